From an optimization exercise on the open Yosys and OpenROAD flow, aimed at small area; shortcuts taken in it are not production practice. The RTL was checked by simulation tests, not by an equivalence proof against the original design. Order is by start time. A run may have started before the one above it ended, and the first run may already hold edits. Not every run is shown, and edits may drop behaviour that the tests do not exercise. Power and IR drop assume default switching activity. The flow treats the clock pin as an ideal source, which a real chip does not have.

--- flow/design.v ---
`timescale 1ns/1ps
module i2c_eeprom_target #(
    parameter logic [6:0] DEV_ADDR    = 7'b1010001,
    parameter int         PAGE_SIZE   = 16,
    parameter int         MEM_DEPTH   = 256,
    parameter int         SYNC_STAGES = 2
) (
    input  logic       clk1,
    input  logic       reset,
    input  logic       scl_in,
    input  logic       sda_in,
    output logic       sda_oe,
    output logic       busy,
    output logic       wr_strobe,
    output logic [7:0] wr_addr,
    output logic [7:0] wr_data
);
    typedef enum logic [3:0] {
        S_IDLE, S_DEV_ADDR, S_DEV_ACK, S_WORD_ADDR, S_WORD_ACK,
        S_WR_DATA, S_WR_ACK, S_RD_DATA, S_RD_ACK, S_IGNORE
    } state_t;
    localparam logic [7:0] PAGE_MASK = 8'(PAGE_SIZE - 1);
    logic [SYNC_STAGES-1:0] scl_sync_q, sda_sync_q;
    logic                   scl_hist_q, sda_hist_q;
    logic                   scl_s, sda_s;
    logic                   scl_rise, scl_fall, start_det, stop_det;
    logic                   wp_s;
    state_t      state_q, state_d;
    logic [3:0]  bit_cnt_q, bit_cnt_d;
    logic [7:0]  shift_q, shift_d;
    logic [7:0]  ptr_q, ptr_d;
    logic        rw_q, rw_d;
    logic        sda_oe_q, sda_oe_d;
    logic        busy_q, busy_d;
    logic        wr_strobe_q, wr_strobe_d;
    logic [7:0]  wr_addr_q, wr_addr_d;
    logic [7:0]  wr_data_q, wr_data_d;
    logic        mem_we;
    logic [7:0]  mem_rdata_q;
    logic [7:0]  mem_q [MEM_DEPTH];
    logic [7:0]  rx_byte, page_next;
    always_ff @(posedge clk1) begin
        if (reset) begin
            scl_sync_q <= '1;
            sda_sync_q <= '1;
            scl_hist_q <= 1'b1;
            sda_hist_q <= 1'b1;
        end else begin
            scl_sync_q <= {scl_sync_q[SYNC_STAGES-2:0], scl_in};
            sda_sync_q <= {sda_sync_q[SYNC_STAGES-2:0], sda_in};
            scl_hist_q <= scl_sync_q[SYNC_STAGES-1];
            sda_hist_q <= sda_sync_q[SYNC_STAGES-1];
        end
    end
    assign wp_s = 1'b0;
    assign scl_s     = scl_sync_q[SYNC_STAGES-1];
    assign sda_s     = sda_sync_q[SYNC_STAGES-1];
    assign scl_rise  = ~scl_hist_q & scl_s;
    assign scl_fall  = scl_hist_q & ~scl_s;
    assign start_det = scl_hist_q & scl_s & sda_hist_q & ~sda_s;
    assign stop_det  = scl_hist_q & scl_s & ~sda_hist_q & sda_s;
    assign rx_byte   = {shift_q[6:0], sda_s};
    assign page_next = (ptr_q & ~PAGE_MASK) | ((ptr_q + 8'd1) & PAGE_MASK);
    always_ff @(posedge clk1) begin
        if (reset) begin
            state_q     <= S_IDLE;
            bit_cnt_q   <= 4'd0;
            shift_q     <= 8'd0;
            ptr_q       <= 8'd0;
            rw_q        <= 1'b0;
            sda_oe_q    <= 1'b0;
            busy_q      <= 1'b0;
            wr_strobe_q <= 1'b0;
            wr_addr_q   <= 8'd0;
            wr_data_q   <= 8'd0;
        end else begin
            state_q     <= state_d;
            bit_cnt_q   <= bit_cnt_d;
            shift_q     <= shift_d;
            ptr_q       <= ptr_d;
            rw_q        <= rw_d;
            sda_oe_q    <= sda_oe_d;
            busy_q      <= busy_d;
            wr_strobe_q <= wr_strobe_d;
            wr_addr_q   <= wr_addr_d;
            wr_data_q   <= wr_data_d;
        end
    end
    always_ff @(posedge clk1) begin
        if (mem_we) mem_q[ptr_q] <= rx_byte;
        else        mem_rdata_q  <= mem_q[ptr_q];
    end
    always_comb begin
        state_d     = state_q;
        bit_cnt_d   = bit_cnt_q;
        shift_d     = shift_q;
        ptr_d       = ptr_q;
        rw_d        = rw_q;
        sda_oe_d    = sda_oe_q;
        busy_d      = busy_q;
        wr_strobe_d = 1'b0;
        wr_addr_d   = wr_addr_q;
        wr_data_d   = wr_data_q;
        mem_we      = 1'b0;
        if (start_det) begin
            state_d   = S_DEV_ADDR;
            bit_cnt_d = 4'd0;
            busy_d    = 1'b1;
            sda_oe_d  = 1'b0;
        end else if (stop_det) begin
            state_d  = S_IDLE;
            busy_d   = 1'b0;
            sda_oe_d = 1'b0;
        end else begin
            case (state_q)
                S_DEV_ADDR, S_WORD_ADDR, S_WR_DATA: begin
                    if (scl_rise) begin
                        shift_d   = rx_byte;
                        bit_cnt_d = bit_cnt_q + 4'd1;
                        if (bit_cnt_q == 4'd7) begin
                            bit_cnt_d = 4'd0;
                            if (state_q == S_DEV_ADDR) begin
                                if (rx_byte[7:1] == DEV_ADDR) begin
                                    rw_d    = rx_byte[0];
                                    state_d = S_DEV_ACK;
                                end else begin
                                    state_d = S_IGNORE;
                                end
                            end else if (state_q == S_WORD_ADDR) begin
                                ptr_d   = rx_byte;
                                state_d = S_WORD_ACK;
                            end else if (wp_s) begin
                                state_d = S_IGNORE;
                            end else begin
                                mem_we      = ~reset;
                                wr_strobe_d = 1'b1;
                                wr_addr_d   = ptr_q;
                                wr_data_d   = rx_byte;
                                ptr_d       = page_next;
                                state_d     = S_WR_ACK;
                            end
                        end
                    end
                end
                S_DEV_ACK, S_WORD_ACK, S_WR_ACK: begin
                    if (scl_fall) begin
                        if (bit_cnt_q == 4'd0) begin
                            sda_oe_d  = 1'b1;
                            bit_cnt_d = 4'd1;
                        end else begin
                            sda_oe_d  = 1'b0;
                            bit_cnt_d = 4'd0;
                            if (state_q == S_DEV_ACK && rw_q) begin
                                state_d   = S_RD_DATA;
                                shift_d   = {mem_rdata_q[6:0], 1'b0};
                                sda_oe_d  = ~mem_rdata_q[7];
                                bit_cnt_d = 4'd1;
                            end else if (state_q == S_DEV_ACK) begin
                                state_d = S_WORD_ADDR;
                            end else begin
                                state_d = S_WR_DATA;
                            end
                        end
                    end
                end
                S_RD_DATA: begin
                    if (scl_fall) begin
                        if (bit_cnt_q == 4'd8) begin
                            sda_oe_d  = 1'b0;
                            bit_cnt_d = 4'd0;
                            state_d   = S_RD_ACK;
                        end else begin
                            sda_oe_d  = ~shift_q[7];
                            shift_d   = {shift_q[6:0], 1'b0};
                            bit_cnt_d = bit_cnt_q + 4'd1;
                        end
                    end
                end
                S_RD_ACK: begin
                    if (scl_rise && bit_cnt_q == 4'd0) begin
                        if (!sda_s) begin
                            ptr_d     = ptr_q + 8'd1;
                            bit_cnt_d = 4'd1;
                        end else begin
                            state_d = S_IGNORE;
                        end
                    end else if (scl_fall && bit_cnt_q == 4'd1) begin
                        state_d   = S_RD_DATA;
                        shift_d   = {mem_rdata_q[6:0], 1'b0};
                        sda_oe_d  = ~mem_rdata_q[7];
                        bit_cnt_d = 4'd1;
                    end
                end
                S_IDLE, S_IGNORE: sda_oe_d = 1'b0;
                default:          state_d = S_IDLE;
            endcase
        end
    end
    always_comb begin
        sda_oe    = sda_oe_q;
        busy      = busy_q;
        wr_strobe = wr_strobe_q;
        wr_addr   = wr_addr_q;
        wr_data   = wr_data_q;
    end
endmodule
--- flow/run.sh ---
#!/bin/bash
# synth_recipe.tcl (not shown) runs the flow's synth.tcl, then flattens the netlist and writes it again
# the make line also repeats each setting of config.mk as NAME=value (left out here)
make -C /OpenROAD-flow-scripts/flow DESIGN_CONFIG=/design/flow/config.mk WORK_HOME=/design/flow/orfs CLKGATE_MAP_FILE= SYNTH_SCRIPT=/design/flow/synth_recipe.tcl finish
--- flow/config.mk ---
export PLATFORM = sky130hd
export DESIGN_NAME = i2c_eeprom_target
export DESIGN_NICKNAME = i2c_eeprom_target
export VERILOG_FILES = /design/flow/design.v
export SDC_FILE = /design/flow/constraint.sdc
export NUM_CORES = 4
export LEC_CHECK = 0
export CAP_MARGIN = 20
export CORE_MARGIN = 2
export CORE_UTILIZATION = 40
export SLEW_MARGIN = 20
--- flow/constraint.sdc ---
create_clock -name core_clock -period 10.0 [get_ports {clk1}]
set_input_delay 2.0000 -clock core_clock [delete_from_list [all_inputs] [get_ports {clk1}]]
set_output_delay 2.0000 -clock core_clock [all_outputs]
set_load 0.01 [all_outputs]
==> results of run 1 <==
-- through the flow --
step	std cells	util [%]	hold slack, ps
5_1_grt	6767	45.2	440
3_3_place_gp	6392	41.8	402
3_5_place_dp	6392	41.8	399
4_1_cts	6765	45.2	426
6_report	6767	45.2	423
2_1_floorplan	3881	-	389
-- worst register-to-register path, cell delays in order, from the launching register on --
cell	delay, ps
dfxtp_4	770
buf_4	890
ha_1	1130
nand3_2	900
buf_4	510
nor2_1	570
-- cell type report --
cell class | count | area, um^2
Fill cell | 16600 | 111000
Sequential cell | 2106 | 62800
Multi-Input combinational cell | 1512 | 17500
Clock buffer | 252 | 5330
Tap cell | 2672 | 3340
Clock inverter | 121 | 1440
Timing Repair Buffer | 90 | 917
Inverter | 13 | 48.8
Antenna cell | 1 | 2.50
-- registers in the layout, indices dropped and copies added, names as in the netlist, 2 cells and up --
| signal | count |
|---|---|
| scl_sync_q | 2 |
| mem_rdata_q | 8 |
| mem_q | 2048 |
| wr_data_q | 8 |
| sda_sync_q | 2 |
| shift_q | 8 |
| wr_addr_q | 8 |
| ptr_q | 8 |
| bit_cnt_q | 4 |
| state_q | 4 |
-- worst paths after layout --
check,end,cells after the start,slack [ps]
setup / recovery,mem_q[192][3]$_DFFE_PP_,7,4670
hold / removal,sda_sync_q[1]$_SDFF_PP1_,1,420
hold reg to reg,sda_sync_q[1]$_SDFF_PP1_,1,420
setup reg to reg,mem_q[231][7]$_DFFE_PP_,5,4870
-- cell families (layout without fill, tap and decap cells) --
logic type      after synthesis  count (layout)
mux                         538             538
simple gates                469             469
buf+inv                     263             476
other cells                   0               1
flops                      2106            2106
compound gates              495             495
fa+ha+maj                     7               7
xor+xnor                      3               3
-- Yosys cell counts (15+ instances only) --
library cell | number | area share [%]
mux4_2 | 512 | 14
o21ai_0 | 19 | 0.12
a22oi_1 | 260 | 2.4
buf_1 | 30 | 0.14
a211oi_1 | 19 | 0.18
nor4_1 | 34 | 0.26
buf_2 | 46 | 0.28
edfxtp_1 | 2056 | 76
mux2i_1 | 25 | 0.31
dfxtp_1 | 50 | 1.2
nand3_1 | 27 | 0.17
clkbuf_1 | 149 | 0.69
nand2_1 | 28 | 0.13
and3_1 | 16 | 0.12
o22ai_1 | 18 | 0.14
a21oi_1 | 150 | 0.92
nor2b_1 | 15 | 0.12
nor2_1 | 299 | 1.4
-- routing by layer --
layer	wire length, um	vias to the layer above
li1	-	16400
met1	87600	21200
met2	97700	2000
met3	17700	297
met4	5040	2
met5	9	-
==> results.sh, run 1 <==
export IMPL_run_status="no timing/DRC/antenna violations"
export IMPL_crit_chain="clkdlybuf4s50_1, buf_4, inv_1, o21ai_0, nor2_4, nand3_2, nor2_1"
export IMPL_worstHoldStart="sda_sync_q[0]$_SDFF_PP1_"
export IMPL_use_met1_pct=29.3
export IMPL_syn_avg_cell_area_um2=20.9
export IMPL_synth_simple_gate_area_share_pct=2.58
export IMPL_final_cell_mix="edfxtp_1, mux4_2, nor2_1"
export IMPL_synthesis_area_um2=81200
export IMPL_synth_adder_area_share_pct=0.108
export IMPL_antenna_found_initial=5
export IMPL_clkSinkCount=2106
export IMPL_grt_pass1_vias=39800
export IMPL_stdcell_area_um2=91300
export IMPL_hpwlAfterDp_um=117000
export IMPL_detail_route_antenna_nets=0
export IMPL_async_flop_share_pct=0
export IMPL_io_buffers=22
export IMPL_grt_pass1_wl_um=298000
export IMPL_firstDrtPassIters=6
export IMPL_start_util_pct=40.2
export IMPL_synth_edf_count=2056
export IMPL_mappedNetlistNets=3892
export IMPL_ys_ff_latch=2106
export IMPL_critical_path_top_delay_family="simple AND/OR/NAND/NOR gates"
export IMPL_synth_ff_type="edfxtp_1"
export IMPL_synth_cell_types=61
export IMPL_worstSetupStartpointType="input port"
export IMPL_via_count=39800
export IMPL_grtUsageTotal_pct=20.1
export IMPL_critical_path_max_stage_delay_ps=990
export IMPL_grt_max_degree=159
export IMPL_h_tree_depth=4
export IMPL_ctsHoldBuffers=0
export IMPL_final_common_cell="edfxtp_1"
export IMPL_required_ps=10450
export IMPL_slowest_stage="nand3_2"
export IMPL_area_growth_pct=12.4
export IMPL_wl_um=208000
export IMPL_cts_tree="done"
export IMPL_setup_slack_ps=4670
export IMPL_ios=23
export IMPL_vias_per_cell=5.89
export IMPL_nets=3938
export IMPL_grt_busiest_layer="met2"
export IMPL_synth_compound_area_share_pct=4.08
export IMPL_drc=0
export IMPL_core_um2=202000
export IMPL_gp_congestion=0.850
export IMPL_synthXorXnorAreaFrac_pct=0.0323
export IMPL_met2_usage_pct=31.1
export IMPL_hold_violations=0
export IMPL_fp_dieArea_um2=207000
export IMPL_clock_skew_ps=40.7
export IMPL_cp_end_kind="flip-flop"
export IMPL_min_period_ps=5330
export IMPL_rsz0062_at_grt="false"
export IMPL_syn_inst=3881
export IMPL_wl_per_cell_um=30.7
export IMPL_cp_arrival_ps=5780
export IMPL_finalMaxSlewViolations=0
export IMPL_synth_comb_area_leader="multiplexers"
export IMPL_yosys_warnings=1
export IMPL_pre_cts_slack_ps=3850
export IMPL_worst_pin_slew_ps=1260
export IMPL_drv_cap=0
export IMPL_post_cts_repair_setup_buffers=0
export IMPL_die_h_um=455
export IMPL_rr_startpoint="ptr_q[1]$_SDFFE_PP0P_"
export IMPL_drive_gt1_share_pct=22.5
export IMPL_cts_max_path_buffers=3
export IMPL_cp_startpoint="reset"
export IMPL_relSlewSlack_pct=15.4
export IMPL_use_met3_pct=4.02
export IMPL_cts_made_buffers=204
export IMPL_cts_root_buf="clkbuf_16"
export IMPL_final_setup_viol_count=0
export IMPL_cts_resized=0
export IMPL_fmax_mhz=188
export IMPL_crit_type="in -> reg"
export IMPL_synth_seq_area_share_pct=77.2
export IMPL_dpl_instance_area_um2=84500
export IMPL_die_w_um=455
export IMPL_critPathMaxFanout=42
export IMPL_synth_area_mux_share_pct=14.5
export IMPL_clkTransAtPathRegs_ps=60
export IMPL_hp_class="reg -> reg"
export IMPL_period_share_pct=53.3
export IMPL_setup_tns_ps=0
export IMPL_worst_path_buf_inv=3
export IMPL_gr_total_overflow=0
export IMPL_drt_iter0_drc=5554
export IMPL_rows=165
export IMPL_clock_latency_ps=830
Power of run 1 is not shown: the default activity estimate is doubtful for this run.
==> run 2: changes to the inputs <==
--- a/flow/design.v
+++ b/flow/design.v
@@ -24,7 +24,6 @@
     logic                   scl_hist_q, sda_hist_q;
     logic                   scl_s, sda_s;
     logic                   scl_rise, scl_fall, start_det, stop_det;
-    logic                   wp_s;
     state_t      state_q, state_d;
     logic [3:0]  bit_cnt_q, bit_cnt_d;
     logic [7:0]  shift_q, shift_d;
@@ -33,12 +32,16 @@
     logic        sda_oe_q, sda_oe_d;
     logic        busy_q, busy_d;
     logic        wr_strobe_q, wr_strobe_d;
-    logic [7:0]  wr_addr_q, wr_addr_d;
-    logic [7:0]  wr_data_q, wr_data_d;
+    logic        wr_valid_q, wr_valid_d;
     logic        mem_we;
+    logic [7:0]  rx_byte, page_next;
+    logic [8*MEM_DEPTH-1:0] ring_q;
+    logic [7:0]  head_idx_q;
+    logic [7:0]  last_addr_q, last_data_q;
+    logic [7:0]  head_byte;
     logic [7:0]  mem_rdata_q;
-    logic [7:0]  mem_q [MEM_DEPTH];
-    logic [7:0]  rx_byte, page_next;
+    logic        prefetch;
+    logic        hit_prev_q;
     always_ff @(posedge clk1) begin
         if (reset) begin
             scl_sync_q <= '1;
@@ -52,7 +55,6 @@
             sda_hist_q <= sda_sync_q[SYNC_STAGES-1];
         end
     end
-    assign wp_s = 1'b0;
     assign scl_s     = scl_sync_q[SYNC_STAGES-1];
     assign sda_s     = sda_sync_q[SYNC_STAGES-1];
     assign scl_rise  = ~scl_hist_q & scl_s;
@@ -65,30 +67,40 @@
         if (reset) begin
             state_q     <= S_IDLE;
             bit_cnt_q   <= 4'd0;
-            shift_q     <= 8'd0;
             ptr_q       <= 8'd0;
             rw_q        <= 1'b0;
             sda_oe_q    <= 1'b0;
             busy_q      <= 1'b0;
             wr_strobe_q <= 1'b0;
-            wr_addr_q   <= 8'd0;
-            wr_data_q   <= 8'd0;
+            wr_valid_q  <= 1'b0;
         end else begin
             state_q     <= state_d;
             bit_cnt_q   <= bit_cnt_d;
-            shift_q     <= shift_d;
             ptr_q       <= ptr_d;
             rw_q        <= rw_d;
             sda_oe_q    <= sda_oe_d;
             busy_q      <= busy_d;
             wr_strobe_q <= wr_strobe_d;
-            wr_addr_q   <= wr_addr_d;
-            wr_data_q   <= wr_data_d;
-        end
-    end
-    always_ff @(posedge clk1) begin
-        if (mem_we) mem_q[ptr_q] <= rx_byte;
-        else        mem_rdata_q  <= mem_q[ptr_q];
+            wr_valid_q  <= wr_valid_d;
+        end
+    end
+    always_ff @(posedge clk1) shift_q <= shift_d;
+    always_ff @(posedge clk1) begin
+        if (mem_we) begin
+            last_addr_q <= ptr_q;
+            last_data_q <= rx_byte;
+        end
+    end
+    assign head_byte = (head_idx_q == last_addr_q) ? last_data_q : ring_q[7:0];
+    always_ff @(posedge clk1) begin
+        ring_q     <= {head_byte, ring_q[8*MEM_DEPTH-1:8]};
+        head_idx_q <= head_idx_q + 8'd1;
+    end
+    assign prefetch = (state_q == S_RD_DATA) || (state_q == S_RD_ACK && bit_cnt_q == 4'd0);
+    always_ff @(posedge clk1) begin
+        hit_prev_q <= (head_idx_q == ptr_q);
+        if (prefetch ? hit_prev_q : (head_idx_q == ptr_q))
+            mem_rdata_q <= head_byte;
     end
     always_comb begin
         state_d     = state_q;
@@ -99,8 +111,7 @@
         sda_oe_d    = sda_oe_q;
         busy_d      = busy_q;
         wr_strobe_d = 1'b0;
-        wr_addr_d   = wr_addr_q;
-        wr_data_d   = wr_data_q;
+        wr_valid_d  = wr_valid_q;
         mem_we      = 1'b0;
         if (start_det) begin
             state_d   = S_DEV_ADDR;
@@ -129,13 +140,10 @@
                             end else if (state_q == S_WORD_ADDR) begin
                                 ptr_d   = rx_byte;
                                 state_d = S_WORD_ACK;
-                            end else if (wp_s) begin
-                                state_d = S_IGNORE;
                             end else begin
                                 mem_we      = ~reset;
                                 wr_strobe_d = 1'b1;
-                                wr_addr_d   = ptr_q;
-                                wr_data_d   = rx_byte;
+                                wr_valid_d  = 1'b1;
                                 ptr_d       = page_next;
                                 state_d     = S_WR_ACK;
                             end
@@ -200,7 +208,7 @@
         sda_oe    = sda_oe_q;
         busy      = busy_q;
         wr_strobe = wr_strobe_q;
-        wr_addr   = wr_addr_q;
-        wr_data   = wr_data_q;
+        wr_addr   = last_addr_q & {8{wr_valid_q}};
+        wr_data   = last_data_q & {8{wr_valid_q}};
     end
 endmodule
==> results.sh, run 2 <==
export IMPL_drc=0
export IMPL_crit_chain="and2_1, clkdlybuf4s50_1"
export IMPL_setup_tns_ps=0
export IMPL_cts_root_buf="clkbuf_16"
export IMPL_path_depth=2
export IMPL_synth_top_area_cell="dfxtp_1"
export IMPL_nets=2598
export IMPL_yosysMostFrequentCell="dfxtp_1"
export IMPL_relSlewSlack_pct=46.6
export IMPL_cp_arrival_ps=2050
export IMPL_ys_ff_latch=2116
export IMPL_drt_iter0_drc=876
export IMPL_wl_per_cell_um=11.6
export IMPL_final_util_pct=47.8
export IMPL_area_growth_pct=18.4
export IMPL_required_ps=8000
export IMPL_antenna_cells=0
export IMPL_grt_pass1_vias=16800
export IMPL_p_per_area_nw_per_um2=300
export IMPL_dpl_instance_area_um2=46700
export IMPL_worstSetupStartpointType="flip-flop"
export IMPL_rsz0062_at_grt="false"
export IMPL_grtUsageTotal_pct=8.79
export IMPL_firstDrtPassIters=6
export IMPL_async_flop_share_pct=0
export IMPL_io_buffers=22
export IMPL_drive_gt1_share_pct=11.6
export IMPL_nFillCells=9046
export IMPL_synth_comb_area_leader="simple AND/OR/NAND/NOR gates"
export IMPL_worst_path_buf_inv=1
export IMPL_period_share_pct=40.5
export IMPL_synthXorXnorAreaFrac_pct=0.490
export IMPL_largest_reg_flops=2048
export IMPL_run_status="no timing/DRC/antenna violations"
export IMPL_ys_top_cells_by_count="dfxtp_1, edfxtp_1, a21oi_1, mux2_2"
export IMPL_critical_path_max_stage_delay_ps=580
export IMPL_start_util_pct=40.4
export IMPL_gr_total_overflow=0
export IMPL_synth_cell_types=62
export IMPL_hold_depth=0
export IMPL_grt_pass1_wl_um=84100
export IMPL_stdcell_area_um2=52900
export IMPL_largest_register="ring_q"
export IMPL_cp_end_kind="output pin"
export IMPL_hp_class="reg -> reg"
export IMPL_ios=23
export IMPL_pre_cts_slack_ps=5710
export IMPL_final_common_cell="dfxtp_1"
export IMPL_synth_compound_area_share_pct=1.22
export IMPL_setup_slack_ps=5950
export IMPL_die_h_um=338
export IMPL_wl_um=49100
export IMPL_cts_tree="done"
export IMPL_die_w_um=338
export IMPL_min_period_ps=4050
export IMPL_hpwlAfterDp_um=23900
export IMPL_cts_resized=0
export IMPL_syn_avg_cell_area_um2=18.5
export IMPL_mappedNetlistNets=2422
export IMPL_worst_pin_slew_ps=800
export IMPL_gp_congestion=0.803
export IMPL_synth_area_mux_share_pct=0.549
export IMPL_crit_type="reg -> out"
export IMPL_cts_max_path_buffers=3
export IMPL_ys_top_cells_by_area="dfxtp_1, edfxtp_1, mux2_2"
export IMPL_yosysTopAreaCellShare_pct=93.4
export IMPL_synth_seq_area_share_pct=95.6
export IMPL_grt_max_degree=25
export IMPL_clock_latency_ps=730
export IMPL_ctsHoldBuffers=0
export IMPL_critical_path_top_delay_family="flip-flops"
export IMPL_post_cts_repair_setup_buffers=0
export IMPL_leakagePower_nw=20.9
export IMPL_syn_inst=2413
export IMPL_cts_made_buffers=174
export IMPL_final_cell_mix="dfxtp_1, clkbuf_16, clkbuf_8"
export IMPL_vias_per_cell=3.83
export IMPL_synth_simple_gate_area_share_pct=1.74
export IMPL_slowest_stage="dfxtp_1"
export IMPL_final_setup_viol_count=0
export IMPL_fmax_mhz=247
export IMPL_clock_skew_ps=16.6
export IMPL_drv_cap=0
export IMPL_clkSinkCount=2116
export IMPL_rows=122
export IMPL_core_um2=111000
export IMPL_synth_adder_area_share_pct=0.140
export IMPL_via_count=16200
export IMPL_synth_ff_type="dfxtp_1"
export IMPL_h_tree_depth=4
export IMPL_holdWs_ps=313
export IMPL_reg2reg_depth=4
export IMPL_synth_edf_count=32
export IMPL_antenna_found_initial=2
export IMPL_yosys_warnings=1
export IMPL_detail_route_antenna_nets=0
export IMPL_synthesis_area_um2=44700
export IMPL_hold_violations=0
export IMPL_finalMaxSlewViolations=0
export IMPL_fp_dieArea_um2=114000
export IMPL_critPathMaxFanout=17
export IMPL_peakVddDrop_mv=0.171
export IMPL_clkTransAtPathRegs_ps=60
## run 2: routing by layer
metal,up-vias,track usage [%],wire (um)
met2,416,11.7,19000
met4,0,4.78,1720
li1,8017,-,-
met3,171,2.73,2930
met5,-,0,0
met1,7546,12.6,25400
## run 2: final timing paths
check                     startpoint              endpoint  slack (ps)
min reg2reg      ring_q[487]$_DFF_P_   ring_q[479]$_DFF_P_         310
max reg2reg  state_q[1]$_SDFFE_PP0P_  shift_q[4]$_DFFE_PP_        7300
max          wr_valid_q$_SDFFE_PP0P_            wr_addr[3]        5950
min              ring_q[487]$_DFF_P_   ring_q[479]$_DFF_P_         310
## run 2: cells by family (layout without fill, tap and decap cells)
logic type | count (synthesis) | in the layout
buf+inv | 31 | 348
fa+ha+maj | 5 | 5
xor+xnor | 25 | 25
compound gates | 84 | 84
simple gates | 130 | 130
mux | 22 | 22
flops | 2116 | 2116
## run 2: layout make-up
class                      count  area, um^2  share of cell area, %
clock inverter                59         993                   1.88
inverter                       9        33.8                 0.0639
multi-input combinational    266        1860                   3.53
clock buffer                 258        5220                   9.86
tap                         1488        1860                   3.52
sequential                  2116       42700                   80.7
timing repair buffer          22         220                  0.417
## run 2: worst register-to-register path, stage by stage, from the launching register on
cell	delay [ps]
dfxtp_1	840
nand2_1	400
o21bai_1	310
o31ai_1	150
nor2_1	630
## run 2: where the power goes
group	switching (mW)	total, mW	internal [mW]
Clock	2.86	7.00	4.14
Sequential	0.0559	8.55	8.50
Combinational	0.185	0.314	0.129
## run 2: stage by stage
step	total power, mW	std cells
floorplan	8.96	2413
global placement	9.00	3901
detailed placement	9.04	3901
CTS	16.0	4218
global route	16.4	4218
finish	15.9	4218
==> run 3: changes to the inputs <==
--- a/flow/config.mk
+++ b/flow/config.mk
@@ -8,4 +8,5 @@
 export CAP_MARGIN = 20
 export CORE_MARGIN = 2
 export CORE_UTILIZATION = 40
+export CTS_BUF_LIST = sky130_fd_sc_hd__clkbuf_8
 export SLEW_MARGIN = 20
==> results.sh, run 3 <==
export IMPL_reg2reg_to="shift_q[5]$_DFFE_PP_"
export IMPL_cp_startpoint="wr_valid_q$_SDFFE_PP0P_"
export IMPL_antenna_found_initial=4
export IMPL_firstDrtPassIters=8
export IMPL_setup_tns_ps=0
export IMPL_final_common_cell="dfxtp_1"
export IMPL_hpwlAfterDp_um=23900
export IMPL_p_per_area_nw_per_um2=290
export IMPL_hold_depth=0
export IMPL_largest_register="ring_q"
export IMPL_die_h_um=338
export IMPL_ctsHoldBuffers=0
export IMPL_synth_cell_types=62
export IMPL_ys_top_cells_by_area="dfxtp_1, edfxtp_1, mux2_2"
export IMPL_worstHoldStart="ring_q[847]$_DFF_P_"
export IMPL_ys_ff_latch=2116
export IMPL_rr_startpoint="state_q[1]$_SDFFE_PP0P_"
export IMPL_synth_ff_type="dfxtp_1"
export IMPL_grt_pass1_wl_um=86900
export IMPL_clkTransAtPathRegs_ps=60
export IMPL_synth_top_area_cell="dfxtp_1"
export IMPL_mappedNetlistNets=2422
export IMPL_drt_iter0_drc=917
export IMPL_grt_busiest_layer="met1"
export IMPL_grt_pass1_vias=17900
export IMPL_yosysMostFrequentCell="dfxtp_1"
export IMPL_gr_total_overflow=0
export IMPL_wl_per_cell_um=11.5
export IMPL_worstSetupStartpointType="flip-flop"
export IMPL_leakagePower_nw=21.2
export IMPL_crit_type="reg -> out"
export IMPL_core_um2=111000
export IMPL_use_met3_pct=3.21
export IMPL_run_status="no timing/DRC/antenna violations"
export IMPL_final_cell_mix="dfxtp_1, clkbuf_8, inv_1"
export IMPL_min_period_ps=4150
export IMPL_hold_violations=0
export IMPL_via_count=16900
export IMPL_period_share_pct=41.5
export IMPL_post_cts_repair_setup_buffers=0
export IMPL_use_met1_pct=12.6
export IMPL_clkSinkCount=2116
export IMPL_cp_end_kind="output pin"
export IMPL_synth_edf_count=32
export IMPL_cts_made_buffers=300
export IMPL_regArea_um2=42700
export IMPL_cts_resized=0
export IMPL_largest_reg_flops=2048
export IMPL_yosysTopAreaCellShare_pct=93.4
export IMPL_relSlewSlack_pct=45.7
export IMPL_grtUsageTotal_pct=9.07
export IMPL_die_w_um=338
export IMPL_reg2reg_depth=4
export IMPL_rsz0062_at_grt="false"
export IMPL_ios=23
export IMPL_clock_latency_ps=870
export IMPL_peakVddDrop_mv=0.148
export IMPL_synth_seq_area_share_pct=95.6
export IMPL_ys_top_cells_by_count="dfxtp_1, edfxtp_1, a21oi_1, mux2_2"
export IMPL_fmax_mhz=241
export IMPL_final_setup_viol_count=0
export IMPL_synthesis_area_um2=44700
export IMPL_cts_root_buf="clkbuf_8"
export IMPL_syn_inst=2413
export IMPL_grt_max_degree=25
export IMPL_drc=0
export IMPL_syn_avg_cell_area_um2=18.5
export IMPL_wl_um=50400
export IMPL_rows=122
export IMPL_detail_route_antenna_nets=0
export IMPL_nFillCells=9135
export IMPL_vias_per_cell=3.84
export IMPL_cp_arrival_ps=2150
export IMPL_drive_gt1_share_pct=15.4
export IMPL_cts_tree="done"
export IMPL_hp_class="reg -> reg"
export IMPL_required_ps=8000
export IMPL_async_flop_share_pct=0
export IMPL_gp_congestion=0.803
export IMPL_area_growth_pct=17.6
export IMPL_io_buffers=22
export IMPL_finalMaxSlewViolations=0
export IMPL_yosys_warnings=1
export IMPL_whs_endpoint="ring_q[839]$_DFF_P_"
export IMPL_power_mw=15.2
export IMPL_rrSetupSlack_ps=7290
export IMPL_start_util_pct=40.4
export IMPL_h_tree_depth=5
export IMPL_cts_max_path_buffers=4
export IMPL_fp_dieArea_um2=114000
export IMPL_met2_usage_pct=11.7
export IMPL_nets=2724
export IMPL_drv_cap=0
export IMPL_multi_input_area_um2=1860
export IMPL_clock_skew_ps=49.4
export IMPL_worst_pin_slew_ps=813
export IMPL_critPathMaxFanout=17
## run 3: worst max-delay path by stage
stage | end | cells past startpoint | slack, ps
finish | wr_addr[3] | 2 | 5850
global route | wr_data[4] | 2 | 5670
CTS | wr_addr[3] | 2 | 5750
detailed placement | last_addr_q[6]$_DFFE_PP_ | 2 | 5710
global placement | last_addr_q[2]$_DFFE_PP_ | 2 | 5870
floorplan | last_addr_q[0]$_DFFE_PP_ | 2 | 6180
## run 3: area by class of cell
cell class	instances	area share, %
clock buffer	369	9.67
multi-input combinational	266	3.55
clock inverter	129	1.46
timing repair buffer	22	0.419
inverter	9	0.0643
tap	1488	3.55
sequential	2116	81.3
antenna	2	0.00953
## run 3: worst max-delay path, stage by stage, from the launching register on
cell	delay, ps
dfxtp_1	560
and2_1	210
clkdlybuf4s50_1	540
## run 3: power by group
part	internal (mW)	switching [mW]
clock network	3.50	2.84
registers	8.50	0.0559
logic	0.129	0.185
total	12.1	3.08
## run 3: cells by family after synthesis
kind of cell	synth area share, %
flops	95.6
fa+ha+maj	0.140
compound gates	1.22
xor+xnor	0.490
mux	0.549
buf+inv	0.283
simple gates	1.74
## run 3: stage by stage
step           std cells  util [%]  hold slack, ps  setup slack, ps  cell area, um^2
4_1_cts             4399      47.4             286             5750            52500
3_3_place_gp        3901      42.2             311             5870            46700
6_report            4401      47.4             289             5850            52500
2_1_floorplan       2413         -             310             6180            44700
3_5_place_dp        3901      42.2             312             5710            46700
5_1_grt             4401      47.4             292             5670            52500
## run 3: layer usage
layer,part of all wire [%],vias to the layer above
li1,-,8315
met1,50,7846
met2,39,497
met3,6.4,221
met4,4.1,0
met5,0,-
==> run 4: changes to the inputs <==
--- a/flow/config.mk
+++ b/flow/config.mk
@@ -8,5 +8,5 @@
 export CAP_MARGIN = 20
 export CORE_MARGIN = 2
 export CORE_UTILIZATION = 40
-export CTS_BUF_LIST = sky130_fd_sc_hd__clkbuf_8
+export CTS_BUF_LIST = sky130_fd_sc_hd__clkbuf_4
 export SLEW_MARGIN = 20
==> results.sh, run 4 <==
export IMPL_synth_comb_area_leader="simple AND/OR/NAND/NOR gates"
export IMPL_cts_max_path_buffers=4
export IMPL_synth_ff_type="dfxtp_1"
export IMPL_synthesis_area_um2=44700
export IMPL_seqPwrFrac_pct=57.7
export IMPL_hold_violations=0
export IMPL_mappedNetlistNets=2422
export IMPL_synth_cell_types=62
export IMPL_hp_class="reg -> reg"
export IMPL_wl_per_cell_um=11.0
export IMPL_place_inst=3901
export IMPL_synth_adder_area_share_pct=0.140
export IMPL_core_um2=111000
export IMPL_fp_dieArea_um2=114000
export IMPL_io_buffers=22
export IMPL_synth_seq_area_share_pct=95.6
export IMPL_final_cell_mix="dfxtp_1, clkbuf_4, clkinv_1"
export IMPL_ys_top_cells_by_count="dfxtp_1, edfxtp_1, a21oi_1, mux2_2"
export IMPL_post_cts_repair_setup_buffers=0
export IMPL_worstSetupStartpointType="flip-flop"
export IMPL_leakagePower_nw=21.1
export IMPL_detail_route_antenna_nets=0
export IMPL_reg2reg_depth=4
export IMPL_relSlewSlack_pct=46.7
export IMPL_vias_per_cell=3.82
export IMPL_synthXorXnorAreaFrac_pct=0.490
export IMPL_run_status="no timing/DRC/antenna violations"
export IMPL_critical_path_max_stage_delay_ps=580
export IMPL_yosysTopAreaCellShare_pct=93.4
export IMPL_drv_cap=0
export IMPL_synth_top_area_cell="dfxtp_1"
export IMPL_drt_iter0_drc=898
export IMPL_rows=122
export IMPL_area_growth_pct=16.8
export IMPL_h_tree_depth=5
export IMPL_gp_congestion=0.803
export IMPL_firstDrtPassIters=7
export IMPL_worstHoldStart="ring_q[1812]$_DFF_P_"
export IMPL_clock_skew_ps=74.9
export IMPL_nets=2880
export IMPL_cts_resized=0
export IMPL_regArea_um2=42700
export IMPL_largest_register="ring_q"
export IMPL_clockPowerShare_pct=40.2
export IMPL_grt_max_degree=25
export IMPL_drc=0
export IMPL_comb_power_share_pct=2.1
export IMPL_synth_edf_count=32
export IMPL_grt_pass1_vias=19400
export IMPL_yosysMostFrequentCell="dfxtp_1"
export IMPL_async_flop_share_pct=0
export IMPL_cp_end_kind="output pin"
export IMPL_start_util_pct=40.4
export IMPL_die_w_um=338
export IMPL_setup_tns_ps=0
export IMPL_critical_path_top_delay_family="flip-flops"
export IMPL_grtUsageTotal_pct=9.35
export IMPL_ys_ff_latch=2116
export IMPL_ys_top_cells_by_area="dfxtp_1, edfxtp_1, mux2_2"
export IMPL_clkSinkCount=2116
export IMPL_via_count=17800
export IMPL_p_int_mw=11.8
export IMPL_hpwlAfterDp_um=23900
export IMPL_crit_chain="and2_1, clkdlybuf4s50_1"
export IMPL_p_switching_mw=3.06
export IMPL_critPathMaxFanout=17
export IMPL_slowest_stage="dfxtp_1"
export IMPL_synth_area_mux_share_pct=0.549
export IMPL_final_common_cell="dfxtp_1"
export IMPL_ctsHoldBuffers=0
export IMPL_syn_avg_cell_area_um2=18.5
export IMPL_cts_made_buffers=456
export IMPL_synth_compound_area_share_pct=1.22
export IMPL_fmax_mhz=229
export IMPL_ios=23
export IMPL_final_util_pct=47.1
export IMPL_multi_input_area_um2=1860
export IMPL_clock_latency_ps=1130
export IMPL_cts_root_buf="clkbuf_4"
export IMPL_final_setup_viol_count=0
export IMPL_peakVddDrop_mv=0.141
export IMPL_p_per_area_nw_per_um2=284
export IMPL_rsz0062_at_grt="false"
export IMPL_yosys_warnings=1
export IMPL_period_share_pct=43.7
export IMPL_gr_total_overflow=0
export IMPL_rr_startpoint="state_q[1]$_SDFFE_PP0P_"
export IMPL_worst_pin_slew_ps=799
export IMPL_rrSetupSlack_ps=7280
export IMPL_final_cells=4654
export IMPL_die_h_um=338
export IMPL_drive_gt1_share_pct=22.9
export IMPL_reg2reg_to="shift_q[5]$_DFFE_PP_"
export IMPL_min_period_ps=4370
export IMPL_antenna_found_initial=4
export IMPL_worst_path_buf_inv=1
export IMPL_holdWs_ps=264
export IMPL_hold_depth=0
export IMPL_wl_um=51200
export IMPL_cts_tree="done"
export IMPL_syn_inst=2413
export IMPL_nFillCells=9360
export IMPL_clkTransAtPathRegs_ps=70
export IMPL_required_ps=8000
export IMPL_path_depth=2
export IMPL_finalMaxSlewViolations=0
export IMPL_switching_share_pct=20.6
export IMPL_whs_endpoint="ring_q[1804]$_DFF_P_"
export IMPL_grt_pass1_wl_um=89900
export IMPL_synth_simple_gate_area_share_pct=1.74
export IMPL_crit_type="reg -> out"
export IMPL_largest_reg_flops=2048
export IMPL_cp_arrival_ps=2370
export IMPL_power_mw=14.8
run 4: cell counts after synthesis:
Identical to the previous run, type by type.
run 4: worst register-to-register path: cells and delay by family (launching register included):
kind	cells	cell delay, ps
and+or+nand+nor	2	1020
DFF	1	840
AOI/OAI and AO/OA	2	460
run 4: cell families (layout without fill, tap and decap cells):
group	count (synthesis)	count (layout)
other	0	3
multiplexers	22	22
AO/OA/AOI/OAI	84	84
adder cells (fa/ha/maj)	5	5
AND/OR/NAND/NOR	130	130
buffers and inverters	31	781
XOR/XNOR	25	25
flip-flops	2116	2116
run 4: power by group through the flow:
stage	clock network [mW]	registers, mW	logic [mW]
global placement	0	8.74	0.264
finish	5.96	8.55	0.315
CTS	6.23	8.55	0.298
global route	6.69	8.55	0.339
floorplan	0	8.70	0.256
detailed placement	0	8.74	0.296
run 4: cell type report:
cell class,count,area share [%]
tap,1488,3.57
multi-input combinational,266,3.57
sequential,2116,81.8
clock inverter,82,0.897
antenna,3,0.0144
timing repair buffer,22,0.422
inverter,9,0.0648
clock buffer,668,9.62
run 4: how the worst max path moves through the flow:
stage	start	endpoint
2_1_floorplan	reset	last_addr_q[0]$_DFFE_PP_
3_3_place_gp	reset	last_addr_q[2]$_DFFE_PP_
3_5_place_dp	reset	last_addr_q[6]$_DFFE_PP_
4_1_cts	wr_valid_q$_SDFFE_PP0P_	wr_addr[3]
5_1_grt	wr_valid_q$_SDFFE_PP0P_	wr_data[4]
6_report	wr_valid_q$_SDFFE_PP0P_	wr_addr[3]
run 4: per-layer routing:
layer  vias to the layer above  wire length [um]  global-route usage [%]
li1                       8840                 -                       -
met1                      8283             25900                    12.4
met2                       500             20900                    12.3
met3                       156              2940                    3.45
met4                         0              1560                    6.87
met5                         -                 0                       0
run 4: through the flow:
| stage | instance area (um^2) | setup slack (ps) |
|---|---|---|
| 5_1_grt | 52100 | 5410 |
| 6_report | 52200 | 5630 |
| 4_1_cts | 52100 | 5480 |
| 3_5_place_dp | 46700 | 5710 |
| 3_3_place_gp | 46700 | 5870 |
| 2_1_floorplan | 44700 | 6180 |
==> run 5: changes to the inputs <==
--- a/flow/config.mk
+++ b/flow/config.mk
@@ -8,5 +8,7 @@
 export CAP_MARGIN = 20
 export CORE_MARGIN = 2
 export CORE_UTILIZATION = 40
-export CTS_BUF_LIST = sky130_fd_sc_hd__clkbuf_4
+export CTS_BUF_LIST = sky130_fd_sc_hd__clkbuf_16
+export CTS_CLUSTER_DIAMETER = 80
+export CTS_CLUSTER_SIZE = 32
 export SLEW_MARGIN = 20
==> results.sh, run 5 <==
export IMPL_run_status="no timing/DRC/antenna violations"
export IMPL_rr_startpoint="state_q[1]$_SDFFE_PP0P_"
export IMPL_clkSinkCount=2116
export IMPL_drive_gt1_share_pct=4.91
export IMPL_cts_tree="done"
export IMPL_syn_inst=2413
export IMPL_min_period_ps=4000
export IMPL_h_tree_depth=3
export IMPL_synth_top_area_cell="dfxtp_1"
export IMPL_async_flop_share_pct=0
export IMPL_wl_per_cell_um=11.6
export IMPL_ys_top_cells_by_count="dfxtp_1, edfxtp_1, a21oi_1, mux2_2"
export IMPL_final_cell_mix="dfxtp_1, clkbuf_16, edfxtp_1"
export IMPL_wl_um=46400
export IMPL_peakVddDrop_mv=0.145
export IMPL_hpwlAfterDp_um=23900
export IMPL_grt_pass1_wl_um=78600
export IMPL_ys_ff_latch=2116
export IMPL_cts_root_buf="clkbuf_16"
export IMPL_crit_type="reg -> out"
export IMPL_mappedNetlistNets=2422
export IMPL_worstSetupStartpointType="flip-flop"
export IMPL_die_h_um=338
export IMPL_cp_end_kind="output pin"
export IMPL_setup_tns_ps=0
export IMPL_ys_top_cells_by_area="dfxtp_1, edfxtp_1, mux2_2"
export IMPL_hold_violations=0
export IMPL_required_ps=8000
export IMPL_antenna_found_initial=3
export IMPL_largest_register="ring_q"
export IMPL_gp_congestion=0.803
export IMPL_vias_per_cell=3.86
export IMPL_area_growth_pct=9.16
export IMPL_clock_latency_ps=640
export IMPL_io_buffers=22
export IMPL_grt_pass1_vias=15400
export IMPL_post_cts_repair_setup_buffers=0
export IMPL_finalMaxSlewViolations=0
export IMPL_final_cells=3991
export IMPL_synthesis_area_um2=44700
export IMPL_drc=0
export IMPL_worstHoldStart="ring_q[453]$_DFF_P_"
export IMPL_die_w_um=338
export IMPL_nets=2501
export IMPL_fmax_mhz=250
export IMPL_clock_skew_ps=20.2
export IMPL_synth_seq_area_share_pct=95.6
export IMPL_final_setup_viol_count=0
export IMPL_cts_made_buffers=77
export IMPL_synth_edf_count=32
export IMPL_leakagePower_nw=18.9
export IMPL_final_common_cell="dfxtp_1"
export IMPL_clkTransAtPathRegs_ps=110
export IMPL_antenna_cells=0
export IMPL_synth_ff_type="dfxtp_1"
export IMPL_place_inst=3901
export IMPL_cts_resized=0
export IMPL_cp_arrival_ps=2000
export IMPL_firstDrtPassIters=6
export IMPL_worst_pin_slew_ps=810
export IMPL_ios=23
export IMPL_relSlewSlack_pct=45.9
export IMPL_grtUsageTotal_pct=8.15
export IMPL_rsz0062_at_grt="false"
export IMPL_gr_total_overflow=0
export IMPL_p_per_area_nw_per_um2=258
export IMPL_via_count=15400
export IMPL_critPathMaxFanout=17
export IMPL_rrSetupSlack_ps=7300
export IMPL_holdWs_ps=311
export IMPL_rows=122
export IMPL_largest_reg_flops=2048
export IMPL_ctsHoldBuffers=0
export IMPL_start_util_pct=40.4
export IMPL_detail_route_antenna_nets=0
export IMPL_yosys_warnings=1
export IMPL_period_share_pct=40.0
export IMPL_drv_cap=0
export IMPL_cts_max_path_buffers=3
export IMPL_hp_class="reg -> reg"
export IMPL_power_mw=12.6
export IMPL_synth_cell_types=62
export IMPL_cp_startpoint="wr_valid_q$_SDFFE_PP0P_"
export IMPL_yosysMostFrequentCell="dfxtp_1"
export IMPL_core_um2=111000
export IMPL_grt_max_degree=34
export IMPL_drt_iter0_drc=1012
export IMPL_syn_avg_cell_area_um2=18.5
export IMPL_yosysTopAreaCellShare_pct=93.4
export IMPL_fp_dieArea_um2=114000
## run 5: logic make-up after synthesis
group           Yosys count  share of synthesized area, %
flops                  2116                          95.6
simple gates            130                          1.74
fa+ha+maj                 5                         0.140
mux                      22                         0.549
buf+inv                  31                         0.283
compound gates           84                          1.22
xor+xnor                 25                         0.490
## run 5: metrics by stage
| stage | setup slack, ps | cell area [um^2] | util (%) |
|---|---|---|---|
| 6_report | 6000 | 48700 | 44.0 |
| 5_1_grt | 5840 | 48700 | 44.0 |
| 4_1_cts | 5940 | 48700 | 44.0 |
| 3_5_place_dp | 5710 | 46700 | 42.2 |
| 3_3_place_gp | 5870 | 46700 | 42.2 |
| 2_1_floorplan | 6180 | 44700 | - |
## run 5: final timing paths
kind,cells past startpoint,to
worst max-delay path,2,wr_addr[3]
worst min-delay path,0,ring_q[445]$_DFF_P_
worst max register to register,4,shift_q[1]$_DFFE_PP_
worst min register to register,0,ring_q[445]$_DFF_P_
## run 5: power by group
group	switching (mW)	internal, mW	total [mW]
registers	0.0557	8.49	8.55
clock network	2.25	1.44	3.69
logic	0.185	0.129	0.314
## run 5: cell type report
class                   instances  area (um^2)
well taps                    1488         1860
clock inverters                12          133
fillers                      9352        61900
clock buffers                  78         1950
inverters                       9         33.8
repair buffers                 22          220
flip-flops and latches       2116        42700
multi-input cells             266         1860
## run 5: routing by layer
layer	global-route usage, %	vias up	wire (um)	share of wire [%]
met4	3.58	0	1720	3.7
met3	1.95	169	2340	5.0
met5	0	-	0	0
met2	11.0	316	17500	38
met1	12.3	7241	24800	53
li1	-	7685	-	-
## run 5: worst max-delay path, cell delays in order (launching register included)
cell	delay, ps
dfxtp_1	590
and2_1	220
clkdlybuf4s50_1	540
==> run 6: changes to the inputs <==
==> flow/design.v (replaced) <==
`timescale 1ns/1ps
module i2c_eeprom_target #(
    parameter logic [6:0] DEV_ADDR    = 7'b1010001,
    parameter int         MEM_DEPTH   = 256
) (
    input  logic       clk1,
    input  logic       reset,
    input  logic       scl_in,
    input  logic       sda_in,
    output logic       sda_oe,
    output logic       busy,
    output logic       wr_strobe,
    output logic [7:0] wr_addr,
    output logic [7:0] wr_data
);
    typedef enum logic [3:0] {
        S_IDLE      = 4'd0,
        S_DEV_ADDR  = 4'd1,
        S_WORD_ADDR = 4'd2,
        S_WR_DATA   = 4'd3,
        S_DEV_ACK_W = 4'd4,
        S_DEV_ACK_R = 4'd5,
        S_WORD_ACK  = 4'd6,
        S_WR_ACK    = 4'd7,
        S_RD_DATA   = 4'd8,
        S_RD_ACK    = 4'd9,
        S_IGNORE    = 4'd10
    } state_t;
    logic [1:0]  scl_sync_q, sda_sync_q;
    logic        scl_hist_q, sda_hist_q;
    logic        scl_s, sda_s;
    logic        scl_rise, scl_fall, start_det, stop_det;
    state_t      state_q, state_d;
    logic [2:0]  bit_cnt_q, bit_cnt_d;    
    logic [7:0]  shift_q;
    logic [7:0]  ptr_q, ptr_d;
    logic        wr_strobe_q;
    logic        wr_valid_q;
    logic        mem_we, load_tx, shift_en, ack_phase;
    logic [7:0]  rx_byte;
    logic [8*MEM_DEPTH-1:0] ring_q;
    logic [7:0]  head_idx_q;
    logic [7:0]  last_addr_q, last_data_q;
    logic [7:0]  head_byte;
    logic [7:0]  mem_rdata_q;
    logic        prefetch, hit_prev_q;
    always_ff @(posedge clk1) begin
        if (reset) begin
            scl_sync_q <= '1;
            sda_sync_q <= '1;
            scl_hist_q <= 1'b1;
            sda_hist_q <= 1'b1;
        end else begin
            scl_sync_q <= {scl_sync_q[0], scl_in};
            sda_sync_q <= {sda_sync_q[0], sda_in};
            scl_hist_q <= scl_sync_q[1];
            sda_hist_q <= sda_sync_q[1];
        end
    end
    assign scl_s     = scl_sync_q[1];
    assign sda_s     = sda_sync_q[1];
    assign scl_rise  = ~scl_hist_q & scl_s;
    assign scl_fall  = scl_hist_q & ~scl_s;
    assign start_det = scl_hist_q & scl_s & sda_hist_q & ~sda_s;
    assign stop_det  = scl_hist_q & scl_s & ~sda_hist_q & sda_s;
    assign rx_byte   = {shift_q[6:0], sda_s};
    assign ack_phase = (state_q == S_DEV_ACK_W) || (state_q == S_DEV_ACK_R) ||
                       (state_q == S_WORD_ACK)  || (state_q == S_WR_ACK);
    always_ff @(posedge clk1) begin
        if (reset) begin
            state_q     <= S_IDLE;
            bit_cnt_q   <= 3'd0;
            ptr_q       <= 8'd0;
            wr_strobe_q <= 1'b0;
            wr_valid_q  <= 1'b0;
        end else begin
            state_q     <= state_d;
            bit_cnt_q   <= bit_cnt_d;
            ptr_q       <= ptr_d;
            wr_strobe_q <= mem_we;
            wr_valid_q  <= wr_valid_q | mem_we;
        end
    end
    assign shift_en = (state_q == S_RD_DATA) ? scl_fall : scl_rise;
    always_ff @(posedge clk1) begin
        if (load_tx)       shift_q <= mem_rdata_q;
        else if (shift_en) shift_q <= rx_byte;
    end
    always_ff @(posedge clk1) begin
        if (mem_we && !reset) begin
            last_addr_q <= ptr_q;
            last_data_q <= rx_byte;
        end
    end
    assign head_byte = (head_idx_q == last_addr_q) ? last_data_q : ring_q[7:0];
    always_ff @(posedge clk1) begin
        ring_q     <= {head_byte, ring_q[8*MEM_DEPTH-1:8]};
        head_idx_q <= head_idx_q + 8'd1;
    end
    assign prefetch = (state_q == S_RD_DATA) || (state_q == S_RD_ACK && bit_cnt_q == 3'd0);
    always_ff @(posedge clk1) begin
        hit_prev_q <= (head_idx_q == ptr_q);
        if (prefetch ? hit_prev_q : (head_idx_q == ptr_q))
            mem_rdata_q <= head_byte;
    end
    always_comb begin
        state_d   = state_q;
        bit_cnt_d = bit_cnt_q;
        ptr_d     = ptr_q;
        mem_we    = 1'b0;
        load_tx   = 1'b0;
        if (start_det) begin
            state_d   = S_DEV_ADDR;
            bit_cnt_d = 3'd0;
        end else if (stop_det) begin
            state_d  = S_IDLE;
        end else begin
            case (state_q)
                S_DEV_ADDR, S_WORD_ADDR, S_WR_DATA: begin
                    if (scl_rise) begin
                        bit_cnt_d = bit_cnt_q + 3'd1;
                        if (bit_cnt_q == 3'd7) begin
                            if (state_q == S_DEV_ADDR) begin
                                if (rx_byte[7:1] != DEV_ADDR) state_d = S_IGNORE;
                                else if (rx_byte[0])          state_d = S_DEV_ACK_R;
                                else                          state_d = S_DEV_ACK_W;
                            end else if (state_q == S_WORD_ADDR) begin
                                ptr_d   = rx_byte;
                                state_d = S_WORD_ACK;
                            end else begin
                                mem_we      = 1'b1;
                                ptr_d[3:0]  = ptr_q[3:0] + 4'd1;
                                state_d     = S_WR_ACK;
                            end
                        end
                    end
                end
                S_DEV_ACK_W, S_DEV_ACK_R, S_WORD_ACK, S_WR_ACK: begin
                    if (scl_fall) begin
                        bit_cnt_d = {2'b00, ~bit_cnt_q[0]};
                        if (bit_cnt_q[0]) begin
                            case (state_q)
                                S_DEV_ACK_R: begin
                                    state_d   = S_RD_DATA;
                                    load_tx   = 1'b1;
                                    bit_cnt_d = 3'd1;
                                end
                                S_DEV_ACK_W: state_d = S_WORD_ADDR;
                                default:     state_d = S_WR_DATA;
                            endcase
                        end
                    end
                end
                S_RD_DATA: begin
                    if (scl_fall) begin
                        bit_cnt_d = bit_cnt_q + 3'd1;
                        if (bit_cnt_q == 3'd0) begin
                            bit_cnt_d = 3'd0;
                            state_d   = S_RD_ACK;
                        end
                    end
                end
                S_RD_ACK: begin
                    if (scl_rise && bit_cnt_q == 3'd0) begin
                        if (!sda_s) begin
                            ptr_d     = ptr_q + 8'd1;
                            bit_cnt_d = 3'd1;
                        end else begin
                            state_d = S_IGNORE;
                        end
                    end else if (scl_fall && bit_cnt_q == 3'd1) begin
                        state_d = S_RD_DATA;
                        load_tx = 1'b1;
                    end
                end
                default: ;
            endcase
        end
    end
    always_comb begin
        sda_oe    = ((state_q == S_RD_DATA) & ~shift_q[7]) | (ack_phase & bit_cnt_q[0]);
        busy      = (state_q != S_IDLE);
        wr_strobe = wr_strobe_q;
        wr_addr   = last_addr_q & {8{wr_valid_q}};
        wr_data   = last_data_q & {8{wr_valid_q}};
    end
endmodule
==> flow/flow/run.sh (new file) <==
#!/bin/bash
# The standard ORFS layout, except that clock tree synthesis adds no dummy
# loads and uses clkbuf_16 leaves with the sink clusters set here.
set -euo pipefail
CTS="-sink_clustering_enable -repair_clock_nets -dont_use_dummy_load"
CTS="$CTS -buf_list sky130_fd_sc_hd__clkbuf_16"
CTS="$CTS -sink_clustering_size 32 -sink_clustering_max_diameter 80"
bash standard.sh "CTS_ARGS=$CTS" finish > standard_flow.log 2>&1
==> flow/standard.sh (new file) <==
#!/bin/bash
# synth_recipe.tcl (not shown) runs the flow's synth.tcl, then flattens the netlist and writes it again
# the make line also repeats each setting of config.mk as NAME=value (left out here)
make -C /OpenROAD-flow-scripts/flow DESIGN_CONFIG=/design/flow/config.mk WORK_HOME=/design/flow/orfs CLKGATE_MAP_FILE= SYNTH_SCRIPT=/design/flow/synth_recipe.tcl "${@:-finish}"
--- a/flow/config.mk
+++ b/flow/config.mk
@@ -8,7 +8,4 @@
 export CAP_MARGIN = 20
 export CORE_MARGIN = 2
 export CORE_UTILIZATION = 40
-export CTS_BUF_LIST = sky130_fd_sc_hd__clkbuf_16
-export CTS_CLUSTER_DIAMETER = 80
-export CTS_CLUSTER_SIZE = 32
 export SLEW_MARGIN = 20
removed: flow/run.sh
==> results.sh, run 6 <==
export IMPL_run_status="no timing/DRC/antenna violations"
export IMPL_critical_path_top_delay_family="flip-flops"
export IMPL_vias_per_cell=3.75
export IMPL_cp_arrival_ps=2760
export IMPL_final_setup_viol_count=0
export IMPL_via_count=14800
export IMPL_core_um2=110000
export IMPL_synth_cell_types=54
export IMPL_ys_top_cells_by_count="dfxtp_1, edfxtp_1, nand2_1, a21oi_1, nor2_1"
export IMPL_clkTransAtPathRegs_ps=110
export IMPL_hp_class="reg -> reg"
export IMPL_h_tree_depth=3
export IMPL_clkSinkCount=2112
export IMPL_synth_seq_area_share_pct=96.3
export IMPL_ios=23
export IMPL_grt_max_degree=33
export IMPL_gr_total_overflow=0
export IMPL_mappedNetlistNets=2370
export IMPL_grt_pass1_vias=15000
export IMPL_final_common_cell="dfxtp_1"
export IMPL_rrSetupSlack_ps=7150
export IMPL_final_cell_mix="dfxtp_1, clkbuf_16, edfxtp_1"
export IMPL_yosys_warnings=1
export IMPL_yosysTopAreaCellShare_pct=94.1
export IMPL_wl_per_cell_um=11.4
export IMPL_crit_type="reg -> out"
export IMPL_cts_max_path_buffers=3
export IMPL_largest_register="ring_q"
export IMPL_finalMaxSlewViolations=0
export IMPL_worstHoldStart="ring_q[297]$_DFF_P_"
export IMPL_nets=2457
export IMPL_post_cts_repair_setup_buffers=0
export IMPL_die_w_um=337
export IMPL_synth_ff_type="dfxtp_1"
export IMPL_antenna_cells=0
export IMPL_synth_edf_count=32
export IMPL_rows=122
export IMPL_grtUsageTotal_pct=7.97
export IMPL_worst_pin_slew_ps=923
export IMPL_cts_resized=0
export IMPL_wl_um=44800
export IMPL_drt_iter0_drc=1177
export IMPL_area_growth_pct=8.91
export IMPL_start_util_pct=40.1
export IMPL_drive_gt1_share_pct=3.80
export IMPL_firstDrtPassIters=6
export IMPL_critical_path_max_stage_delay_ps=770
export IMPL_slowest_stage="dfxtp_1"
export IMPL_setup_tns_ps=0
export IMPL_rr_startpoint="state_q[0]$_SDFFE_PP0P_"
export IMPL_multi_input_area_um2=1550
export IMPL_worstSetupStartpointType="flip-flop"
export IMPL_cts_made_buffers=77
export IMPL_final_util_pct=43.7
export IMPL_fp_dieArea_um2=113000
export IMPL_gp_congestion=0.758
export IMPL_critPathMaxFanout=21
export IMPL_async_flop_share_pct=0
export IMPL_hold_violations=0
export IMPL_synth_top_area_cell="dfxtp_1"
export IMPL_crit_chain="and2b_1, nand2b_1, o32ai_1, clkdlybuf4s50_1"
export IMPL_cts_tree="done"
export IMPL_regArea_um2=42600
export IMPL_worst_path_buf_inv=1
export IMPL_fmax_mhz=210
export IMPL_synthesis_area_um2=44200
export IMPL_relSlewSlack_pct=38.3
export IMPL_syn_inst=2360
export IMPL_min_period_ps=4760
export IMPL_cts_root_buf="clkbuf_16"
export IMPL_antenna_found_initial=0
export IMPL_drc=0
export IMPL_clock_latency_ps=620
export IMPL_required_ps=8000
export IMPL_cp_end_kind="output pin"
export IMPL_die_h_um=337
export IMPL_grt_pass1_wl_um=75400
export IMPL_ys_ff_latch=2112
export IMPL_ctsHoldBuffers=0
export IMPL_syn_avg_cell_area_um2=18.7
export IMPL_period_share_pct=47.6
export IMPL_hpwlAfterDp_um=22400
export IMPL_clock_skew_ps=66.0
export IMPL_detail_route_antenna_nets=0
export IMPL_nFillCells=9434
export IMPL_cp_startpoint="state_q[3]$_SDFFE_PP0P_"
export IMPL_ys_top_cells_by_area="dfxtp_1, edfxtp_1, mux2_1"
export IMPL_drv_cap=0
export IMPL_rsz0062_at_grt="false"
export IMPL_io_buffers=22
export IMPL_largest_reg_flops=2048
export IMPL_yosysMostFrequentCell="dfxtp_1"
run 6: cell count changes in the layout (fill, tap and decap cells not counted), sizes merged, moves of 4 or more:
cell    before   now
nand2       18    22
dfxtp     2084  2080
a21oi       26    21
nor2        17    21
nor3         9     3
nand4        7     3
a211oi       9     4
inv         19     7
run 6: stage by stage:
step           instances  cell area (um^2)  hold WS, ps  setup WS [ps]
3_5_place_dp        3856             46300          312           5810
6_report            3933             48200          246           5240
4_1_cts             3933             48200          253           5310
3_3_place_gp        3855             46300          312           5590
5_1_grt             3933             48200          248           5110
2_1_floorplan       2360             44200          310           6610
run 6: area by class of cell:
class                      instances  area share [%]
clock buffer                      77            4.00
inverter                           7          0.0545
multi-input combinational        226            3.21
sequential                      2112            88.4
tap                             1488            3.86
timing repair buffer              23           0.473
run 6: kinds of logic (layout without fill, tap and decap cells):
logic type | Yosys count | in the layout | share of synthesized area [%]
xor gates and xnor gates | 23 | 23 | 0.455
and+or+nand+nor | 112 | 112 | 1.41
adders and majority gates | 6 | 6 | 0.170
DFF | 2112 | 2112 | 96.3
buffers and inverters | 22 | 107 | 0.223
AOI/OAI and AO/OA | 66 | 66 | 0.984
muxes | 19 | 19 | 0.478
run 6: final timing paths:
kind                          endpoint  cells after the start
setup reg to reg  shift_q[4]$_DFFE_PP_                      4
setup / recovery                sda_oe                      4
hold / removal     ring_q[289]$_DFF_P_                      0
hold reg to reg    ring_q[289]$_DFF_P_                      0
run 6: routing by layer:
layer	up-vias	global-route usage, %	wire [um]
met3	115	1.67	2020
met5	-	0	0
met4	0	3.75	1380
li1	7472	-	-
met1	6876	12.0	24300
met2	305	10.9	17000
run 6: worst reg2reg max path, cell delays in order (launching register included):
cell and delay, ps:
dfxtp_1 790, nand4bb_1 530, nor3b_1 450, o21ai_2 220
o21ai_1 510
Power of run 6 is not shown: the default activity estimate is doubtful for this run.
==> run 7: changes to the inputs <==
==> flow/flow/run.sh (replaced) <==
#!/bin/bash
# The standard ORFS layout, except that clock tree synthesis adds no dummy
# loads and uses clkbuf_16 leaves with the sink clusters set here, and the
# port buffers are the smallest buffer cell.
set -euo pipefail
CTS="-sink_clustering_enable -repair_clock_nets -dont_use_dummy_load"
CTS="$CTS -buf_list sky130_fd_sc_hd__clkbuf_16"
CTS="$CTS -sink_clustering_size 36 -sink_clustering_max_diameter 70"
bash standard.sh "CTS_ARGS=$CTS" "BUFFER_PORTS_ARGS=-buffer_cell sky130_fd_sc_hd__buf_1" finish > standard_flow.log 2>&1
--- a/flow/config.mk
+++ b/flow/config.mk
@@ -5,6 +5,7 @@
 export SDC_FILE = /design/flow/constraint.sdc
 export NUM_CORES = 4
 export LEC_CHECK = 0
+export ABC_AREA = 1
 export CAP_MARGIN = 20
 export CORE_MARGIN = 2
 export CORE_UTILIZATION = 40
==> results.sh, run 7 <==
export IMPL_synth_edf_count=32
export IMPL_synth_top_area_cell="dfxtp_1"
export IMPL_seqPwrFrac_pct=69.7
export IMPL_relSlewSlack_pct=49.7
export IMPL_setup_slack_ps=6090
export IMPL_yosysMostFrequentCell="dfxtp_1"
export IMPL_hp_class="reg -> reg"
export IMPL_critPathMaxFanout=6
export IMPL_hpwlAfterDp_um=23100
export IMPL_drive_gt1_share_pct=4.07
export IMPL_die_h_um=337
export IMPL_cts_made_buffers=71
export IMPL_drv_cap=0
export IMPL_antenna_found_initial=0
export IMPL_min_period_ps=3910
export IMPL_synth_ff_type="dfxtp_1"
export IMPL_grtUsageTotal_pct=8.24
export IMPL_ios=23
export IMPL_clkTransAtPathRegs_ps=120
export IMPL_antenna_cells=0
export IMPL_async_flop_share_pct=0
export IMPL_synthesis_area_um2=44400
export IMPL_setup_tns_ps=0
export IMPL_gp_congestion=0.775
export IMPL_worstSetupStartpointType="flip-flop"
export IMPL_detail_route_antenna_nets=0
export IMPL_final_common_cell="dfxtp_1"
export IMPL_io_buffers=22
export IMPL_cts_max_path_buffers=3
export IMPL_stdcell_area_um2=48100
export IMPL_gr_total_overflow=0
export IMPL_p_switching_mw=2.36
export IMPL_holdWs_ps=265
export IMPL_grt_busiest_layer="met1"
export IMPL_hold_violations=0
export IMPL_p_int_mw=9.84
export IMPL_cts_root_buf="clkbuf_16"
export IMPL_comb_power_share_pct=1.8
export IMPL_period_share_pct=39.1
export IMPL_ctsHoldBuffers=0
export IMPL_final_setup_viol_count=0
export IMPL_rows=122
export IMPL_met2_usage_pct=11.0
export IMPL_clockPowerShare_pct=28.4
export IMPL_vias_per_cell=3.78
export IMPL_drc=0
export IMPL_clkSinkCount=2112
export IMPL_mappedNetlistNets=2482
export IMPL_crit_type="reg -> out"
export IMPL_required_ps=8000
export IMPL_use_met3_pct=1.94
export IMPL_ys_top_cells_by_area="dfxtp_1, edfxtp_1, nand2_1"
export IMPL_grt_pass1_vias=15400
export IMPL_leakagePower_nw=19.0
export IMPL_p_per_area_nw_per_um2=254
export IMPL_area_growth_pct=8.29
export IMPL_clock_latency_ps=630
export IMPL_grt_max_degree=37
export IMPL_largest_register="ring_q"
export IMPL_worst_pin_slew_ps=754
export IMPL_fmax_mhz=256
export IMPL_use_met1_pct=12.5
export IMPL_finalMaxSlewViolations=0
export IMPL_cts_tree="done"
export IMPL_peakVddDrop_mv=0.143
export IMPL_cp_end_kind="output pin"
export IMPL_cts_resized=0
export IMPL_clock_skew_ps=71.9
export IMPL_core_um2=110000
export IMPL_switching_share_pct=19.4
export IMPL_nets=2569
export IMPL_die_w_um=337
export IMPL_nFillCells=9430
export IMPL_final_cell_mix="dfxtp_1, nand2_1, clkbuf_16"
export IMPL_dpl_instance_area_um2=46300
export IMPL_synth_seq_area_share_pct=95.9
export IMPL_ys_top_cells_by_count="dfxtp_1, nand2_1, inv_1, nor2_1, nand3_1"
export IMPL_pre_cts_slack_ps=6300
export IMPL_synth_cell_types=36
export IMPL_syn_inst=2472
export IMPL_yosysTopAreaCellShare_pct=93.8
export IMPL_largest_reg_flops=2048
export IMPL_wl_per_cell_um=11.3
export IMPL_firstDrtPassIters=5
export IMPL_start_util_pct=40.2
export IMPL_ys_ff_latch=2112
export IMPL_cp_arrival_ps=1910
export IMPL_yosys_warnings=1
export IMPL_syn_avg_cell_area_um2=18.0
export IMPL_rsz0062_at_grt="false"
export IMPL_h_tree_depth=3
export IMPL_fp_dieArea_um2=114000
export IMPL_run_status="no timing/DRC/antenna violations"
export IMPL_post_cts_repair_setup_buffers=0
export IMPL_drt_iter0_drc=809
export IMPL_wl_um=45600
export IMPL_via_count=15300
export IMPL_grt_pass1_wl_um=77500
run 7: changes by cell type in the layout (fill, tap and decap cells not counted), moves of 17 or more:
| cell | previous run | this run |
|---|---|---|
| clkdlybuf4s50_1 | 22 | 0 |
| nand3_1 | 9 | 38 |
| nor2_1 | 20 | 42 |
| inv_1 | 7 | 53 |
| and2_1 | 17 | 0 |
| nand2_1 | 22 | 105 |
| buf_1 | 0 | 22 |
run 7: worst paths after layout:
check / start / end / slack [ps] / depth (start not counted)
worst min-delay path: ring_q[1172]$_DFF_P_ / ring_q[1164]$_DFF_P_ / 260 / 0
worst max-delay path: state_q[2]$_SDFFE_PP0P_ / sda_oe / 6090 / 4
worst min register to register: ring_q[1172]$_DFF_P_ / ring_q[1164]$_DFF_P_ / 260 / 0
worst max register to register: state_q[2]$_SDFFE_PP0P_ / last_addr_q[0]$_DFFE_PP_ / 7860 / 5
run 7: layer usage:
metal	routed length, um	up-vias
met5	0	-
met4	1810	0
met3	1920	152
met2	17000	276
met1	24800	7123
li1	-	7722
run 7: through the flow:
step / cells / power, mW / util [%]
6_report: 4045 / 12.2 / 43.6
5_1_grt: 4045 / 12.7 / 43.6
4_1_cts: 4045 / 12.3 / 43.6
3_5_place_dp: 3974 / 8.91 / 42.0
3_3_place_gp: 3974 / 8.88 / 42.0
2_1_floorplan: 2472 / 8.84 / -
run 7: kinds of logic (layout without fill, tap and decap cells):
family                   after synthesis  in the layout  share of synthesized area (%)
AO/OA/AOI/OAI                         45             45                          0.555
XOR/XNOR                              21             21                          0.414
adder cells (fa/ha/maj)                6              6                          0.169
buffers and inverters                 65            150                          0.583
flip-flops                          2112           2112                           95.9
AND/OR/NAND/NOR                      223            223                           2.34
run 7: cell type report:
class                   count  area, um^2  share of cell area, %
flip-flops and latches   2112       42600                   88.6
well taps                1488        1860                   3.87
clock buffers              71        1780                   3.69
multi-input cells         295        1550                   3.22
inverters                  57         215                  0.448
repair buffers             22        82.6                  0.172
run 7: worst max-delay path, stage by stage, from the launching register on:
cell	delay, ps
dfxtp_1	440
inv_2	120
nand2_2	90
o32ai_1	440
buf_1	210
run 7: power by group through the flow:
| stage | sequential, mW | combinational [mW] | clock (mW) |
|---|---|---|---|
| after floorplan | 8.68 | 0.160 | 0 |
| after global placement | 8.69 | 0.187 | 0 |
| after detailed placement | 8.70 | 0.213 | 0 |
| after CTS | 8.51 | 0.214 | 3.60 |
| after global routing | 8.52 | 0.244 | 3.90 |
| final | 8.51 | 0.225 | 3.47 |
==> run 8: changes to the inputs <==
--- a/flow/flow/run.sh
+++ b/flow/flow/run.sh
@@ -5,5 +5,5 @@
 set -euo pipefail
 CTS="-sink_clustering_enable -repair_clock_nets -dont_use_dummy_load"
 CTS="$CTS -buf_list sky130_fd_sc_hd__clkbuf_16"
-CTS="$CTS -sink_clustering_size 36 -sink_clustering_max_diameter 70"
+CTS="$CTS -sink_clustering_size 32 -sink_clustering_max_diameter 80"
 bash standard.sh "CTS_ARGS=$CTS" "BUFFER_PORTS_ARGS=-buffer_cell sky130_fd_sc_hd__buf_1" finish > standard_flow.log 2>&1
==> results.sh, run 8 <==
export IMPL_place_inst=3974
export IMPL_switching_share_pct=19.4
export IMPL_yosys_warnings=1
export IMPL_use_met1_pct=12.4
export IMPL_power_mw=12.3
export IMPL_synthXorXnorAreaFrac_pct=0.414
export IMPL_grt_pass1_wl_um=78300
export IMPL_clock_latency_ps=660
export IMPL_antenna_found_initial=0
export IMPL_drt_iter0_drc=800
export IMPL_critical_path_max_stage_delay_ps=440
export IMPL_grt_busiest_layer="met1"
export IMPL_synthesis_area_um2=44400
export IMPL_drv_cap=0
export IMPL_crit_type="reg -> out"
export IMPL_min_period_ps=3950
export IMPL_setup_tns_ps=0
export IMPL_synth_edf_count=32
export IMPL_final_setup_viol_count=0
export IMPL_antenna_cells=0
export IMPL_seqPwrFrac_pct=69.0
export IMPL_final_cells=4051
export IMPL_met2_usage_pct=11.2
export IMPL_firstDrtPassIters=5
export IMPL_clockPowerShare_pct=29.1
export IMPL_worst_path_buf_inv=2
export IMPL_cts_tree="done"
export IMPL_cp_arrival_ps=1950
export IMPL_yosysTopAreaCellShare_pct=93.8
export IMPL_die_w_um=337
export IMPL_final_cell_mix="dfxtp_1, nand2_1, clkbuf_16"
export IMPL_drc=0
export IMPL_crit_chain="inv_2, nand2_2, o32ai_1, buf_1"
export IMPL_final_util_pct=43.7
export IMPL_p_switching_mw=2.39
export IMPL_via_count=15300
export IMPL_run_status="no timing/DRC/antenna violations"
export IMPL_cts_resized=0
export IMPL_rows=122
export IMPL_core_um2=110000
export IMPL_cts_made_buffers=77
export IMPL_async_flop_share_pct=0
export IMPL_syn_avg_cell_area_um2=18.0
export IMPL_leakagePower_nw=19.0
export IMPL_h_tree_depth=3
export IMPL_ys_top_cells_by_area="dfxtp_1, edfxtp_1, nand2_1"
export IMPL_period_share_pct=39.5
export IMPL_synth_seq_area_share_pct=95.9
export IMPL_largest_reg_flops=2048
export IMPL_ctsHoldBuffers=0
export IMPL_largest_register="ring_q"
export IMPL_hold_violations=0
export IMPL_peakVddDrop_mv=0.154
export IMPL_comb_power_share_pct=1.8
export IMPL_clkTransAtPathRegs_ps=120
export IMPL_relSlewSlack_pct=47.5
export IMPL_cp_end_kind="output pin"
export IMPL_slowest_stage="dfxtp_1"
export IMPL_ys_top_cells_by_count="dfxtp_1, nand2_1, inv_1, nor2_1, nand3_1"
export IMPL_fp_dieArea_um2=114000
export IMPL_worst_pin_slew_ps=787
export IMPL_cts_root_buf="clkbuf_16"
export IMPL_vias_per_cell=3.77
export IMPL_drive_gt1_share_pct=4.29
export IMPL_p_int_mw=9.93
export IMPL_io_buffers=22
export IMPL_die_h_um=337
export IMPL_hpwlAfterDp_um=23100
export IMPL_fmax_mhz=253
export IMPL_ys_ff_latch=2112
export IMPL_synth_comb_area_leader="simple AND/OR/NAND/NOR gates"
export IMPL_post_cts_repair_setup_buffers=0
export IMPL_final_common_cell="dfxtp_1"
export IMPL_gr_total_overflow=0
export IMPL_use_met3_pct=2.04
export IMPL_start_util_pct=40.2
export IMPL_cts_max_path_buffers=3
export IMPL_grtUsageTotal_pct=8.31
export IMPL_synth_compound_area_share_pct=0.555
export IMPL_gp_congestion=0.775
export IMPL_critPathMaxFanout=6
export IMPL_syn_inst=2472
export IMPL_area_growth_pct=8.62
export IMPL_ios=23
export IMPL_mappedNetlistNets=2482
export IMPL_detail_route_antenna_nets=0
export IMPL_clock_skew_ps=70.7
export IMPL_wl_um=45900
export IMPL_hp_class="reg -> reg"
export IMPL_rsz0062_at_grt="false"
export IMPL_critical_path_top_delay_family="flip-flops"
export IMPL_synth_cell_types=36
export IMPL_synth_top_area_cell="dfxtp_1"
export IMPL_synth_ff_type="dfxtp_1"
export IMPL_clkSinkCount=2112
export IMPL_synth_adder_area_share_pct=0.169
export IMPL_synth_area_mux_share_pct=0
export IMPL_required_ps=8000
export IMPL_worstSetupStartpointType="flip-flop"
export IMPL_finalMaxSlewViolations=0
export IMPL_grt_pass1_vias=15500
export IMPL_nets=2575
export IMPL_p_per_area_nw_per_um2=255
export IMPL_grt_max_degree=33
export IMPL_yosysMostFrequentCell="dfxtp_1"
export IMPL_wl_per_cell_um=11.3
export IMPL_synth_simple_gate_area_share_pct=2.34
## run 8: kinds of logic (layout without fill, tap and decap cells)
logic type / Yosys count / count (layout)
simple gates: 223 / 223
xor+xnor: 21 / 21
compound gates: 45 / 45
buf+inv: 65 / 156
fa+ha+maj: 6 / 6
flops: 2112 / 2112
## run 8: area by class of cell
type / instances / area, um^2
Timing Repair Buffer: 22 / 82.6
Inverter: 57 / 215
Fill cell: 9403 / 62100
Clock buffer: 77 / 1930
Multi-Input combinational cell: 295 / 1550
Tap cell: 1488 / 1860
Sequential cell: 2112 / 42600
## run 8: power by group through the flow
| stage | clock [mW] | sequential (mW) | combinational, mW |
|---|---|---|---|
| finish | 3.59 | 8.51 | 0.225 |
| global route | 4.04 | 8.51 | 0.245 |
| CTS | 3.73 | 8.51 | 0.214 |
| detailed placement | 0 | 8.70 | 0.213 |
| global placement | 0 | 8.69 | 0.187 |
| floorplan | 0 | 8.68 | 0.160 |
## run 8: final timing paths
kind | cells after the start | startpoint | to | slack (ps)
min | 0 | ring_q[1820]$_DFF_P_ | ring_q[1812]$_DFF_P_ | 290
min reg2reg | 0 | ring_q[1820]$_DFF_P_ | ring_q[1812]$_DFF_P_ | 290
max reg2reg | 5 | state_q[2]$_SDFFE_PP0P_ | last_addr_q[5]$_DFFE_PP_ | 7810
max | 4 | state_q[2]$_SDFFE_PP0P_ | sda_oe | 6050
## run 8: per-layer routing
layer / share of wire (%) / routed length, um
met1: 54 / 24900
met2: 37 / 16900
met3: 4.6 / 2090
met4: 4.2 / 1920
met5: 0 / 0
## run 8: worst reg2reg max path, stage by stage, from the launching register on
cell	delay, ps
dfxtp_1	440
nor2_4	250
nand2_1	150
nor2_1	120
nand3_1	180
nor2_2	660
## run 8: per-stage QoR
stage               instance area (um^2)  setup WS, ps  hold WS (ps)
floorplan                          44400          6710           310
global placement                   46300          6480           310
detailed placement                 46300          6300           312
CTS                                48200          6100           292
global route                       48200          5910           292
finish                             48200          6050           290
==> run 9: changes to the inputs <==
--- a/flow/flow/run.sh
+++ b/flow/flow/run.sh
@@ -5,5 +5,5 @@
 set -euo pipefail
 CTS="-sink_clustering_enable -repair_clock_nets -dont_use_dummy_load"
 CTS="$CTS -buf_list sky130_fd_sc_hd__clkbuf_16"
-CTS="$CTS -sink_clustering_size 32 -sink_clustering_max_diameter 80"
+CTS="$CTS -sink_clustering_size 36 -sink_clustering_max_diameter 70"
 bash standard.sh "CTS_ARGS=$CTS" "BUFFER_PORTS_ARGS=-buffer_cell sky130_fd_sc_hd__buf_1" finish > standard_flow.log 2>&1
--- a/flow/config.mk
+++ b/flow/config.mk
@@ -5,7 +5,6 @@
 export SDC_FILE = /design/flow/constraint.sdc
 export NUM_CORES = 4
 export LEC_CHECK = 0
-export ABC_AREA = 1
 export CAP_MARGIN = 20
 export CORE_MARGIN = 2
 export CORE_UTILIZATION = 40
==> results.sh, run 9 <==
export IMPL_clkSinkCount=2112
export IMPL_synth_top_area_cell="dfxtp_1"
export IMPL_ios=23
export IMPL_syn_inst=2360
export IMPL_yosysMostFrequentCell="dfxtp_1"
export IMPL_ys_ff_latch=2112
export IMPL_drive_gt1_share_pct=3.53
export IMPL_required_ps=8000
export IMPL_grt_pass1_wl_um=76500
export IMPL_die_w_um=337
export IMPL_mappedNetlistNets=2370
export IMPL_syn_avg_cell_area_um2=18.7
export IMPL_gr_total_overflow=0
export IMPL_worst_pin_slew_ps=897
export IMPL_clkTransAtPathRegs_ps=110
export IMPL_vias_per_cell=3.75
export IMPL_clock_skew_ps=58.6
export IMPL_h_tree_depth=3
export IMPL_yosys_warnings=1
export IMPL_drc=0
export IMPL_finalMaxSlewViolations=0
export IMPL_cts_resized=0
export IMPL_firstDrtPassIters=8
export IMPL_nFillCells=9435
export IMPL_dpl_instance_area_um2=46100
export IMPL_cts_tree="done"
export IMPL_ys_top_cells_by_count="dfxtp_1, edfxtp_1, nand2_1, a21oi_1, nor2_1"
export IMPL_cp_arrival_ps=2440
export IMPL_final_setup_viol_count=0
export IMPL_period_share_pct=44.4
export IMPL_rows=122
export IMPL_run_status="no timing/DRC/antenna violations"
export IMPL_antenna_cells=0
export IMPL_relSlewSlack_pct=40.0
export IMPL_detail_route_antenna_nets=0
export IMPL_fmax_mhz=225
export IMPL_cts_root_buf="clkbuf_16"
export IMPL_rsz0062_at_grt="false"
export IMPL_wl_um=44700
export IMPL_largest_register="ring_q"
export IMPL_post_cts_repair_setup_buffers=0
export IMPL_final_common_cell="dfxtp_1"
export IMPL_setup_tns_ps=0
export IMPL_yosysTopAreaCellShare_pct=94.1
export IMPL_via_count=14700
export IMPL_nets=2449
export IMPL_cp_end_kind="output pin"
export IMPL_die_h_um=337
export IMPL_hpwlAfterDp_um=22500
export IMPL_ys_top_cells_by_area="dfxtp_1, edfxtp_1, mux2_1"
export IMPL_multi_input_area_um2=1550
export IMPL_stdcell_area_um2=47900
export IMPL_cts_max_path_buffers=3
export IMPL_start_util_pct=40.1
export IMPL_area_growth_pct=8.20
export IMPL_ctsHoldBuffers=0
export IMPL_critPathMaxFanout=21
export IMPL_reg2reg_depth=4
export IMPL_hold_violations=0
export IMPL_largest_reg_flops=2048
export IMPL_core_um2=110000
export IMPL_final_cell_mix="dfxtp_1, clkbuf_16, edfxtp_1"
export IMPL_synth_cell_types=54
export IMPL_cts_made_buffers=70
export IMPL_gp_congestion=0.759
export IMPL_fp_dieArea_um2=113000
export IMPL_crit_type="reg -> out"
export IMPL_synth_seq_area_share_pct=96.3
export IMPL_async_flop_share_pct=0
export IMPL_antenna_found_initial=0
export IMPL_synthesis_area_um2=44200
export IMPL_drv_cap=0
export IMPL_grt_pass1_vias=15200
export IMPL_hp_class="reg -> reg"
export IMPL_synth_ff_type="dfxtp_1"
export IMPL_synth_edf_count=32
export IMPL_io_buffers=22
export IMPL_drt_iter0_drc=1244
export IMPL_clock_latency_ps=620
export IMPL_worstSetupStartpointType="flip-flop"
export IMPL_grt_max_degree=37
export IMPL_min_period_ps=4440
export IMPL_regArea_um2=42600
export IMPL_grtUsageTotal_pct=8.06
export IMPL_wl_per_cell_um=11.4
export IMPL_hold_depth=0
## run 9: changes by cell type in the layout (fill, tap and decap cells not counted), moves of 9 or more
cell | before | now
a21oi_1 | 12 | 21
nor2_1 | 42 | 19
nand2_1 | 105 | 22
inv_1 | 53 | 7
and2_1 | 0 | 17
nand3_1 | 38 | 9
mux2_1 | 0 | 13
## run 9: final timing paths
check	to	slack [ps]	from
worst max register to register	shift_q[2]$_DFFE_PP_	6970	state_q[0]$_SDFFE_PP0P_
worst max-delay path	sda_oe	5560	state_q[3]$_SDFFE_PP0P_
worst min register to register	ring_q[294]$_DFF_P_	250	ring_q[302]$_DFF_P_
worst min-delay path	ring_q[294]$_DFF_P_	250	ring_q[302]$_DFF_P_
## run 9: worst max-delay path, stage by stage, from the launching register on
cell	delay [ps]
dfxtp_1	780
and2b_1	300
nand2b_1	160
o32ai_1	380
buf_1	200
## run 9: area by class of cell
cell class / instances / area share [%]
flip-flops and latches: 2112 / 89.0
inverters: 7 / 0.0549
clock buffers: 70 / 3.66
repair buffers: 22 / 0.172
well taps: 1488 / 3.89
multi-input cells: 226 / 3.24
## run 9: per-stage QoR
step	hold WS [ps]	util [%]	setup slack, ps	std cells
floorplan	310	-	6610	2360
global placement	311	41.8	6020	3855
detailed placement	312	41.8	6280	3855
CTS	250	43.4	5580	3925
global route	256	43.4	5400	3925
finish	254	43.4	5560	3925
## run 9: layer usage
metal  share of wire, %  track usage [%]  up-vias
met2                 39             11.1      260
li1                   -                -     7462
met1                 54             12.0     6898
met4                3.2             3.85        0
met5                  0                0        -
met3                4.3             1.66      102
## run 9: logic make-up (layout without fill, tap and decap cells)
kind of cell / after synthesis / in the layout / synth area share (%)
AO/OA/AOI/OAI: 66 / 66 / 0.984
XOR/XNOR: 23 / 23 / 0.455
adder cells (fa/ha/maj): 6 / 6 / 0.170
buffers and inverters: 22 / 99 / 0.223
flip-flops: 2112 / 2112 / 96.3
multiplexers: 19 / 19 / 0.478
AND/OR/NAND/NOR: 112 / 112 / 1.41
Power of run 9 is not shown: the default activity estimate is doubtful for this run.
==> run 10: changes to the inputs <==
==> flow/flow/run.sh (replaced) <==
#!/bin/bash
# The standard ORFS layout, except that clock tree synthesis adds no dummy
# loads and uses clkbuf_16 leaves with the sink clusters set here, and the
# port buffers are the smallest buffer cell.
set -euo pipefail
CTS="-sink_clustering_enable -repair_clock_nets -dont_use_dummy_load"
CTS="$CTS -buf_list sky130_fd_sc_hd__clkbuf_16"
CTS="$CTS -sink_clustering_size 40 -sink_clustering_max_diameter 50"
bash standard.sh "CTS_ARGS=$CTS" "BUFFER_PORTS_ARGS=-buffer_cell sky130_fd_sc_hd__buf_1"  finish > standard_flow.log 2>&1
--- a/flow/config.mk
+++ b/flow/config.mk
@@ -7,5 +7,6 @@
 export LEC_CHECK = 0
 export CAP_MARGIN = 20
 export CORE_MARGIN = 2
-export CORE_UTILIZATION = 40
+export CORE_UTILIZATION = 60
+export PLACE_DENSITY = 0.7
 export SLEW_MARGIN = 20
==> results.sh, run 10 <==
export IMPL_drt_iter0_drc=638
export IMPL_mappedNetlistNets=2370
export IMPL_rows=99
export IMPL_drc=0
export IMPL_nets=2495
export IMPL_io_buffers=22
export IMPL_run_status="no timing/DRC/antenna violations"
export IMPL_async_flop_share_pct=0
export IMPL_final_common_cell="dfxtp_1"
export IMPL_detail_route_antenna_nets=0
export IMPL_ctsHoldBuffers=0
export IMPL_rsz0062_at_grt="false"
export IMPL_ys_top_cells_by_count="dfxtp_1, edfxtp_1, nand2_1, a21oi_1, nor2_1"
export IMPL_yosys_warnings=1
export IMPL_worst_path_buf_inv=1
export IMPL_cts_resized=0
export IMPL_ys_ff_latch=2112
export IMPL_cp_arrival_ps=2360
export IMPL_drv_cap=0
export IMPL_clkSinkCount=2112
export IMPL_rrSetupSlack_ps=7330
export IMPL_hpwlAfterDp_um=22800
export IMPL_synthesis_area_um2=44200
export IMPL_cts_made_buffers=115
export IMPL_slowest_stage="dfxtp_1"
export IMPL_wl_um=46600
export IMPL_syn_avg_cell_area_um2=18.7
export IMPL_antenna_found_initial=0
export IMPL_required_ps=8000
export IMPL_highest_signal_layer="met4"
export IMPL_crit_chain="and2b_1, nand2b_1, o32ai_1, buf_1"
export IMPL_clkTransAtPathRegs_ps=120
export IMPL_critical_path_top_delay_family="flip-flops"
export IMPL_cts_root_buf="clkbuf_16"
export IMPL_wl_per_cell_um=13.5
export IMPL_yosysMostFrequentCell="dfxtp_1"
export IMPL_clock_latency_ps=670
export IMPL_grt_pass1_wl_um=79500
export IMPL_syn_inst=2360
export IMPL_route_met2_wl_um=18500
export IMPL_drive_gt1_share_pct=5.28
export IMPL_wl_met3_um=1870
export IMPL_largest_reg_flops=2048
export IMPL_grt_max_degree=40
export IMPL_yosysTopAreaCellShare_pct=94.1
export IMPL_die_h_um=276
export IMPL_wl_met1_um=24800
export IMPL_gr_total_overflow=0
export IMPL_h_tree_depth=3
export IMPL_synth_seq_area_share_pct=96.3
export IMPL_antenna_cells=0
export IMPL_vias_per_cell=4.31
export IMPL_fp_dieArea_um2=75900
export IMPL_ios=23
export IMPL_core_um2=73000
export IMPL_ys_top_cells_by_area="dfxtp_1, edfxtp_1, mux2_1"
export IMPL_worstSetupStartpointType="flip-flop"
export IMPL_via_count=14800
export IMPL_final_cells=3442
export IMPL_fmax_mhz=229
export IMPL_synth_edf_count=32
export IMPL_final_setup_viol_count=0
export IMPL_post_cts_repair_setup_buffers=0
export IMPL_relSlewSlack_pct=41.5
export IMPL_start_util_pct=60.6
export IMPL_largest_register="ring_q"
export IMPL_cts_max_path_buffers=3
export IMPL_critPathMaxFanout=21
export IMPL_cts_tree="done"
export IMPL_synth_top_area_cell="dfxtp_1"
export IMPL_grtUsageTotal_pct=12.9
export IMPL_final_cell_mix="dfxtp_1, clkbuf_16, edfxtp_1"
export IMPL_cp_end_kind="output pin"
export IMPL_min_period_ps=4360
export IMPL_area_growth_pct=9.26
export IMPL_finalMaxSlewViolations=0
export IMPL_die_w_um=276
export IMPL_grt_pass1_vias=15600
export IMPL_gp_congestion=0.746
export IMPL_critical_path_max_stage_delay_ps=740
export IMPL_synth_ff_type="dfxtp_1"
export IMPL_crit_type="reg -> out"
export IMPL_firstDrtPassIters=5
export IMPL_clock_skew_ps=94.9
export IMPL_place_inst=3327
export IMPL_hp_class="reg -> reg"
export IMPL_hold_violations=0
export IMPL_setup_tns_ps=0
export IMPL_synth_cell_types=54
export IMPL_period_share_pct=43.6
export IMPL_worst_pin_slew_ps=875
[run 10: cell types whose count changed in the layout (fill, tap and decap cells not counted)]
cell and change:
nor2_2 -1, nor2_1 +1, clkbuf_16 +45, buf_4 +1
[run 10: metal layers]
metal	track usage [%]	vias up
li1	-	7577
met5	0	-
met2	18.2	195
met4	5.35	0
met1	19.4	6937
met3	2.78	112
[run 10: final timing paths]
path                            from                   end  cells past startpoint
max          state_q[3]$_SDFFE_PP0P_                sda_oe                      4
min              ring_q[497]$_DFF_P_   ring_q[489]$_DFF_P_                      0
max reg2reg  state_q[0]$_SDFFE_PP0P_  shift_q[7]$_DFFE_PP_                      4
min reg2reg      ring_q[497]$_DFF_P_   ring_q[489]$_DFF_P_                      0
[run 10: worst register-to-register path, cell delays in order (launching register included)]
cell and delay (ps):
dfxtp_1 750, nand4bb_1 470, nor3b_1 360, o21ai_2 210, o21ai_1 500
[run 10: cell type report]
| cell class | instances | area (um^2) |
|---|---|---|
| clock buffer | 115 | 2880 |
| fill | 4679 | 24600 |
| inverter | 7 | 26.3 |
| multi-input combinational | 226 | 1550 |
| sequential | 2112 | 42600 |
| tap | 959 | 1200 |
| timing repair buffer | 23 | 90.1 |
[run 10: per-stage QoR]
step	cell area (um^2)	worst slack [ps]	utilization [%]	hold slack [ps]
finish	48300	5640	66.3	253
global route	48300	5460	66.3	246
detailed placement	45500	6290	62.3	312
CTS	48300	5600	66.3	256
floorplan	44200	6610	-	310
global placement	45500	6340	62.3	312
[run 10: cells by family (layout without fill, tap and decap cells)]
kind of cell,count (synthesis),in the layout,share of synthesized area (%)
simple gates,112,112,1.41
xor+xnor,23,23,0.455
compound gates,66,66,0.984
mux,19,19,0.478
buf+inv,22,145,0.223
fa+ha+maj,6,6,0.170
flops,2112,2112,96.3
Power of run 10 is not shown: the default activity estimate is doubtful for this run.
==> run 11: changes to the inputs <==
--- a/flow/flow/run.sh
+++ b/flow/flow/run.sh
@@ -5,5 +5,5 @@
 set -euo pipefail
 CTS="-sink_clustering_enable -repair_clock_nets -dont_use_dummy_load"
 CTS="$CTS -buf_list sky130_fd_sc_hd__clkbuf_16"
-CTS="$CTS -sink_clustering_size 40 -sink_clustering_max_diameter 50"
+CTS="$CTS -sink_clustering_size 36 -sink_clustering_max_diameter 70 -root_buf sky130_fd_sc_hd__clkbuf_8"
 bash standard.sh "CTS_ARGS=$CTS" "BUFFER_PORTS_ARGS=-buffer_cell sky130_fd_sc_hd__buf_1"  finish > standard_flow.log 2>&1
--- a/flow/config.mk
+++ b/flow/config.mk
@@ -7,6 +7,5 @@
 export LEC_CHECK = 0
 export CAP_MARGIN = 20
 export CORE_MARGIN = 2
-export CORE_UTILIZATION = 60
-export PLACE_DENSITY = 0.7
+export CORE_UTILIZATION = 40
 export SLEW_MARGIN = 20
==> results.sh, run 11 <==
export IMPL_relSlewSlack_pct=39.5
export IMPL_run_status="no timing/DRC/antenna violations"
export IMPL_crit_type="reg -> out"
export IMPL_dpl_instance_area_um2=46100
export IMPL_die_h_um=337
export IMPL_antenna_found_initial=1
export IMPL_h_tree_depth=3
export IMPL_cts_max_path_buffers=3
export IMPL_whs_endpoint="ring_q[294]$_DFF_P_"
export IMPL_hold_depth=0
export IMPL_yosysTopAreaCellShare_pct=94.1
export IMPL_grt_pass1_wl_um=76400
export IMPL_nets=2449
export IMPL_core_um2=110000
export IMPL_largest_register="ring_q"
export IMPL_final_common_cell="dfxtp_1"
export IMPL_drv_cap=0
export IMPL_synth_top_area_cell="dfxtp_1"
export IMPL_synth_seq_area_share_pct=96.3
export IMPL_hold_violations=0
export IMPL_gr_total_overflow=0
export IMPL_synth_area_mux_share_pct=0.478
export IMPL_wl_met1_um=24200
export IMPL_reg2reg_depth=4
export IMPL_stdcell_area_um2=47800
export IMPL_yosys_warnings=1
export IMPL_syn_inst=2360
export IMPL_ys_ff_latch=2112
export IMPL_required_ps=8000
export IMPL_setup_tns_ps=0
export IMPL_firstDrtPassIters=5
export IMPL_synthesis_area_um2=44200
export IMPL_synth_adder_area_share_pct=0.170
export IMPL_pre_cts_slack_ps=6280
export IMPL_rrSetupSlack_ps=6990
export IMPL_critPathMaxFanout=21
export IMPL_worst_pin_slew_ps=905
export IMPL_ys_top_cells_by_area="dfxtp_1, edfxtp_1, mux2_1"
export IMPL_worstSetupStartpointType="flip-flop"
export IMPL_cts_tree="done"
export IMPL_final_cell_mix="dfxtp_1, clkbuf_16, edfxtp_1"
export IMPL_synth_cell_types=54
export IMPL_final_setup_viol_count=0
export IMPL_setup_slack_ps=5480
export IMPL_fmax_mhz=221
export IMPL_mappedNetlistNets=2370
export IMPL_gp_congestion=0.759
export IMPL_clock_skew_ps=64.7
export IMPL_post_cts_repair_setup_buffers=0
export IMPL_rows=122
export IMPL_reg2reg_to="shift_q[4]$_DFFE_PP_"
export IMPL_start_util_pct=40.1
export IMPL_area_growth_pct=7.97
export IMPL_synthXorXnorAreaFrac_pct=0.455
export IMPL_ys_top_cells_by_count="dfxtp_1, edfxtp_1, nand2_1, a21oi_1, nor2_1"
export IMPL_finalMaxSlewViolations=0
export IMPL_clkTransAtPathRegs_ps=110
export IMPL_synth_edf_count=32
export IMPL_clkSinkCount=2112
export IMPL_drc=0
export IMPL_grtUsageTotal_pct=8.04
export IMPL_grt_max_degree=37
export IMPL_hp_class="reg -> reg"
export IMPL_cts_root_buf="clkbuf_8"
export IMPL_cp_end_kind="output pin"
export IMPL_syn_avg_cell_area_um2=18.7
export IMPL_cp_arrival_ps=2520
export IMPL_min_period_ps=4520
export IMPL_clock_latency_ps=740
export IMPL_route_met2_wl_um=17100
export IMPL_via_count=14800
export IMPL_io_buffers=22
export IMPL_synth_ff_type="dfxtp_1"
export IMPL_drive_gt1_share_pct=3.53
export IMPL_cts_resized=0
export IMPL_grt_pass1_vias=15200
export IMPL_synth_compound_area_share_pct=0.984
export IMPL_worstHoldStart="ring_q[302]$_DFF_P_"
export IMPL_ios=23
export IMPL_nFillCells=9440
export IMPL_hpwlAfterDp_um=22500
export IMPL_detail_route_antenna_nets=0
export IMPL_vias_per_cell=3.76
export IMPL_largest_reg_flops=2048
export IMPL_cts_made_buffers=70
export IMPL_wl_met3_um=1930
export IMPL_highest_signal_layer="met4"
export IMPL_yosysMostFrequentCell="dfxtp_1"
export IMPL_wl_um=44700
export IMPL_fp_dieArea_um2=113000
export IMPL_die_w_um=337
export IMPL_period_share_pct=45.2
export IMPL_async_flop_share_pct=0
export IMPL_rsz0062_at_grt="false"
export IMPL_wl_per_cell_um=11.4
export IMPL_synth_simple_gate_area_share_pct=1.41
export IMPL_drt_iter0_drc=1150
export IMPL_ctsHoldBuffers=0
export IMPL_rr_startpoint="state_q[0]$_SDFFE_PP0P_"
export IMPL_synth_comb_area_leader="simple AND/OR/NAND/NOR gates"
==> run 11: cell counts after synthesis <==
No cell type changed its count.
==> run 11: cell families (layout without fill, tap and decap cells) <==
logic type	after synthesis	after routing
compound gates	66	66
buf+inv	22	99
xor+xnor	23	23
simple gates	112	112
other cells	0	1
mux	19	19
flops	2112	2112
fa+ha+maj	6	6
==> run 11: worst max-delay path: stages, from the launching register on <==
cell and delay [ps]:
dfxtp_1 780, and2b_1 300, nand2b_1 160, o32ai_1 380
buf_1 200
==> run 11: worst max path at each step <==
stage,start,slack [ps],end
after floorplan,reset,6610,last_addr_q[0]$_DFFE_PP_
after global placement,reset,6020,last_data_q[1]$_DFFE_PP_
after detailed placement,reset,6280,last_data_q[1]$_DFFE_PP_
after CTS,state_q[3]$_SDFFE_PP0P_,5450,sda_oe
after global routing,state_q[3]$_SDFFE_PP0P_,5290,sda_oe
final,state_q[3]$_SDFFE_PP0P_,5480,sda_oe
==> run 11: cell type report <==
cell class	instances	area, um^2	area share (%)
sequential	2112	42600	89.2
tap	1488	1860	3.90
clock buffer	70	1650	3.45
multi-input combinational	226	1550	3.24
timing repair buffer	22	82.6	0.173
inverter	7	26.3	0.0550
antenna	1	2.50	0.00524
==> run 11: layer usage <==
layer	global-route usage, %	up-vias
li1	-	7451
met1	12.0	6915
met2	11.0	275
met3	1.66	121
met4	3.83	0
met5	0	-
==> run 11: through the flow <==
stage,util (%),instances,hold WS (ps)
after CTS,43.3,3925,250
final,43.3,3926,252
after global placement,41.8,3855,311
after floorplan,-,2360,310
after global routing,43.3,3926,256
after detailed placement,41.8,3855,312
Power of run 11 is not shown: the default activity estimate is doubtful for this run.
==> run 12: changes to the inputs <==
--- a/flow/flow/run.sh
+++ b/flow/flow/run.sh
@@ -5,5 +5,5 @@
 set -euo pipefail
 CTS="-sink_clustering_enable -repair_clock_nets -dont_use_dummy_load"
 CTS="$CTS -buf_list sky130_fd_sc_hd__clkbuf_16"
-CTS="$CTS -sink_clustering_size 36 -sink_clustering_max_diameter 70 -root_buf sky130_fd_sc_hd__clkbuf_8"
+CTS="$CTS -sink_clustering_size 36 -sink_clustering_max_diameter 70 -root_buf sky130_fd_sc_hd__clkbuf_4"
 bash standard.sh "CTS_ARGS=$CTS" "BUFFER_PORTS_ARGS=-buffer_cell sky130_fd_sc_hd__buf_1"  finish > standard_flow.log 2>&1
==> results.sh, run 12 <==
export IMPL_place_inst=3855
export IMPL_ys_top_cells_by_count="dfxtp_1, edfxtp_1, nand2_1, a21oi_1, nor2_1"
export IMPL_mappedNetlistNets=2370
export IMPL_cts_tree="done"
export IMPL_drc=0
export IMPL_hpwlAfterDp_um=22500
export IMPL_ctsHoldBuffers=0
export IMPL_yosysMostFrequentCell="dfxtp_1"
export IMPL_post_cts_repair_setup_buffers=0
export IMPL_drt_iter0_drc=1213
export IMPL_yosysTopAreaCellShare_pct=94.1
export IMPL_final_common_cell="dfxtp_1"
export IMPL_period_share_pct=47.3
export IMPL_grtUsageTotal_pct=8.04
export IMPL_synth_cell_types=54
export IMPL_async_flop_share_pct=0
export IMPL_wl_um=44800
export IMPL_antenna_found_initial=1
export IMPL_syn_avg_cell_area_um2=18.7
export IMPL_wl_per_cell_um=11.4
export IMPL_synth_top_area_cell="dfxtp_1"
export IMPL_h_tree_depth=3
export IMPL_final_setup_viol_count=0
export IMPL_synthesis_area_um2=44200
export IMPL_via_count=14800
export IMPL_clock_latency_ps=970
export IMPL_largest_reg_flops=2048
export IMPL_fp_dieArea_um2=113000
export IMPL_io_buffers=22
export IMPL_firstDrtPassIters=7
export IMPL_syn_inst=2360
export IMPL_core_um2=110000
export IMPL_relSlewSlack_pct=39.3
export IMPL_detail_route_antenna_nets=0
export IMPL_area_growth_pct=7.84
export IMPL_crit_chain="and2b_1, nand2b_1, o32ai_1, buf_1"
export IMPL_grt_max_degree=37
export IMPL_critPathMaxFanout=21
export IMPL_cts_resized=0
export IMPL_ios=23
export IMPL_drive_gt1_share_pct=3.53
export IMPL_multi_input_area_um2=1550
export IMPL_rsz0062_at_grt="false"
export IMPL_clock_skew_ps=83.3
export IMPL_clkSinkCount=2112
export IMPL_clkTransAtPathRegs_ps=120
export IMPL_ys_ff_latch=2112
export IMPL_gr_total_overflow=0
export IMPL_nFillCells=9443
export IMPL_crit_type="reg -> out"
export IMPL_cts_root_buf="clkbuf_4"
export IMPL_grt_pass1_vias=15200
export IMPL_holdWs_ps=252
export IMPL_gp_congestion=0.759
export IMPL_worstSetupStartpointType="flip-flop"
export IMPL_final_cells=3926
export IMPL_synth_edf_count=32
export IMPL_ys_top_cells_by_area="dfxtp_1, edfxtp_1, mux2_1"
export IMPL_grt_pass1_wl_um=76400
export IMPL_cts_made_buffers=70
export IMPL_yosys_warnings=1
export IMPL_run_status="no timing/DRC/antenna violations"
export IMPL_slowest_stage="dfxtp_1"
export IMPL_cp_end_kind="output pin"
export IMPL_hp_class="reg -> reg"
export IMPL_largest_register="ring_q"
export IMPL_required_ps=8000
export IMPL_setup_tns_ps=0
export IMPL_die_h_um=337
export IMPL_die_w_um=337
export IMPL_fmax_mhz=211
export IMPL_cp_arrival_ps=2730
export IMPL_regArea_um2=42600
export IMPL_nets=2449
export IMPL_finalMaxSlewViolations=0
export IMPL_hold_violations=0
export IMPL_cts_max_path_buffers=3
export IMPL_drv_cap=0
export IMPL_final_cell_mix="dfxtp_1, clkbuf_16, edfxtp_1"
export IMPL_vias_per_cell=3.77
export IMPL_synth_seq_area_share_pct=96.3
export IMPL_synth_ff_type="dfxtp_1"
export IMPL_min_period_ps=4730
export IMPL_worst_pin_slew_ps=908
export IMPL_rows=122
export IMPL_critical_path_max_stage_delay_ps=780
export IMPL_start_util_pct=40.1
run 12: cell counts after synthesis:
No cell type changed its count.
run 12: per-stage QoR:
stage	util [%]	cell area, um^2	setup WS, ps
2_1_floorplan	-	44200	6610
3_3_place_gp	41.8	46100	6020
3_5_place_dp	41.8	46100	6280
4_1_cts	43.3	47700	5190
5_1_grt	43.3	47700	5040
6_report	43.3	47700	5270
run 12: area by class of cell:
cell class / instances / share of cell area, %
diodes: 1 / 0.00524
clock buffers: 70 / 3.34
inverters: 7 / 0.0551
multi-input cells: 226 / 3.25
flip-flops and latches: 2112 / 89.3
well taps: 1488 / 3.90
repair buffers: 22 / 0.173
run 12: cell families (layout without fill, tap and decap cells):
family,after synthesis,after routing,share of synthesized area [%]
other,0,1,0
buffers and inverters,22,99,0.223
xor gates and xnor gates,23,23,0.455
DFF,2112,2112,96.3
AOI/OAI and AO/OA,66,66,0.984
adders and majority gates,6,6,0.170
muxes,19,19,0.478
and+or+nand+nor,112,112,1.41
run 12: final timing paths:
check | start | endpoint | slack, ps | cells after the start
max | state_q[3]$_SDFFE_PP0P_ | sda_oe | 5270 | 4
min | ring_q[302]$_DFF_P_ | ring_q[294]$_DFF_P_ | 250 | 0
min reg2reg | ring_q[302]$_DFF_P_ | ring_q[294]$_DFF_P_ | 250 | 0
max reg2reg | state_q[0]$_SDFFE_PP0P_ | shift_q[2]$_DFFE_PP_ | 6980 | 4
run 12: worst max-delay path: cells and delay by family (launching register included):
kind	cells	cell delay (ps)
simple gates	2	460
flops	1	780
compound gates	1	370
buf+inv	1	200
run 12: per-layer routing:
metal  GRT usage (%)  vias up  wire, um
li1                -     7460         -
met3            1.67      120      2030
met1            12.0     6927     24100
met2            11.0      296     17200
met4            3.80        0      1530
met5               0        -         0
Power of run 12 is not shown: the default activity estimate is doubtful for this run.
==> run 13: changes to the inputs <==
==> flow/flow/run.sh (replaced) <==
#!/bin/bash
# The standard ORFS layout (standard.sh) with three changes:
#  - synthesis maps the logic with an area-oriented ABC script
#    (flow/abc_area_map.script, used in place of ORFS's abc_speed.script
#    in a copy of ORFS's scripts folder; every other script is unchanged);
#  - clock tree synthesis adds no dummy loads, uses clkbuf_16 leaves with
#    up to 36 sinks and clkbuf_4 for the tree above them;
#  - the port buffers are the smallest buffer cell.
set -euo pipefail
rm -rf scripts_copy
cp -r "$FLOW_HOME/scripts" scripts_copy
cp flow/abc_area_map.script scripts_copy/abc_speed.script
CTS="-sink_clustering_enable -repair_clock_nets -dont_use_dummy_load"
CTS="$CTS -buf_list sky130_fd_sc_hd__clkbuf_16 -root_buf sky130_fd_sc_hd__clkbuf_4"
CTS="$CTS -sink_clustering_size 36 -sink_clustering_max_diameter 70"
bash standard.sh "SCRIPTS_DIR=$PWD/scripts_copy" "CTS_ARGS=$CTS" \
    "BUFFER_PORTS_ARGS=-buffer_cell sky130_fd_sc_hd__buf_1" finish > standard_flow.log 2>&1
==> flow/flow/abc_area_map.script (new file) <==
strash
ifraig
dc2
strash
dch -f
amap
==> results.sh, run 13 <==
export IMPL_run_status="no timing/DRC/antenna violations"
export IMPL_dpl_instance_area_um2=45800
export IMPL_worstSetupStartpointType="flip-flop"
export IMPL_h_tree_depth=3
export IMPL_async_flop_share_pct=0
export IMPL_pre_cts_slack_ps=6170
export IMPL_finalMaxSlewViolations=0
export IMPL_hpwlAfterDp_um=22900
export IMPL_io_buffers=22
export IMPL_hp_class="reg -> reg"
export IMPL_fp_dieArea_um2=113000
export IMPL_relSlewSlack_pct=36.5
export IMPL_clkSinkCount=2112
export IMPL_stdcell_area_um2=47500
export IMPL_gr_total_overflow=0
export IMPL_required_ps=8000
export IMPL_switching_share_pct=19.5
export IMPL_synth_top_area_cell="dfxtp_1"
export IMPL_cts_resized=0
export IMPL_yosys_warnings=1
export IMPL_syn_avg_cell_area_um2=18.4
export IMPL_critPathMaxFanout=5
export IMPL_grt_max_degree=37
export IMPL_final_cell_mix="dfxtp_1, nor2_1, clkbuf_16"
export IMPL_leakagePower_nw=18.3
export IMPL_largest_register="ring_q"
export IMPL_min_period_ps=4490
export IMPL_clock_latency_ps=1030
export IMPL_hold_violations=0
export IMPL_crit_chain="clkinv_1, nor2_1, clkinv_1, o22ai_1, buf_1"
export IMPL_clockPowerShare_pct=27.5
export IMPL_peakVddDrop_mv=0.138
export IMPL_via_count=15200
export IMPL_slowest_stage="dfxtp_1"
export IMPL_grtUsageTotal_pct=8.28
export IMPL_critical_path_top_delay_family="buffers and inverters"
export IMPL_rows=121
export IMPL_die_w_um=336
export IMPL_gp_congestion=0.897
export IMPL_drt_iter0_drc=1225
export IMPL_cp_end_kind="output pin"
export IMPL_firstDrtPassIters=22
export IMPL_final_setup_viol_count=0
export IMPL_ys_ff_latch=2112
export IMPL_cts_made_buffers=71
export IMPL_crit_type="reg -> out"
export IMPL_largest_reg_flops=2048
export IMPL_final_common_cell="dfxtp_1"
export IMPL_yosysMostFrequentCell="dfxtp_1"
export IMPL_synth_cell_types=30
export IMPL_ys_top_cells_by_area="dfxtp_1, edfxtp_1, nor2_1"
export IMPL_synth_ff_type="dfxtp_1"
export IMPL_final_util_pct=43.5
export IMPL_cp_arrival_ps=2490
export IMPL_place_inst=3820
export IMPL_ctsHoldBuffers=0
export IMPL_rsz0062_at_grt="false"
export IMPL_nets=2489
export IMPL_holdWs_ps=241
export IMPL_drc=0
export IMPL_syn_inst=2384
export IMPL_p_int_mw=9.67
export IMPL_fmax_mhz=223
export IMPL_grt_pass1_wl_um=77300
export IMPL_post_cts_repair_setup_buffers=0
export IMPL_period_share_pct=44.9
export IMPL_p_per_area_nw_per_um2=253
export IMPL_clkTransAtPathRegs_ps=120
export IMPL_detail_route_antenna_nets=0
export IMPL_drive_gt1_share_pct=2.95
export IMPL_final_cells=3898
export IMPL_wl_um=45400
export IMPL_ios=23
export IMPL_core_um2=109000
export IMPL_power_mw=12.0
export IMPL_setup_tns_ps=0
export IMPL_cts_tree="done"
export IMPL_start_util_pct=40.3
export IMPL_drv_cap=0
export IMPL_p_switching_mw=2.35
export IMPL_yosysTopAreaCellShare_pct=94.7
export IMPL_cpMostUsedCell="clkinv_1"
export IMPL_seqPwrFrac_pct=70.6
export IMPL_worst_pin_slew_ps=944
export IMPL_clock_skew_ps=108
export IMPL_cts_max_path_buffers=3
export IMPL_die_h_um=336
export IMPL_synth_edf_count=32
export IMPL_antenna_found_initial=2
export IMPL_worst_path_buf_inv=3
export IMPL_area_growth_pct=7.97
export IMPL_wl_per_cell_um=11.7
export IMPL_cts_root_buf="clkbuf_4"
export IMPL_vias_per_cell=3.89
export IMPL_setup_slack_ps=5510
export IMPL_ys_top_cells_by_count="dfxtp_1, nor2_1, clkinv_1, edfxtp_1, nand2_1"
export IMPL_comb_power_share_pct=1.9
export IMPL_synthesis_area_um2=44000
export IMPL_synth_seq_area_share_pct=96.9
export IMPL_grt_pass1_vias=15100
export IMPL_mappedNetlistNets=2394
export IMPL_critical_path_max_stage_delay_ps=410
==> run 13: cell types whose count changed after synthesis, moves of 8 or more <==
cell / previous run / this run
clkbuf_1: 8 / 0
xnor2_1: 13 / 0
clkinv_1: 0 / 56
and2_1: 17 / 0
o21ai_0: 11 / 20
mux2_1: 13 / 0
xor2_1: 10 / 0
o22ai_1: 0 / 22
nor2_1: 20 / 62
nor3_1: 3 / 11
==> run 13: kinds of logic (layout without fill, tap and decap cells) <==
| logic type | after synthesis | after routing | synth area share (%) |
|---|---|---|---|
| other | 0 | 7 | 0 |
| AOI/OAI and AO/OA | 83 | 83 | 1.20 |
| adders and majority gates | 6 | 6 | 0.171 |
| and+or+nand+nor | 126 | 126 | 1.25 |
| buffers and inverters | 57 | 150 | 0.487 |
| DFF | 2112 | 2112 | 96.9 |
==> run 13: worst paths after layout <==
kind                                 from                     to  depth (start not counted)  slack, ps
setup reg to reg  state_q[1]$_SDFFE_PP0P_  ptr_q[6]$_SDFFE_PP0P_                         10       6080
setup / recovery  state_q[2]$_SDFFE_PP0P_                 sda_oe                          5       5510
hold / removal        ring_q[361]$_DFF_P_    ring_q[353]$_DFF_P_                          0        240
hold reg to reg       ring_q[361]$_DFF_P_    ring_q[353]$_DFF_P_                          0        240
==> run 13: power by group through the flow <==
stage          Combinational (mW)  Sequential, mW  Clock, mW
2_1_floorplan               0.145            8.66          0
3_3_place_gp                0.168            8.67          0
3_5_place_dp                0.204            8.68          0
4_1_cts                     0.205            8.49       3.44
5_1_grt                     0.241            8.49       3.73
6_report                    0.229            8.49       3.30
==> run 13: layer usage <==
metal,global-route usage [%],routed length (um),vias to the layer above
met5,0,0,-
met4,3.72,2060,0
met3,2.77,2830,204
met2,10.6,16500,403
met1,12.4,24000,7019
li1,-,-,7549
==> run 13: layout make-up <==
class	count	area [um^2]
flip-flops and latches	2112	42600
diodes	7	17.5
repair buffers	23	90.1
well taps	1414	1770
multi-input cells	215	1160
fillers	9267	61500
clock buffers	71	1620
inverters	56	210
==> run 14: changes to the inputs <==
==> flow/flow/run.sh (replaced) <==
#!/bin/bash
# The standard ORFS layout (standard.sh) with three changes:
#  - synthesis maps the logic with an area-oriented ABC script
#    (flow/abc_area_map.script, used in place of ORFS's abc_speed.script
#    in a copy of ORFS's scripts folder; every other script is unchanged);
#  - clock tree synthesis adds no dummy loads, uses clkbuf_16 leaves with
#    up to 38 sinks and clkbuf_4 for the tree above them;
#  - the port buffers are the smallest buffer cell.
set -euo pipefail
rm -rf scripts_copy
cp -r "$FLOW_HOME/scripts" scripts_copy
cp flow/abc_area_map.script scripts_copy/abc_speed.script
CTS="-sink_clustering_enable -repair_clock_nets -dont_use_dummy_load"
CTS="$CTS -buf_list sky130_fd_sc_hd__clkbuf_16 -root_buf sky130_fd_sc_hd__clkbuf_4"
CTS="$CTS -sink_clustering_size 38 -sink_clustering_max_diameter 70"
bash standard.sh "SCRIPTS_DIR=$PWD/scripts_copy" "CTS_ARGS=$CTS" \
    "BUFFER_PORTS_ARGS=-buffer_cell sky130_fd_sc_hd__buf_1" finish > standard_flow.log 2>&1
==> results.sh, run 14 <==
export IMPL_io_buffers=22
export IMPL_grt_pass1_wl_um=77000
export IMPL_cts_root_buf="clkbuf_4"
export IMPL_worstSetupStartpointType="flip-flop"
export IMPL_leakagePower_nw=18.3
export IMPL_cp_arrival_ps=2460
export IMPL_grtUsageTotal_pct=8.25
export IMPL_grt_max_degree=39
export IMPL_rsz0062_at_grt="false"
export IMPL_yosysTopAreaCellShare_pct=94.7
export IMPL_yosys_warnings=1
export IMPL_critPathMaxFanout=5
export IMPL_drt_iter0_drc=1149
export IMPL_core_um2=109000
export IMPL_drv_cap=0
export IMPL_rows=121
export IMPL_post_cts_repair_setup_buffers=0
export IMPL_hp_class="reg -> reg"
export IMPL_power_mw=12.0
export IMPL_drive_gt1_share_pct=2.87
export IMPL_cp_end_kind="output pin"
export IMPL_mappedNetlistNets=2394
export IMPL_nets=2487
export IMPL_syn_avg_cell_area_um2=18.4
export IMPL_drc=0
export IMPL_nFillCells=9282
export IMPL_setup_tns_ps=0
export IMPL_clock_skew_ps=109
export IMPL_die_w_um=336
export IMPL_final_common_cell="dfxtp_1"
export IMPL_dpl_instance_area_um2=45800
export IMPL_die_h_um=336
export IMPL_fmax_mhz=224
export IMPL_firstDrtPassIters=17
export IMPL_detail_route_antenna_nets=0
export IMPL_cts_max_path_buffers=3
export IMPL_relSlewSlack_pct=37.5
export IMPL_stdcell_area_um2=47400
export IMPL_wl_um=45400
export IMPL_synth_seq_area_share_pct=96.9
export IMPL_p_per_area_nw_per_um2=252
export IMPL_synth_cell_types=30
export IMPL_gp_congestion=0.897
export IMPL_peakVddDrop_mv=0.127
export IMPL_final_setup_viol_count=0
export IMPL_ys_top_cells_by_area="dfxtp_1, edfxtp_1, nor2_1"
export IMPL_ys_ff_latch=2112
export IMPL_fp_dieArea_um2=113000
export IMPL_vias_per_cell=3.91
export IMPL_grt_pass1_vias=15100
export IMPL_largest_register="ring_q"
export IMPL_synth_ff_type="dfxtp_1"
export IMPL_synthesis_area_um2=44000
export IMPL_antenna_found_initial=2
export IMPL_place_inst=3820
export IMPL_area_growth_pct=7.84
export IMPL_clkSinkCount=2112
export IMPL_run_status="no timing/DRC/antenna violations"
export IMPL_clock_latency_ps=1000
export IMPL_via_count=15200
export IMPL_final_cell_mix="dfxtp_1, nor2_1, clkbuf_16"
export IMPL_ios=23
export IMPL_hpwlAfterDp_um=22900
export IMPL_largest_reg_flops=2048
export IMPL_ctsHoldBuffers=0
export IMPL_min_period_ps=4460
export IMPL_synth_edf_count=32
export IMPL_wl_per_cell_um=11.6
export IMPL_crit_type="reg -> out"
export IMPL_worst_pin_slew_ps=929
export IMPL_clkTransAtPathRegs_ps=120
export IMPL_period_share_pct=44.6
export IMPL_yosysMostFrequentCell="dfxtp_1"
export IMPL_holdWs_ps=243
export IMPL_syn_inst=2384
export IMPL_hold_violations=0
export IMPL_async_flop_share_pct=0
export IMPL_cts_made_buffers=69
export IMPL_final_cells=3894
export IMPL_cts_resized=0
export IMPL_required_ps=8000
export IMPL_ys_top_cells_by_count="dfxtp_1, nor2_1, clkinv_1, edfxtp_1, nand2_1"
export IMPL_finalMaxSlewViolations=0
export IMPL_gr_total_overflow=0
export IMPL_cts_tree="done"
export IMPL_synth_top_area_cell="dfxtp_1"
export IMPL_h_tree_depth=3
export IMPL_start_util_pct=40.3
==> run 14: cell counts after synthesis <==
Identical to the previous run, type by type.
==> run 14: critical path, stage by stage, from the launching register on <==
cell      delay, ps
dfxtp_1         390
clkinv_1        150
nor2_1          330
clkinv_1        270
o22ai_1         220
buf_1           170
==> run 14: metal layers <==
| layer | GRT usage (%) | wire length, um | share of wire [%] | up-vias |
|---|---|---|---|---|
| met1 | 12.3 | 23800 | 52 | 7063 |
| li1 | - | - | - | 7542 |
| met5 | 0 | 0 | 0 | - |
| met3 | 2.84 | 2850 | 6.3 | 203 |
| met4 | 3.80 | 2130 | 4.7 | 0 |
| met2 | 10.6 | 16600 | 37 | 401 |
==> run 14: cell families (layout without fill, tap and decap cells) <==
group / after synthesis / after routing / share of synthesized area (%)
other: 0 / 5 / 0
AOI/OAI and AO/OA: 83 / 83 / 1.20
adders and majority gates: 6 / 6 / 0.171
buffers and inverters: 57 / 148 / 0.487
and+or+nand+nor: 126 / 126 / 1.25
DFF: 2112 / 2112 / 96.9
==> run 14: power by group <==
group	switching, mW	internal, mW
logic	0.164	0.0644
clock network	2.14	1.11
registers	0.0290	8.46
==> run 14: path summary, 6_finish.rpt <==
path,start,end,slack (ps),cells after the start
max,state_q[2]$_SDFFE_PP0P_,sda_oe,5540,5
min reg2reg,ring_q[1458]$_DFF_P_,ring_q[1450]$_DFF_P_,240,0
min,ring_q[1458]$_DFF_P_,ring_q[1450]$_DFF_P_,240,0
max reg2reg,state_q[1]$_SDFFE_PP0P_,ptr_q[6]$_SDFFE_PP0P_,6220,10
==> run 14: final cells by class <==
type	count	area, um^2	area share [%]
sequential	2112	42600	89.9
tap	1414	1770	3.73
clock buffer	69	1570	3.31
multi-input combinational	215	1160	2.45
inverter	56	210	0.443
timing repair buffer	23	90.1	0.190
antenna	5	12.5	0.0264
==> run 14: metrics by stage <==
step | setup WS (ps) | util [%]
global placement | 6350 | 42.0
CTS | 5610 | 43.5
detailed placement | 6170 | 42.0
finish | 5540 | 43.5
floorplan | 6340 | -
global route | 5140 | 43.5

-- afterwards: timing with drivers on the ports --
No port has a modelled driver above. Below, the same layouts with a new extraction and two added sets of constraints.
Step 1, drivers: a clkbuf_16 drives clk1 and a buf_2 each remaining input, both assumed.
Step 2 also shifts input and output timing later by t, the mid clock arrival at the registers, as if the neighbouring blocks saw the same clock.
Slacks: ideal / step 1 / step 2; pairs: ideal / step 1.
run	t, ns	setup slack, ns	worst setup path at the end	worst register clock-pin slew, ns
run 1	0.893	4.668 / 4.726 / 3.834	input to register	0.07 / 0.07
run 2	0.783	5.948 / 5.884 / 5.967	input to register	0.07 / 0.07
run 3	0.904	5.855 / 5.797 / 5.962	input to register	0.07 / 0.07
run 4	1.125	5.630 / 5.574 / 5.917	input to register	0.08 / 0.08
run 5	0.703	6.000 / 5.937 / 6.008	input to register	0.11 / 0.11
run 6	0.670	5.243 / 5.177 / 5.847	register to output	0.11 / 0.11
run 7	0.671	6.089 / 6.024 / 6.648	input to register	0.12 / 0.12
run 8	0.686	6.055 / 5.990 / 6.635	input to register	0.12 / 0.12
run 9	0.666	5.559 / 5.498 / 6.164	register to output	0.12 / 0.12
run 10	0.690	5.636 / 5.576 / 6.266	register to output	0.12 / 0.12
run 11	0.761	5.478 / 5.416 / 6.178	register to output	0.12 / 0.12
run 12	0.979	5.268 / 5.208 / 6.187	register to output	0.12 / 0.12
run 13	1.006	5.513 / 5.455 / 6.075	register to register	0.12 / 0.12
run 14	0.989	5.536 / 5.479 / 6.224	register to register	0.13 / 0.13
After both steps setup and hold are still met in every run listed. For run 1, which loses most, drivers alone change the setup slack by +0.058 ns; drivers and shift together by -0.834 ns.
